Context: an optimization exercise on an open-source flow, tuned for small area, a short achievable clock period and few clock cycles per item. The choices shown serve that exercise and are no tape-out recipe. Where RTL was checked, it was by simulation tests only, not by an equivalence proof against the original. The runs stand in the order in which they began. Some may have run side by side, so a run need not build on the results above it, and the first need not be the original design. Some runs may be left out. An edit can pass the tests and still lose a function that they never use. The RTL of run 2 was laid out without a check of its function. Power is estimated from default activity; no workload was simulated.

### flow/constraint.sdc
create_clock -name core_clock -period 9.0 [get_ports {clk}]
set_input_delay 1.8000 -clock core_clock [delete_from_list [all_inputs] [get_ports {clk}]]
set_output_delay 1.8000 -clock core_clock [all_outputs]
set_load 0.01 [all_outputs]
### flow/run.sh
#!/bin/bash
# synth_recipe.tcl (not shown) runs the flow's synth.tcl, then flattens the netlist and writes it again
# the make line also repeats each setting of config.mk as NAME=value (left out here)
make -C /OpenROAD-flow-scripts/flow DESIGN_CONFIG=/design/flow/config.mk WORK_HOME=/design/flow/orfs CLKGATE_MAP_FILE= SYNTH_SCRIPT=/design/flow/synth_recipe.tcl finish
### flow/config.mk
export PLATFORM = sky130hd
export DESIGN_NAME = ring_stats_collector
export DESIGN_NICKNAME = ring_stats_collector
export VERILOG_FILES = /design/flow/design.v
export SDC_FILE = /design/flow/constraint.sdc
export NUM_CORES = 4
export LEC_CHECK = 0
export CAP_MARGIN = 20
export CORE_AREA = 10 10 660 660
export DIE_AREA = 0 0 670 670
export SLEW_MARGIN = 20
### flow/design.v
module ring_stats_collector #(
    parameter int NUM_NODES            = 8,
    parameter int CNT_W                = 64,
    parameter int NUM_PACKETS_PER_NODE = 20,
    parameter int TIMEOUT_CYCLES       = 65535
) (
    input  logic                       clk,
    input  logic                       rst_n,
    input  logic                       start,
    input  logic [NUM_NODES*CNT_W-1:0] sent_flat,
    input  logic [NUM_NODES*CNT_W-1:0] recv_flat,
    input  logic [NUM_NODES*CNT_W-1:0] lat_flat,
    output logic                       busy,
    output logic                       done,
    output logic                       timeout,
    output logic [CNT_W-1:0]           sum_sent,
    output logic [CNT_W-1:0]           sum_recv,
    output logic [CNT_W-1:0]           sum_lat,
    output logic [CNT_W-1:0]           avg_lat,
    output logic [CNT_W-1:0]           drop_cnt
    ,
    output logic [CNT_W-1:0]           min_recv,
    output logic [$clog2(NUM_NODES)-1:0] min_recv_node
);
    localparam int IDX_W = $clog2(NUM_NODES);
    localparam int DC_W  = $clog2(CNT_W + 1);
    localparam logic [IDX_W-1:0] LAST_IDX    = IDX_W'(NUM_NODES - 1);
    localparam logic [CNT_W-1:0] EXPECTED    = CNT_W'(NUM_NODES * NUM_PACKETS_PER_NODE);
    localparam logic [CNT_W-1:0] TIMEOUT_LIM = CNT_W'(TIMEOUT_CYCLES);
    localparam logic [DC_W-1:0]  DIV_STEPS   = DC_W'(CNT_W);
    typedef enum logic [1:0] {IDLE, SCAN, DIVIDE, DONE} state_t;
    state_t           state;
    logic [IDX_W-1:0] idx;
    logic [CNT_W-1:0] acc_sent, acc_recv, acc_lat;
    logic [CNT_W-1:0] timer;
    logic [CNT_W-1:0] quo, rem;
    logic [DC_W-1:0]  div_cnt;
    logic [CNT_W-1:0] sel_sent, sel_recv, sel_lat;
    logic [CNT_W-1:0] nxt_sent, nxt_recv, nxt_lat;
    logic             scan_last, recv_met, timed_out;
    logic [CNT_W-1:0] rem_shift, rem_next;
    logic             rem_ge;
    always_comb begin
        sel_sent  = sent_flat[idx*CNT_W +: CNT_W];
        sel_recv  = recv_flat[idx*CNT_W +: CNT_W];
        sel_lat   = lat_flat[idx*CNT_W +: CNT_W];
        nxt_sent  = acc_sent + sel_sent;
        nxt_recv  = acc_recv + sel_recv;
        nxt_lat   = acc_lat + sel_lat;
        scan_last = (idx == LAST_IDX);
        recv_met  = (nxt_recv >= EXPECTED);
        timed_out = (timer >= TIMEOUT_LIM);
    end
    always_comb begin
        rem_shift = {rem[CNT_W-2:0], quo[CNT_W-1]};
        rem_ge    = rem[CNT_W-1] || (rem_shift >= sum_recv);
        rem_next  = rem_ge ? (rem_shift - sum_recv) : rem_shift;
    end
    logic [CNT_W-1:0] min_acc;
    logic [IDX_W-1:0] min_acc_idx;
    logic             min_take;
    always_comb begin
        min_take = (idx == '0) || (sel_recv < min_acc);
    end
    always_ff @(posedge clk or negedge rst_n) begin
        if (!rst_n) begin
            state    <= IDLE;
            idx      <= '0;
            acc_sent <= '0;
            acc_recv <= '0;
            acc_lat  <= '0;
            timer    <= '0;
            quo      <= '0;
            rem      <= '0;
            div_cnt  <= '0;
            busy     <= 1'b0;
            done     <= 1'b0;
            timeout  <= 1'b0;
            sum_sent <= '0;
            sum_recv <= '0;
            sum_lat  <= '0;
            avg_lat  <= '0;
            drop_cnt <= '0;
            min_acc       <= '0;
            min_acc_idx   <= '0;
            min_recv      <= '0;
            min_recv_node <= '0;
        end else begin
            if ((state == SCAN || state == DIVIDE) && timer != '1) begin
                timer <= timer + 1'b1;
            end
            case (state)
                IDLE, DONE: begin
                    if (start) begin
                        state    <= SCAN;
                        busy     <= 1'b1;
                        done     <= 1'b0;
                        timeout  <= 1'b0;
                        timer    <= '0;
                        idx      <= '0;
                        acc_sent <= '0;
                        acc_recv <= '0;
                        acc_lat  <= '0;
                    end
                end
                SCAN: begin
                    if (!scan_last) begin
                        idx      <= idx + 1'b1;
                        acc_sent <= nxt_sent;
                        acc_recv <= nxt_recv;
                        acc_lat  <= nxt_lat;
                        if (min_take) begin
                            min_acc     <= sel_recv;
                            min_acc_idx <= idx;
                        end
                    end else if (recv_met || timed_out) begin
                        state    <= DIVIDE;
                        timeout  <= !recv_met;
                        sum_sent <= nxt_sent;
                        sum_recv <= nxt_recv;
                        sum_lat  <= nxt_lat;
                        drop_cnt <= (nxt_sent >= nxt_recv) ? (nxt_sent - nxt_recv) : '0;
                        quo      <= nxt_lat;
                        rem      <= '0;
                        div_cnt  <= '0;
                        min_recv      <= min_take ? sel_recv : min_acc;
                        min_recv_node <= min_take ? idx : min_acc_idx;
                    end else begin
                        idx      <= '0;
                        acc_sent <= '0;
                        acc_recv <= '0;
                        acc_lat  <= '0;
                    end
                end
                DIVIDE: begin
                    if (div_cnt == DIV_STEPS) begin
                        state   <= DONE;
                        avg_lat <= (sum_recv == '0) ? '0 : quo;
                        done    <= 1'b1;
                        busy    <= 1'b0;
                    end else begin
                        rem     <= rem_next;
                        quo     <= {quo[CNT_W-2:0], rem_ge};
                        div_cnt <= div_cnt + 1'b1;
                    end
                end
                default: state <= IDLE;
            endcase
        end
    end
endmodule
==> out/summary.md, run 1 <==
In the routed design, unresolved DRC markers number 0. The period utilization is 0.952, and the number of flops mapped to enable cells by yosys is 0. Setup repair after global routing left no endpoint under its margin. The library cells used most frequently in the layout, excluding fill and tap cells, are sky130_fd_sc_hd__clkdlybuf4s50_1 (1925), sky130_fd_sc_hd__nand2_1 (1187), sky130_fd_sc_hd__dfrtp_1 (850). From synthesis to final layout, the design area changed by 54.4%.

The worst-case clock buffer depth was 4. STA classifies the critical path endpoint as a flop. Startpoint of the worst register-to-register path: idx[1]$_DFFE_PN0P_. The worst setup path is launched from an input pin. The total power after layout is 41.4 mW.

The die area is 449000 sq um, and the area of all placed cells without fillers is 100000 sq um. The post-CTS setup buffer count came out at 0. The final hold violation count was 0. The die is 670 um wide. The main flop type after synthesis was sky130_fd_sc_hd__dfrtp_1. The total number of nets in the final design was 11000; the clock sink count was 853.

Clock tree synthesis inserted a total of 115 buffers. The logs give 415 for the initial antenna violation count and 70200 for the total via count after detailed routing. The cell area that synthesis handed to floorplanning was 64900 sq um. The share of layout cells above drive strength 1 is 0.160, and the post-detailed-route wirelength per cell is 36.6 um. In the synthesized netlist, the number of instances is 6822.

Leaving out fill and tap cells, the most frequent cell in the layout is sky130_fd_sc_hd__clkdlybuf4s50_1. Timing analysis after detailed placement gives a worst setup slack of -1.29 ns. In this run the power density over the cells is 414 nW/um^2. The delay of the slowest cell on the worst path is 0.52 ns, and the reg2reg setup slack is 0.61 ns.

The number of nets in the synthesized netlist is 8754. The leakage component of the power is 42.1 nW. The floorplan has 238 rows. For the sequential cell fraction of total power, the log shows 0.130. The post-synthesis share of cell area spent on and, or, nand and nor gates came out at 0.145.

Total congestion overflow: 0. In this run the remaining antenna-violating nets after routing total 0. For the final routed database, the setup TNS stands at 0 ns. The run gives 554 mm as the total wire length. By area the synthesized netlist is led by sky130_fd_sc_hd__dfrtp_1 (33%), sky130_fd_sc_hd__mux4_2 (13%), sky130_fd_sc_hd__ha_1 (7.5%), sky130_fd_sc_hd__nand2_1 (6.9%), sky130_fd_sc_hd__o21ai_0 (3.6%). The count of max-cap constraint violations was 0; the latest clock arrival within the worst-skew pair was 0.92 ns.

The worst hold path passes through 2 cells. The global-route usage over all layers is 0.234, and the total of fill cells in the finished design is 45900. Cell internal power was estimated by the tool at 20.2 mW. The tools report the timing-limited maximum frequency as 117 MHz. In this run the most critical hold path is launched from min_recv[3]$_DFFE_PN0P_. The number of different library cells used by synthesis comes to 97. Share of synthesized registers carrying an async set or reset: 1.00. The tools report the hold-critical path endpoint as min_recv[3]$_DFFE_PN0P_. The largest fanout on the critical path works out to 3.

Via count of the first global-routing pass: 65800. After synthesis the netlist holds a flip-flop and latch count of 853. The type of the most critical hold path is flop to flop. Averaged over all synthesized cells, the footprint is 9.51 sq um. Reg-to-reg critical path endpoint: drop_cnt[63]$_DFFE_PN0P_.

The number of input and output port buffers inserted was 1928. Vertical die dimension: 670 um. The analysis attributes to net switching a power of 21.3 mW. For the worst setup path, the data required time is 9.75 ns. The run gives 488 mm as the placed wire-length estimate.

The power share of the combinational group was 0.746; the proportion of netlist area held by the largest area contributor was 0.329. VDD sags by at most 0.361 mV. The transition time of the tightest slew-check pin works out to 1.34 ns. The largest individual stage delay along the critical path comes from the cell sky130_fd_sc_hd__clkdlybuf4s50_1. The remaining max-slew budget at the tightest pin was 0.103; the worst reg2reg path depth was 29. The worst hold slack after final layout is 0.476 ns, and the fraction of the mapped netlist area in compound gates is 0.185.

The iteration count of the initial detailed-routing pass is 6. The setup slack of the critical path after layout came out at 0.431 ns. The part of the Yosys area used for sequential elements is 0.329. The share of power burned in the clock network was 0.124; the critical path data arrival time was 9.32 ns.

Once placement finished, the instance area stood at 95100 sq um. The depth of the CTS H-tree was 3; the switching power as a share of total power was 0.513. The number of vias per cell was 4.63. At the end of routability-driven placement, the weighted congestion stood at 1.05. The xor and xnor fraction of the mapped netlist area was 0.0472; the wire length of the first global-routing pass was 699 mm.

After clock tree synthesis, the clock-pin slew on the worst setup and hold paths is 0.06 ns. After the first detailed-routing iteration, the DRC count stood at 7917. The core area came out at 420000 sq um. The post-synthesis mux area share is 0.176, and the effective utilization at floorplan is 0.154. For the number of warning messages in the yosys log, the log shows 1. The combinational family with the most area after synthesis was compound AO/OA/AOI/OAI gates. The biggest area contributor in the post-synthesis netlist is sky130_fd_sc_hd__dfrtp_1. 1929 I/O pins were placed.

The run finished with no timing, DRC or antenna violations. The clock arrives with 0.122 ns of skew. TritonCTS built the clock tree. The kind of critical path was input pin to flop.

The tree is rooted in a sky130_fd_sc_hd__clkbuf_16. The smallest clock period supported by the final layout is computed as 8.57 ns. Entering global routing, the biggest net connects 131 pins. The adder-cell share of the synthesized area works out to 0.0767. The tools report the number of pins with negative max-slew slack in the final report as 0.

The final number of setup-violating endpoints was 0.
-- power groups by stage --
stage | Sequential (mW) | Combinational (mW) | Clock [mW]
2_1_floorplan | 5.24 | 15.8 | 0
3_3_place_gp | 5.41 | 30.5 | 0
3_5_place_dp | 5.43 | 30.3 | 0
4_1_cts | 5.37 | 30.5 | 5.24
5_1_grt | 5.48 | 32.8 | 5.37
6_report | 5.39 | 30.9 | 5.12
-- through the flow --
stage | utilization | instances
floorplan | - | 6822
global placement | 0.226 | 14600
detailed placement | 0.226 | 14600
CTS | 0.236 | 14800
global route | 0.238 | 15100
finish | 0.238 | 15200
-- critical path, delay by kind of cell --
| family | cells | cell delay (ns) |
|---|---|---|
| simple gates | 5 | 1.53 |
| compound gates | 20 | 3.60 |
| buf+inv | 5 | 1.03 |
| xor+xnor | 2 | 0.22 |
| mux | 1 | 0.51 |
| fa+ha+maj | 2 | 0.60 |
-- registers in the layout (all words and copies together) (netlist names), 7 cells and up --
signal	cells
acc_lat	64
timer	64
acc_recv	64
drop_cnt	64
sum_recv	64
div_cnt	7
acc_sent	64
sum_lat	64
rem	64
avg_lat	64
sum_sent	64
min_recv	64
min_acc	64
quo	64
-- layer usage --
| layer | track usage | part of all wire | vias to the layer above |
|---|---|---|---|
| met5 | 0 | 0.0018 | - |
| met4 | 0.126 | 0.066 | 154 |
| met3 | 0.0998 | 0.11 | 923 |
| met2 | 0.359 | 0.44 | 3833 |
| met1 | 0.276 | 0.38 | 35200 |
| li1 | - | - | 30100 |
-- area by class of cell --
class	count	area [sq um]	share of cell area
clock inverters	72	976	0.00975
diodes	367	918	0.00917
flip-flops and latches	853	21400	0.213
clock buffers	138	3090	0.0308
inverters	242	917	0.00916
well taps	5640	7060	0.0705
repair buffers	2542	24700	0.246
multi-input cells	5307	41100	0.411
-- cell usage after synthesis (18+ instances only) --
library cell               instances
sky130_fd_sc_hd__buf_1            66
sky130_fd_sc_hd__nor2b_1          57
sky130_fd_sc_hd__nand4_1         101
sky130_fd_sc_hd__xnor2_1         191
sky130_fd_sc_hd__and3_1           88
sky130_fd_sc_hd__xor2_1          155
sky130_fd_sc_hd__nand2b_1         51
sky130_fd_sc_hd__a21oi_1         431
sky130_fd_sc_hd__ha_1            388
sky130_fd_sc_hd__o21ai_0         468
sky130_fd_sc_hd__or2_2            18
sky130_fd_sc_hd__mux2i_1          78
sky130_fd_sc_hd__o21bai_1         57
sky130_fd_sc_hd__dfrtp_1         853
sky130_fd_sc_hd__a221o_1          64
sky130_fd_sc_hd__nor2_1          292
sky130_fd_sc_hd__and2_1           33
sky130_fd_sc_hd__nor3_1           67
sky130_fd_sc_hd__a22o_1          185
sky130_fd_sc_hd__mux4_2          384
sky130_fd_sc_hd__a31oi_1          38
sky130_fd_sc_hd__clkbuf_1        244
sky130_fd_sc_hd__and4_1           21
sky130_fd_sc_hd__a21o_1          215
sky130_fd_sc_hd__inv_1           241
sky130_fd_sc_hd__or3_1            22
sky130_fd_sc_hd__mux2_2          174
sky130_fd_sc_hd__o31ai_1         117
sky130_fd_sc_hd__buf_2            93
sky130_fd_sc_hd__o211ai_1         20
sky130_fd_sc_hd__nor4_1           47
sky130_fd_sc_hd__a211oi_1         19
sky130_fd_sc_hd__o21a_1           41
sky130_fd_sc_hd__nand2_1        1191
sky130_fd_sc_hd__nand3_1          80
-- how the worst max path moves through the flow --
stage                  startpoint                        to  slack [ns]  cells past startpoint
2_1_floorplan  idx[0]$_DFFE_PN0P_  drop_cnt[55]$_DFFE_PN0P_        0.77                     34
3_3_place_gp       sent_flat[256]  drop_cnt[62]$_DFFE_PN0P_       -1.39                     38
3_5_place_dp       sent_flat[256]  drop_cnt[58]$_DFFE_PN0P_       -1.29                     38
4_1_cts             sent_flat[65]  drop_cnt[58]$_DFFE_PN0P_        0.05                     35
5_1_grt            sent_flat[257]  drop_cnt[27]$_DFFE_PN0P_        0.02                     34
6_report           sent_flat[257]  drop_cnt[58]$_DFFE_PN0P_        0.43                     35
-- cells by family (layout without fill, tap and decap cells) --
logic type / after synthesis / after routing
AO/OA/AOI/OAI: 1821 / 1821
AND/OR/NAND/NOR: 2107 / 2107
other: 0 / 367
multiplexers: 636 / 636
flip-flops: 853 / 853
buffers and inverters: 662 / 2994
adder cells (fa/ha/maj): 395 / 395
XOR/XNOR: 348 / 348
-- repair_timing --
action | in CTS | in global routing
endpoints found under the setup margin | 64 | 64
hold buffers | 0 | 0
resized for setup | 6 | 14
pin swaps | 0 | 0
hold endpoints to repair | 0 | 0
Testbench counts, summed over its fixed seeds: cycles 28,416, items 384.
==> run 2: changes to the inputs <==
==> flow/design.v (replaced) <==
module ring_stats_collector #(
    parameter int NUM_NODES            = 8,
    parameter int CNT_W                = 64,
    parameter int NUM_PACKETS_PER_NODE = 20,
    parameter int TIMEOUT_CYCLES       = 65535
) (
    input  logic                       clk,
    input  logic                       rst_n,
    input  logic                       start,
    input  logic [NUM_NODES*CNT_W-1:0] sent_flat,
    input  logic [NUM_NODES*CNT_W-1:0] recv_flat,
    input  logic [NUM_NODES*CNT_W-1:0] lat_flat,
    output logic                       busy,
    output logic                       done,
    output logic                       timeout,
    output logic [CNT_W-1:0]           sum_sent,
    output logic [CNT_W-1:0]           sum_recv,
    output logic [CNT_W-1:0]           sum_lat,
    output logic [CNT_W-1:0]           avg_lat,
    output logic [CNT_W-1:0]           drop_cnt
    ,
    output logic [CNT_W-1:0]           min_recv,
    output logic [$clog2(NUM_NODES)-1:0] min_recv_node
);
    localparam int IDX_W = $clog2(NUM_NODES);
    localparam logic [CNT_W-1:0] EXPECTED = CNT_W'(NUM_NODES * NUM_PACKETS_PER_NODE);
    localparam int FD_W = 8;
    localparam int FQ_W = 9;
    localparam int TMR_W = 16;  
    function automatic logic [2*CNT_W-1:0] csa(input logic [CNT_W-1:0] a, b, c);
        logic [CNT_W-1:0] s, cy;
        s  = a ^ b ^ c;
        cy = (a & b) | (a & c) | (b & c);
        csa = {cy[CNT_W-2:0], 1'b0, s};
    endfunction
    function automatic logic [CNT_W-1:0] sum8(input logic [NUM_NODES*CNT_W-1:0] v);
        logic [CNT_W-1:0] s1, c1, s2, c2, s3, c3, s4, c4, s5, c5, s6, c6;
        {c1, s1} = csa(v[0*CNT_W +: CNT_W], v[1*CNT_W +: CNT_W], v[2*CNT_W +: CNT_W]);
        {c2, s2} = csa(v[3*CNT_W +: CNT_W], v[4*CNT_W +: CNT_W], v[5*CNT_W +: CNT_W]);
        {c3, s3} = csa(s1, c1, s2);
        {c4, s4} = csa(c2, v[6*CNT_W +: CNT_W], v[7*CNT_W +: CNT_W]);
        {c5, s5} = csa(s3, c3, s4);
        {c6, s6} = csa(s5, c5, c4);
        sum8 = s6 + c6;
    endfunction
    logic [CNT_W-1:0] in_sent, in_recv, in_lat;
    assign in_sent = sum8(sent_flat);
    assign in_recv = sum8(recv_flat);
    assign in_lat  = sum8(lat_flat);
    logic [CNT_W-1:0] rv [NUM_NODES];
    logic [3:0]       l1_c, l1_r;    
    logic [1:0]       l2_c, l2_r;    
    logic [CNT_W-1:0] m1 [4];
    logic [CNT_W-1:0] q0, q1;
    logic [CNT_W-1:0] in_min;
    logic [IDX_W-1:0] in_min_idx;
    always_comb begin
        for (int i = 0; i < NUM_NODES; i++) rv[i] = recv_flat[i*CNT_W +: CNT_W];
        for (int p = 0; p < 4; p++) begin
            l1_c[p] = rv[2*p+1] < rv[2*p];
            m1[p]   = l1_c[p] ? rv[2*p+1] : rv[2*p];
        end
        for (int p = 0; p < 2; p++) l2_c[p] = m1[2*p+1] < m1[2*p];
        q0 = l2_r[0] ? (l1_r[1] ? rv[3] : rv[2]) : (l1_r[0] ? rv[1] : rv[0]);
        q1 = l2_r[1] ? (l1_r[3] ? rv[7] : rv[6]) : (l1_r[2] ? rv[5] : rv[4]);
        if (q1 < q0) begin
            in_min     = q1;
            in_min_idx = {1'b1, l2_r[1], l2_r[1] ? l1_r[3] : l1_r[2]};
        end else begin
            in_min     = q0;
            in_min_idx = {1'b0, l2_r[0], l2_r[0] ? l1_r[1] : l1_r[0]};
        end
    end
    logic             sdiv;       
    logic [6:0]       cnt;
    logic [TMR_W-1:0] timer;
    logic [CNT_W-1:0] rem;
    logic             accept, waiting, complete, decide, cap;
    assign accept   = start && !busy;
    assign waiting  = busy && !sdiv;
    assign complete = (sum_recv >= EXPECTED);
    assign decide   = waiting && (complete || (&timer));
    assign cap      = accept || (waiting && !decide);
    localparam int MW = FD_W + 3;
    logic [MW-1:0] in_m3, in_m5, in_m7, m3, m5, m7;
    assign in_m3 = MW'(in_recv[FD_W-1:0]) + {in_recv[FD_W-1:0], 1'b0};
    assign in_m5 = MW'(in_recv[FD_W-1:0]) + {in_recv[FD_W-1:0], 2'b0};
    assign in_m7 = {in_recv[FD_W-1:0], 3'b0} - MW'(in_recv[FD_W-1:0]);
    logic [CNT_W-1:0] fq;
    logic             fast;
    always_comb begin
        logic [FD_W+FQ_W+1:0] r;
        logic [MW-1:0]        t, s, m [8];
        logic [FD_W-1:0]      d;
        logic                 dz;
        d  = sum_recv[FD_W-1:0];
        dz = (d == '0);
        m[0] = '0;
        m[1] = MW'(d);
        m[2] = MW'({d, 1'b0});
        m[3] = m3;
        m[4] = MW'({d, 2'b0});
        m[5] = m5;
        m[6] = {m3[MW-2:0], 1'b0};
        m[7] = m7;
        r  = {2'b0, sum_lat[FD_W+FQ_W-1:0]};
        fq = '0;
        for (int j = FQ_W - 3; j >= 0; j -= 3) begin
            t = r[j +: MW];
            s = t;
            for (int k = 1; k < 8; k++) begin
                if (t >= m[k]) begin
                    fq[j +: 3] = 3'(k);
                    s = t - m[k];
                end
            end
            r[j +: MW] = s;
        end
        if (dz) fq = '0;
        fast = (sum_recv[CNT_W-1:FD_W] == '0) &&
               (dz || ((sum_lat[CNT_W-1:FD_W+FQ_W] == '0) &&
                       (sum_lat[FD_W+FQ_W-1:FQ_W] < d)));
    end
    logic [CNT_W-1:0] rem_shift, rem_next;
    logic             rem_ge;
    always_comb begin
        rem_shift = {rem[CNT_W-2:0], avg_lat[CNT_W-1]};
        rem_ge    = rem[CNT_W-1] || (rem_shift >= sum_recv);
        rem_next  = rem_ge ? (rem_shift - sum_recv) : rem_shift;
    end
    always_ff @(posedge clk or negedge rst_n) begin
        if (!rst_n) begin
            busy <= 1'b0;
            done <= 1'b0;
            sdiv <= 1'b0;
        end else begin
            if (accept) begin
                busy <= 1'b1;
                done <= 1'b0;
            end else if (decide) begin
                if (fast) begin
                    busy <= 1'b0;
                    done <= 1'b1;
                end else begin
                    sdiv <= 1'b1;
                end
            end else if (sdiv && cnt == 7'd63) begin
                sdiv <= 1'b0;
                busy <= 1'b0;
                done <= 1'b1;
            end
        end
    end
    always_ff @(posedge clk) begin
        if (cap) begin
            sum_sent      <= in_sent;
            sum_recv      <= in_recv;
            sum_lat       <= in_lat;
            l1_r          <= l1_c;
            l2_r          <= l2_c;
            m3            <= in_m3;
            m5            <= in_m5;
            m7            <= in_m7;
        end
        if (cap || decide) begin
            min_recv      <= in_min;
            min_recv_node <= in_min_idx;
        end
        if (accept) timer <= '0;
        else if (waiting) timer <= timer + 1'b1;
        if (decide) begin
            timeout <= !complete;
            avg_lat <= fast ? fq : sum_lat;
            rem     <= '0;
            cnt     <= '0;
        end else if (sdiv) begin
            avg_lat <= {avg_lat[CNT_W-2:0], rem_ge};
            rem     <= rem_next;
            cnt     <= cnt + 1'b1;
        end
    end
    assign drop_cnt = (sum_sent >= sum_recv) ? (sum_sent - sum_recv) : '0;
endmodule
--- a/flow/config.mk
+++ b/flow/config.mk
@@ -6,6 +6,6 @@
 export NUM_CORES = 4
 export LEC_CHECK = 0
 export CAP_MARGIN = 20
-export CORE_AREA = 10 10 660 660
-export DIE_AREA = 0 0 670 670
+export CORE_AREA = 5 5 445 445
+export DIE_AREA = 0 0 450 450
 export SLEW_MARGIN = 20
==> out/summary.md, run 2 <==
The run gives 86200 sq um as the total standard cell area after synthesis. Effective utilization at floorplan: 0.448. The initialized floorplan defines 161 standard-cell rows. The number of nets in the synthesized netlist is 13500, and the average size of a mapped cell is 8.79 sq um. The Yosys step of the flow raised 4 warnings.

Main flop type after synthesis: sky130_fd_sc_hd__edfxtp_1. The flow did not finish. The vertical die dimension was 450 um. The logs give 92 for the count of distinct cell types in the synthesized netlist and 9804 for the number of instances in the synthesized netlist.

The flop and latch count out of synthesis was 447. The synthesized design contains 357 enable-type register cells. In the post-synthesis netlist, the biggest area contributors are sky130_fd_sc_hd__fa_1 (26%), sky130_fd_sc_hd__ha_1 (14%), sky130_fd_sc_hd__edfxtp_1 (12%), sky130_fd_sc_hd__inv_1 (8.9%), sky130_fd_sc_hd__a21oi_1 (4.2%). The cell taking the most area after synthesis was sky130_fd_sc_hd__fa_1. By count the netlist is led by sky130_fd_sc_hd__inv_1 (2035), sky130_fd_sc_hd__fa_1 (1139), sky130_fd_sc_hd__ha_1 (974), sky130_fd_sc_hd__a21oi_1 (731), sky130_fd_sc_hd__nand2_1 (646).

The tool reported: "[ERROR PPL-0024] Number of IO pins (1929) exceeds maximum number of available positions (1628). Increase the die perimeter from 1800.00um to 2623.44um". The flow stopped in I/O pin placement (3_2_place_iop). By instance count, the leading cell after synthesis is sky130_fd_sc_hd__inv_1. The proportion of netlist area held by the largest area contributor came out at 0.264. The tools report the part of the Yosys area used for sequential elements as 0.145. The overall die width was 450 um; the share of synthesized registers carrying an async set or reset was 0.00671.
run 2: changes by cell type after synthesis, sizes merged, moves of 98 or more:
cell,before,now
a21o,215,349
a21oi,431,732
a22o,185,39
buf,175,65
dfrtp,853,3
edfxtp,0,357
fa,5,1139
ha,388,974
inv,241,2037
mux2,174,76
mux2i,78,210
mux4,384,0
nand2,1193,646
nor2,294,514
run 2: cells by family after synthesis:
logic type,synth area share
compound gates,0.165
buf+inv,0.0991
fa+ha+maj,0.406
simple gates,0.109
flops,0.145
xor+xnor,0.0406
mux,0.0344
==> run 3: changes to the inputs <==
--- a/flow/design.v
+++ b/flow/design.v
@@ -33,6 +33,35 @@
         cy = (a & b) | (a & c) | (b & c);
         csa = {cy[CNT_W-2:0], 1'b0, s};
     endfunction
+    function automatic logic [CNT_W:0] add_bk(input logic [CNT_W-1:0] a, b, input logic cin);
+        logic [CNT_W-1:0] p, g, gg, pp, mk;
+        p  = a ^ b;
+        g  = a & b;
+        gg = {g[CNT_W-1:1], g[0] | (p[0] & cin)};
+        pp = p;
+        for (int l = 1; l < CNT_W; l = l * 2) begin
+            for (int i = 0; i < CNT_W; i++) mk[i] = (i % (2*l)) == (2*l - 1);
+            gg = gg | (mk & pp & (gg << l));
+            pp = pp & (~mk | (pp << l));
+        end
+        for (int l = CNT_W / 4; l >= 1; l = l / 2) begin
+            for (int i = 0; i < CNT_W; i++) mk[i] = (i >= 3*l - 1) && ((i % (2*l)) == (l - 1));
+            gg = gg | (mk & pp & (gg << l));
+            pp = pp & (~mk | (pp << l));
+        end
+        add_bk = {gg[CNT_W-1], p ^ {gg[CNT_W-2:0], cin}};
+    endfunction
+    function automatic logic lt_tree(input logic [CNT_W-1:0] a, b);
+        logic [CNT_W-1:0] l, g, l0;
+        l = ~a & b;
+        g = a & ~b;
+        for (int w = 1; w < CNT_W; w = w * 2) begin
+            l0 = l;
+            l  = (l >> w) | (~(g >> w) & l);
+            g  = (g >> w) | (~(l0 >> w) & g);
+        end
+        lt_tree = l[0];
+    endfunction
     function automatic logic [CNT_W-1:0] sum8(input logic [NUM_NODES*CNT_W-1:0] v);
         logic [CNT_W-1:0] s1, c1, s2, c2, s3, c3, s4, c4, s5, c5, s6, c6;
         {c1, s1} = csa(v[0*CNT_W +: CNT_W], v[1*CNT_W +: CNT_W], v[2*CNT_W +: CNT_W]);
@@ -41,7 +70,7 @@
         {c4, s4} = csa(c2, v[6*CNT_W +: CNT_W], v[7*CNT_W +: CNT_W]);
         {c5, s5} = csa(s3, c3, s4);
         {c6, s6} = csa(s5, c5, c4);
-        sum8 = s6 + c6;
+        sum8 = add_bk(s6, c6, 1'b0);
     endfunction
     logic [CNT_W-1:0] in_sent, in_recv, in_lat;
     assign in_sent = sum8(sent_flat);
@@ -49,26 +78,27 @@
     assign in_lat  = sum8(lat_flat);
     logic [CNT_W-1:0] rv [NUM_NODES];
     logic [3:0]       l1_c, l1_r;    
-    logic [1:0]       l2_c, l2_r;    
     logic [CNT_W-1:0] m1 [4];
-    logic [CNT_W-1:0] q0, q1;
+    logic [CNT_W-1:0] m2 [2];
+    logic [1:0]       l2;
     logic [CNT_W-1:0] in_min;
     logic [IDX_W-1:0] in_min_idx;
     always_comb begin
         for (int i = 0; i < NUM_NODES; i++) rv[i] = recv_flat[i*CNT_W +: CNT_W];
         for (int p = 0; p < 4; p++) begin
-            l1_c[p] = rv[2*p+1] < rv[2*p];
-            m1[p]   = l1_c[p] ? rv[2*p+1] : rv[2*p];
-        end
-        for (int p = 0; p < 2; p++) l2_c[p] = m1[2*p+1] < m1[2*p];
-        q0 = l2_r[0] ? (l1_r[1] ? rv[3] : rv[2]) : (l1_r[0] ? rv[1] : rv[0]);
-        q1 = l2_r[1] ? (l1_r[3] ? rv[7] : rv[6]) : (l1_r[2] ? rv[5] : rv[4]);
-        if (q1 < q0) begin
-            in_min     = q1;
-            in_min_idx = {1'b1, l2_r[1], l2_r[1] ? l1_r[3] : l1_r[2]};
+            l1_c[p] = lt_tree(rv[2*p+1], rv[2*p]);
+            m1[p]   = l1_r[p] ? rv[2*p+1] : rv[2*p];
+        end
+        for (int p = 0; p < 2; p++) begin
+            l2[p] = lt_tree(m1[2*p+1], m1[2*p]);
+            m2[p] = l2[p] ? m1[2*p+1] : m1[2*p];
+        end
+        if (lt_tree(m2[1], m2[0])) begin
+            in_min     = m2[1];
+            in_min_idx = {1'b1, l2[1], l2[1] ? l1_r[3] : l1_r[2]};
         end else begin
-            in_min     = q0;
-            in_min_idx = {1'b0, l2_r[0], l2_r[0] ? l1_r[1] : l1_r[0]};
+            in_min     = m2[0];
+            in_min_idx = {1'b0, l2[0], l2[0] ? l1_r[1] : l1_r[0]};
         end
     end
     logic             sdiv;       
@@ -83,9 +113,14 @@
     assign cap      = accept || (waiting && !decide);
     localparam int MW = FD_W + 3;
     logic [MW-1:0] in_m3, in_m5, in_m7, m3, m5, m7;
+    logic [MW-1:1] m3_r;
+    logic [MW-1:2] m5_r, m7_r;
     assign in_m3 = MW'(in_recv[FD_W-1:0]) + {in_recv[FD_W-1:0], 1'b0};
     assign in_m5 = MW'(in_recv[FD_W-1:0]) + {in_recv[FD_W-1:0], 2'b0};
     assign in_m7 = {in_recv[FD_W-1:0], 3'b0} - MW'(in_recv[FD_W-1:0]);
+    assign m3 = {m3_r, sum_recv[0]};
+    assign m5 = {m5_r, sum_recv[1:0]};
+    assign m7 = {m7_r, m3_r[1], sum_recv[0]};
     logic [CNT_W-1:0] fq;
     logic             fast;
     always_comb begin
@@ -121,12 +156,13 @@
                (dz || ((sum_lat[CNT_W-1:FD_W+FQ_W] == '0) &&
                        (sum_lat[FD_W+FQ_W-1:FQ_W] < d)));
     end
-    logic [CNT_W-1:0] rem_shift, rem_next;
+    logic [CNT_W-1:0] rem_shift, rem_next, rem_diff;
     logic             rem_ge;
     always_comb begin
         rem_shift = {rem[CNT_W-2:0], avg_lat[CNT_W-1]};
-        rem_ge    = rem[CNT_W-1] || (rem_shift >= sum_recv);
-        rem_next  = rem_ge ? (rem_shift - sum_recv) : rem_shift;
+        {rem_ge, rem_diff} = add_bk(rem_shift, ~sum_recv, 1'b1);
+        rem_ge    = rem_ge || rem[CNT_W-1];
+        rem_next  = rem_ge ? rem_diff : rem_shift;
     end
     always_ff @(posedge clk or negedge rst_n) begin
         if (!rst_n) begin
@@ -157,10 +193,9 @@
             sum_recv      <= in_recv;
             sum_lat       <= in_lat;
             l1_r          <= l1_c;
-            l2_r          <= l2_c;
-            m3            <= in_m3;
-            m5            <= in_m5;
-            m7            <= in_m7;
+            m3_r          <= in_m3[MW-1:1];
+            m5_r          <= in_m5[MW-1:2];
+            m7_r          <= in_m7[MW-1:2];
         end
         if (cap || decide) begin
             min_recv      <= in_min;
@@ -179,5 +214,8 @@
             cnt     <= cnt + 1'b1;
         end
     end
-    assign drop_cnt = (sum_sent >= sum_recv) ? (sum_sent - sum_recv) : '0;
+    logic             drop_ge;
+    logic [CNT_W-1:0] drop_diff;
+    assign {drop_ge, drop_diff} = add_bk(sum_sent, ~sum_recv, 1'b1);
+    assign drop_cnt = drop_ge ? drop_diff : '0;
 endmodule
--- a/flow/config.mk
+++ b/flow/config.mk
@@ -6,6 +6,6 @@
 export NUM_CORES = 4
 export LEC_CHECK = 0
 export CAP_MARGIN = 20
-export CORE_AREA = 5 5 445 445
-export DIE_AREA = 0 0 450 450
+export CORE_AREA = 10 10 660 660
+export DIE_AREA = 0 0 670 670
 export SLEW_MARGIN = 20
==> out/summary.md, run 3 <==
After detailed routing, the number of remaining DRC violations is 0. Synthesis-to-finish area growth: 42.1%. The run gives 0.228 as the global-route usage over all layers. The H-tree was split into 3 levels. In this run, synthesis produced a sequential element count of 445. The clock period minus worst slack was 8.78 ns. The tools report the buffer type at the clock tree root as sky130_fd_sc_hd__clkbuf_16. The tools report the worst hold slack after final layout as 0.473 ns. The logs give 0.312 mV for the largest vdd supply drop and 0.153 for the part of the Yosys area used for sequential elements. For this block, the initial DRC count from the detailed router was 6184. The main flop type after synthesis is sky130_fd_sc_hd__edfxtp_1. The initial antenna violation count was 262; the overall die width was 670 um. The fraction of the mapped netlist area in compound gates is 0.130, and the core utilization of the finished layout is 0.276. The proportion of netlist area held by the largest area contributor was 0.316. The clock-pin slew on the worst setup and hold paths was 0.06 ns; the post-layout instance count excluding filler cells was 17000.

Kind of end point of the critical path: a flop. The period utilization is 0.976. The areal power density over the cells came out at 256 nW/um^2.

The completed layout was analyzed and its total power is 29.8 mW. In the layout the commonest cells are sky130_fd_sc_hd__inv_1 (2052), sky130_fd_sc_hd__clkdlybuf4s50_1 (1881), sky130_fd_sc_hd__fa_1 (1277). The routed layout has 75800 vias. The logs give 76 for the clock buffer count from CTS and 449000 sq um for the die area.

The largest fanout on the critical path came out at 3. Among all stages on the critical path, the largest delay is contributed by sky130_fd_sc_hd__fa_2. The logs give 14700 for the total number of nets in the final design and 53.3 nW for the leakage component of the power. The flow ran to the end and the layout has no timing, DRC or antenna violations. The run gives 12100 as the number of nets in the synthesized netlist.

The most common library cell in the layout ignoring fill and taps was sky130_fd_sc_hd__inv_1. The worst setup path is of the input pin to flop kind. The share of layout cells above drive strength 1 is 0.103. After synthesis, the most frequently instantiated cells are sky130_fd_sc_hd__inv_1 (2066), sky130_fd_sc_hd__fa_1 (1291), sky130_fd_sc_hd__ha_1 (651), sky130_fd_sc_hd__nand2_1 (461), sky130_fd_sc_hd__nor2_1 (379).

Type of the most critical hold path: flop to flop. The xor and xnor fraction of the mapped netlist area was 0.0300; the total standard cell area after synthesis was 81800 sq um. The logs give 0 for the final number of setup-violating endpoints and 0.255 for the met1 demand-to-capacity share in global routing. The logs give 9.36 ns for the critical path data arrival time and 699 mm for the wire length of the first global-routing pass. The post-detailed-route wirelength per cell came out at 31.2 um. Across the run, the number of max-cap violations was 0. The logs give 8630 for the number of instances in the synthesized netlist and 109 for the count of distinct cell types in the synthesized netlist.

Counting every sink on the clock net gives 445. Prior to clock tree synthesis, the placed netlist has a worst setup slack of -1.33 ns. The final hold violation count was 0; the total congestion overflow was 0. The filler cells instantiated in the layout total 44800. The longest clock path from root to sink contains 4 buffers.

In the post-route analysis, the smallest setup slack over all paths is 0.220 ns. The worst setup path is launched from an input pin. The total wire length is 531 mm. In the post-synthesis netlist, the biggest area contributors are sky130_fd_sc_hd__fa_1 (32%), sky130_fd_sc_hd__edfxtp_1 (13%), sky130_fd_sc_hd__ha_1 (10%), sky130_fd_sc_hd__inv_1 (9.5%), sky130_fd_sc_hd__mux2i_1 (3.6%). The most used routing layer is met2. The number of warning messages in the yosys log was 5; the post-synthesis mux area share was 0.0577. The post-synthesis share of cell area spent on and, or, nand and nor gates was 0.0908. After synthesis, the largest family of logic cells by area is adder cells. The number of routed nets with antenna violations was 0.

The number of flops mapped to enable cells by yosys is 355. The share of synthesized registers carrying an async set or reset works out to 0.00674. The number of vias per cell was 4.46; the via count of the first global-routing pass was 77900. The adder-cell share of the synthesized area was 0.432. Static timing analysis puts the maximum clock frequency at 114 MHz. For the number of buffers inserted for hold repair after clock tree synthesis, the log shows 0. TritonCTS built the clock tree. Dividing the synthesized area by the synthesized cell count gives 9.48 sq um. At the pin with the least slew margin, the transition time is 1.20 ns. The effective utilization at floorplan came out at 0.195. At the later pin of the worst-skew pair, clock insertion delay measures 0.83 ns.

At the worst endpoint, the required time is 9.58 ns. The tools report the core area as 420000 sq um. At the end of routability-driven placement, the weighted congestion stood at 1.03.

The remaining max-slew budget at the tightest pin is 0.190. The global routing usage on met3 came out at 0.0716. The most repeated cell in the gate-level netlist after synthesis is sky130_fd_sc_hd__inv_1. The count of buffers added on input and output ports is 1928. The floorplan has 238 rows.

The cell taking the most area after synthesis was sky130_fd_sc_hd__fa_1. The number of placed instances, taps included, is 16800. The iteration count of the initial detailed-routing pass is 6. For the maximum number of pins on one net before global-route repair, the log shows 81. The vertical die dimension works out to 670 um. The tools report the total I/O pin count as 1929. The number of pins with negative max-slew slack in the final report is 0. The global routing met2 resource utilization is 0.411, and the delay of the slowest cell on the worst path is 0.62 ns. The clock arrives with 0.0948 ns of skew.

The wire-length estimate of the detail-placed layout is 482 mm.
==> run 3: cell count changes after synthesis, moves of 99 or more <==
cell                       change
sky130_fd_sc_hd__nand2_1     -185
sky130_fd_sc_hd__fa_1        +152
sky130_fd_sc_hd__o21ai_0     -202
sky130_fd_sc_hd__nor2_1      -135
sky130_fd_sc_hd__clkbuf_1     -99
sky130_fd_sc_hd__a21o_1      -146
sky130_fd_sc_hd__xnor2_1     -135
sky130_fd_sc_hd__a21oi_1     -395
sky130_fd_sc_hd__maj3_1      +125
sky130_fd_sc_hd__ha_1        -323
==> run 3: worst paths after layout <==
kind / startpoint / to / slack (ns) / cells past startpoint
max: lat_flat[68] / sum_lat[63]$_DFFE_PP_ / 0.22 / 34
min: cnt[6]$_SDFFE_PP0P_ / cnt[6]$_SDFFE_PP0P_ / 0.47 / 1
max reg2reg: sum_recv[0]$_DFFE_PP_ / avg_lat[1]$_DFFE_PP_ / 0.46 / 45
min reg2reg: cnt[6]$_SDFFE_PP0P_ / cnt[6]$_SDFFE_PP0P_ / 0.47 / 1
max in group asynchronous: rst_n / sdiv$_DFFE_PN0P_ / 7.63 / 1
min in group asynchronous: rst_n / done$_DFFE_PN0P_ / 1.20 / 1
==> run 3: area by class of cell <==
class | instances | area, sq um | area share
Antenna cell | 81 | 203 | 0.00174
Clock buffer | 81 | 1950 | 0.0168
Clock inverter | 50 | 526 | 0.00452
Inverter | 2070 | 7780 | 0.0669
Multi-Input combinational cell | 5957 | 61100 | 0.526
Sequential cell | 445 | 12500 | 0.107
Tap cell | 5640 | 7060 | 0.0607
Timing Repair Buffer | 2664 | 25100 | 0.216
==> run 3: through the flow <==
| step | cell area, sq um | TNS [ns] |
|---|---|---|
| floorplan | 81800 | 0 |
| detailed placement | 113000 | -29.80 |
| global placement | 113000 | -27.24 |
| CTS | 116000 | 0 |
| finish | 116000 | 0 |
| global route | 116000 | -0.115 |
==> run 3: cells by family (layout without fill, tap and decap cells) <==
group           after synthesis  count (layout)
flops                       445             445
simple gates               1556            1556
buf+inv                    2228            4865
compound gates             1601            1601
other cells                   0              81
xor+xnor                    280             280
fa+ha+maj                  2076            2076
mux                         444             444
==> run 3: what timing repair did <==
action | CTS | global route
resized for setup | 64 | 85
pin swaps | 20 | 64
setup buffers | 5 | 11
gates cloned | 0 | 1
setup endpoints to repair | 69 | 54
==> run 3: critical path: cells and delay by family <==
kind | cells | cell delay [ns]
AOI/OAI and AO/OA | 16 | 2.92
xor gates and xnor gates | 4 | 0.56
adders and majority gates | 6 | 2.70
buffers and inverters | 7 | 1.21
and+or+nand+nor | 1 | 0.14
==> run 3: per-layer routing <==
| metal | vias to the layer above | routed length, um |
|---|---|---|
| li1 | 33600 | - |
| met1 | 37900 | 194000 |
| met2 | 3338 | 266000 |
| met3 | 809 | 48200 |
| met4 | 146 | 21400 |
| met5 | - | 900 |
==> run 3: report_power, final <==
group	switching (mW)	total (mW)	internal [mW]
Clock	1.34	3.14	1.80
Sequential	0.121	3.93	3.81
Combinational	12.1	22.7	10.6
Testbench counts for the RTL of run 3, summed over its fixed seeds: cycles 768, items 384.
==> run 4: changes to the inputs <==
==> flow/flow/run.sh (new file) <==
#!/bin/bash
# Layout flow: the standard ORFS flow (standard.sh) with three knobs changed:
#  - synthesis without Yosys's early "abc -fast" pass (SYNTH_ARGS=-noabc), so extract_fa sees
#    the carry-save adders in their written polarity and maps them to full adders without
#    inverters between them; the later ABC mapping and all register handling are unchanged;
#  - port buffers are sky130_fd_sc_hd__buf_1 instead of the delay buffer buffer_ports picks;
#  - IO pins may sit on adjacent routing tracks, so the smaller die in config.mk fits them.
# The whole make output goes to flow_make.log here; ORFS keeps each step's log in orfs/logs.
set -euo pipefail
bash standard.sh \
  SYNTH_ARGS=-noabc \
  "BUFFER_PORTS_ARGS=-buffer_cell sky130_fd_sc_hd__buf_1" \
  "PLACE_PINS_ARGS=-min_distance 1 -min_distance_in_tracks" \
  finish > flow_make.log 2>&1
==> flow/standard.sh (new file) <==
#!/bin/bash
# synth_recipe.tcl (not shown) runs the flow's synth.tcl, then flattens the netlist and writes it again
# the make line also repeats each setting of config.mk as NAME=value (left out here)
make -C /OpenROAD-flow-scripts/flow DESIGN_CONFIG=/design/flow/config.mk WORK_HOME=/design/flow/orfs CLKGATE_MAP_FILE= SYNTH_SCRIPT=/design/flow/synth_recipe.tcl "${@:-finish}"
--- a/flow/config.mk
+++ b/flow/config.mk
@@ -6,6 +6,6 @@
 export NUM_CORES = 4
 export LEC_CHECK = 0
 export CAP_MARGIN = 20
-export CORE_AREA = 10 10 660 660
-export DIE_AREA = 0 0 670 670
+export CORE_AREA = 5 5 395 395
+export DIE_AREA = 0 0 400 400
 export SLEW_MARGIN = 20
removed: flow/run.sh
==> out/summary.md, run 4 <==
The post-detailed-route wirelength per cell works out to 29.9 um. The routed design could run at a clock period as short as 8.69 ns. The total area inside the core boundary comes to 152000 sq um. The synthesized netlist occupies a cell area of 75300 sq um.

The logs give 6098 for the first-iteration detailed-routing DRC count and 0 for the count of unresolved DRC violations after routing. The worst-case clock buffer depth is 3. For the effective utilization at floorplan, the log shows 0.497. The period utilization came out at 0.966. The run gives 0 as the count of max-cap constraint violations. The run gives 445 as the clock sink count.

The clock arrives with 0.0538 ns of skew. The most frequent cell on the critical path is sky130_fd_sc_hd__fa_1. The number of routed nets with antenna violations is 0, and the part of the Yosys area used for sequential elements is 0.166. Leaving out fill and tap cells, the most frequent cells in the layout are sky130_fd_sc_hd__buf_1 (1927), sky130_fd_sc_hd__fa_1 (1288), sky130_fd_sc_hd__ha_1 (664). The tools report the number of nets in the synthesized netlist as 10600. The number of different library cells used by synthesis comes to 96.

The run finished with no timing, DRC or antenna violations. Final hold violation count: 0. Across the VDD grid, the largest voltage drop is 0.325 mV. For the pin with the worst max-slew slack, the measured transition is 1.17 ns. Across all layers, the routed design uses 69100 vias. The logs give 2 for the depth of the CTS H-tree and 0.599 for the core utilization of the finished layout. Based on the critical path, the design can be clocked at up to 115 MHz. The vertical die dimension was 400 um; the clock buffer count from CTS was 59.

The tools report the iteration count of the initial detailed-routing pass as 7. Synthesis handed over a netlist of 7082 instances. The share of synthesized registers carrying an async set or reset is 0.00674, and the maximum number of pins on one net before global-route repair is 152. In the routed layout, each cell is associated on average with a via count of 5.94. The delay of the slowest cell on the worst path works out to 0.58 ns. For the number of pins with negative max-slew slack in the final report, the log shows 0.

The worst hold path belongs to the class flop to flop. Together, buffers and inverters on the worst path number 3. The total number of nets in the final design is 12900, and the initial antenna violation count is 194.

Among cell families on the critical path, the largest total delay comes from adder cells. The areal power density over the cells is 275 nW/um^2. Setup repair after global routing could not meet its margin everywhere. After detailed routing, the total wire length is 348 mm.

The logs give 0.218 for the remaining max-slew budget at the tightest pin and 9.12 ns for the critical path data arrival time. The worst setup path is launched from an input pin. The die covers 160000 sq um.

Leakage component of the power: 37.4 nW. The proportion of netlist area held by the largest area contributor is 0.343. The setup path with the least slack is of type input pin to flop. The clock-pin slew on the worst setup and hold paths was 0.06 ns; the overall die width was 400 um. The number of input and output port buffers inserted is 1928, and the synthesis-to-finish area growth is 20.5%. Number of flops mapped to enable cells by yosys: 355.

In the post-synthesis netlist, the biggest area contributors are sky130_fd_sc_hd__fa_1 (34%), sky130_fd_sc_hd__edfxtp_1 (14%), sky130_fd_sc_hd__ha_1 (11%), sky130_fd_sc_hd__mux2i_1 (3.2%), sky130_fd_sc_hd__o21ai_0 (3.0%). TritonCTS built the clock tree. Each instance of the synthesized netlist takes up on average 10.6 sq um. The global-route usage over all layers came out at 0.423. In this run, synthesis produced a sequential element count of 445.

The number of buffers inserted for hold repair after clock tree synthesis is 0. Among all stages on the critical path, the largest delay is contributed by sky130_fd_sc_hd__fa_1. The tools report the kind of end point of the critical path as a flop. Among all cell types in the netlist, the one instantiated most often is sky130_fd_sc_hd__fa_1. The wire-length estimate of the detail-placed layout is 307 mm. For this run, the number of Yosys warnings is 5. Setup violations remaining at the end of the flow were counted as 0. The tree is rooted in a sky130_fd_sc_hd__clkbuf_16. Setup total negative slack on the finished layout was measured at 0 ns.

At the worst endpoint, the required time is 9.43 ns. The total power after layout was 24.9 mW; the final estimated routing congestion in global placement was 1.10. Row generation in the floorplan step produced 143 rows. The share of layout cells above drive strength 1 was 0.0807. The synthesized design spends more area on one cell type than any other, namely sky130_fd_sc_hd__fa_1. Along the worst path, the maximum fanout reaches 3. Clock latency on the worst-skew pair, taken at its later pin, is 0.73 ns. For this design the top-level I/O count stands at 1929. Via count of the first global-routing pass: 71000. By count the netlist is led by sky130_fd_sc_hd__fa_1 (1291), sky130_fd_sc_hd__ha_1 (664), sky130_fd_sc_hd__inv_1 (588), sky130_fd_sc_hd__nand2_1 (487), sky130_fd_sc_hd__o21ai_0 (445). The first global-routing pass estimated 483 mm of wire. For this run the aggregate overflow at the end of global routing stands at 0.

The main flop type after synthesis is sky130_fd_sc_hd__edfxtp_1. The library cell used most frequently in the layout, excluding fill and tap cells, is sky130_fd_sc_hd__buf_1.
==> run 4: changes by cell type after synthesis, moves of 31 or more <==
cell                       change
sky130_fd_sc_hd__xor2_1       +43
sky130_fd_sc_hd__a31oi_1      -38
sky130_fd_sc_hd__mux2i_1      -56
sky130_fd_sc_hd__maj3_1       +84
sky130_fd_sc_hd__inv_1      -1478
sky130_fd_sc_hd__nand3_1      -92
sky130_fd_sc_hd__o22ai_1      -57
sky130_fd_sc_hd__nand2b_1     +31
sky130_fd_sc_hd__o21ai_0     +143
sky130_fd_sc_hd__a22o_1       +32
sky130_fd_sc_hd__nor2b_1      +34
sky130_fd_sc_hd__xnor2_1      -46
==> run 4: area by class of cell <==
type | count | area (sq um)
Clock inverter | 41 | 621
Timing Repair Buffer | 2378 | 10800
Sequential cell | 445 | 12500
Multi-Input combinational cell | 5907 | 60100
Inverter | 589 | 2210
Clock buffer | 71 | 1610
Fill cell | 13300 | 60800
Antenna cell | 174 | 435
Tap cell | 2030 | 2540
==> run 4: worst paths after layout <==
kind / depth (start not counted) / to / start / slack, ns
setup reg to reg: 47 / avg_lat[1]$_DFFE_PP_ / sum_lat[6]$_DFFE_PP_ / 0.37
hold reg to reg: 2 / timer[6]$_SDFFE_PP0P_ / timer[6]$_SDFFE_PP0P_ / 0.49
setup / recovery: 32 / sum_recv[63]$_DFFE_PP_ / recv_flat[322] / 0.31
min in group asynchronous: 1 / done$_DFFE_PN0P_ / rst_n / 0.90
hold / removal: 2 / timer[6]$_SDFFE_PP0P_ / timer[6]$_SDFFE_PP0P_ / 0.49
max in group asynchronous: 1 / sdiv$_DFFE_PN0P_ / rst_n / 7.90
==> run 4: metal layers <==
metal	vias to the layer above	wire, um	GRT usage
met2	4124	155000	0.652
li1	29600	-	-
met3	1292	35400	0.127
met5	-	329	0.0160
met4	30	38900	0.381
met1	34100	119000	0.472
==> run 4: power breakdown <==
group	total (mW)	switching, mW	internal, mW
clock network	2.77	1.13	1.64
registers	3.64	0.00418	3.63
logic	18.5	10.2	8.30
==> run 4: timing repair <==
| action | in CTS | in global routing |
|---|---|---|
| gates cloned | 0 | 0 |
| gates resized for setup | 3 | 51 |
| pin swaps | 0 | 19 |
| setup endpoints to repair | 2 | 70 |
| setup buffers | 0 | 5 |
==> run 4: per-stage QoR <==
stage	cells	hold WS (ns)	cell area (sq um)	setup slack [ns]
after floorplan	7082	0.450	75300	0.0369
after global placement	11300	0.470	87900	-0.598
after detailed placement	11300	0.476	87900	-0.646
after CTS	11500	0.491	90100	0.0342
after global routing	11600	0.523	90600	-0.0209
final	11600	0.493	90700	0.308
==> run 4: cells by family after synthesis <==
logic type / synth area share
compound gates: 0.134
xor+xnor: 0.0322
fa+ha+maj: 0.483
buf+inv: 0.0392
flops: 0.166
mux: 0.0481
simple gates: 0.0976
==> run 4: worst reg2reg max path: cells and delay by family, from the launching register on <==
kind,cells,cell delay [ns]
AO/OA/AOI/OAI,23,4.44
AND/OR/NAND/NOR,12,1.33
buffers and inverters,6,0.84
adder cells (fa/ha/maj),3,0.72
multiplexers,3,0.62
flip-flops,1,0.49
==> run 5: changes to the inputs <==
--- a/flow/design.v
+++ b/flow/design.v
@@ -72,10 +72,12 @@
         {c6, s6} = csa(s5, c5, c4);
         sum8 = add_bk(s6, c6, 1'b0);
     endfunction
-    logic [CNT_W-1:0] in_sent, in_recv, in_lat;
-    assign in_sent = sum8(sent_flat);
+    logic                       sel_sent;
+    logic [NUM_NODES*CNT_W-1:0] sl_flat;
+    logic [CNT_W-1:0]           in_recv, in_sl;
+    assign sl_flat = sel_sent ? sent_flat : lat_flat;
     assign in_recv = sum8(recv_flat);
-    assign in_lat  = sum8(lat_flat);
+    assign in_sl   = sum8(sl_flat);
     logic [CNT_W-1:0] rv [NUM_NODES];
     logic [3:0]       l1_c, l1_r;    
     logic [CNT_W-1:0] m1 [4];
@@ -101,13 +103,14 @@
             in_min_idx = {1'b0, l2[0], l2[0] ? l1_r[1] : l1_r[0]};
         end
     end
+    logic             wt;         
     logic             sdiv;       
-    logic [6:0]       cnt;
+    logic [5:0]       cnt;
     logic [TMR_W-1:0] timer;
-    logic [CNT_W-1:0] rem;
+    logic             rem_top;    
     logic             accept, waiting, complete, decide, cap;
     assign accept   = start && !busy;
-    assign waiting  = busy && !sdiv;
+    assign waiting  = wt;
     assign complete = (sum_recv >= EXPECTED);
     assign decide   = waiting && (complete || (&timer));
     assign cap      = accept || (waiting && !decide);
@@ -125,7 +128,9 @@
     logic             fast;
     always_comb begin
         logic [FD_W+FQ_W+1:0] r;
-        logic [MW-1:0]        t, s, m [8];
+        logic [MW-1:0]        t, s, m [8], df [8];
+        logic [8:0]           c;      
+        logic [7:0]           oh;
         logic [FD_W-1:0]      d;
         logic                 dz;
         d  = sum_recv[FD_W-1:0];
@@ -142,13 +147,18 @@
         fq = '0;
         for (int j = FQ_W - 3; j >= 0; j -= 3) begin
             t = r[j +: MW];
-            s = t;
-            for (int k = 1; k < 8; k++) begin
-                if (t >= m[k]) begin
-                    fq[j +: 3] = 3'(k);
-                    s = t - m[k];
-                end
+            for (int k = 0; k < 8; k++) begin
+                {c[k], df[k]} = {1'b0, t} - {1'b0, m[k]};
+                c[k] = !c[k];
             end
+            c[0] = 1'b1;
+            c[8] = 1'b0;
+            for (int k = 0; k < 8; k++) oh[k] = c[k] && !c[k+1];
+            s = '0;
+            for (int k = 0; k < 8; k++) s = s | ({MW{oh[k]}} & df[k]);
+            fq[j+2] = c[4];
+            fq[j+1] = (c[2] && !c[4]) || c[6];
+            fq[j]   = oh[1] || oh[3] || oh[5] || oh[7];
             r[j +: MW] = s;
         end
         if (dz) fq = '0;
@@ -156,31 +166,34 @@
                (dz || ((sum_lat[CNT_W-1:FD_W+FQ_W] == '0) &&
                        (sum_lat[FD_W+FQ_W-1:FQ_W] < d)));
     end
-    logic [CNT_W-1:0] rem_shift, rem_next, rem_diff;
-    logic             rem_ge;
-    always_comb begin
-        rem_shift = {rem[CNT_W-2:0], avg_lat[CNT_W-1]};
-        {rem_ge, rem_diff} = add_bk(rem_shift, ~sum_recv, 1'b1);
-        rem_ge    = rem_ge || rem[CNT_W-1];
-        rem_next  = rem_ge ? rem_diff : rem_shift;
-    end
+    logic             add_ge, q_bit, last;
+    logic [CNT_W-1:0] add_diff, rem_new;
+    assign {add_ge, add_diff} = add_bk(sum_sent, ~sum_recv, 1'b1);
+    assign drop_cnt = add_ge ? add_diff : '0;
+    assign q_bit    = rem_top || add_ge;
+    assign rem_new  = q_bit ? add_diff : sum_sent;
+    assign last     = (cnt == 6'd63);
+    assign sel_sent = decide || (sdiv && last);
     always_ff @(posedge clk or negedge rst_n) begin
         if (!rst_n) begin
             busy <= 1'b0;
             done <= 1'b0;
+            wt   <= 1'b0;
             sdiv <= 1'b0;
         end else begin
             if (accept) begin
                 busy <= 1'b1;
                 done <= 1'b0;
+                wt   <= 1'b1;
             end else if (decide) begin
+                wt   <= 1'b0;
                 if (fast) begin
                     busy <= 1'b0;
                     done <= 1'b1;
                 end else begin
                     sdiv <= 1'b1;
                 end
-            end else if (sdiv && cnt == 7'd63) begin
+            end else if (sdiv && last) begin
                 sdiv <= 1'b0;
                 busy <= 1'b0;
                 done <= 1'b1;
@@ -188,34 +201,33 @@
         end
     end
     always_ff @(posedge clk) begin
+        l1_r  <= l1_c;
+        m3_r  <= in_m3[MW-1:1];
+        m5_r  <= in_m5[MW-1:2];
+        m7_r  <= in_m7[MW-1:2];
+        timer   <= busy ? timer + 1'b1 : '0;
+        cnt     <= sdiv ? cnt + 1'b1 : '0;
+        rem_top <= sdiv ? rem_new[CNT_W-1] : 1'b0;
         if (cap) begin
-            sum_sent      <= in_sent;
             sum_recv      <= in_recv;
-            sum_lat       <= in_lat;
-            l1_r          <= l1_c;
-            m3_r          <= in_m3[MW-1:1];
-            m5_r          <= in_m5[MW-1:2];
-            m7_r          <= in_m7[MW-1:2];
+            sum_lat       <= in_sl;
+        end
+        if ((decide && fast) || (sdiv && last)) begin
+            sum_sent      <= in_sl;
+        end else if (decide) begin
+            sum_sent      <= {{(CNT_W-1){1'b0}}, sum_lat[CNT_W-1]};
+        end else if (sdiv) begin
+            sum_sent      <= {rem_new[CNT_W-2:0], avg_lat[CNT_W-2]};
         end
         if (cap || decide) begin
             min_recv      <= in_min;
             min_recv_node <= in_min_idx;
         end
-        if (accept) timer <= '0;
-        else if (waiting) timer <= timer + 1'b1;
+        if (wt) timeout <= !complete;
         if (decide) begin
-            timeout <= !complete;
             avg_lat <= fast ? fq : sum_lat;
-            rem     <= '0;
-            cnt     <= '0;
         end else if (sdiv) begin
-            avg_lat <= {avg_lat[CNT_W-2:0], rem_ge};
-            rem     <= rem_next;
-            cnt     <= cnt + 1'b1;
-        end
-    end
-    logic             drop_ge;
-    logic [CNT_W-1:0] drop_diff;
-    assign {drop_ge, drop_diff} = add_bk(sum_sent, ~sum_recv, 1'b1);
-    assign drop_cnt = drop_ge ? drop_diff : '0;
+            avg_lat <= {avg_lat[CNT_W-2:0], q_bit};
+        end
+    end
 endmodule
--- a/flow/config.mk
+++ b/flow/config.mk
@@ -8,4 +8,5 @@
 export CAP_MARGIN = 20
 export CORE_AREA = 5 5 395 395
 export DIE_AREA = 0 0 400 400
+export SETUP_SLACK_MARGIN = 2
 export SLEW_MARGIN = 20
==> out/summary.md, run 5 <==
The run stopped with a tool error. Stage where the run ended: global routing (5_1_grt). The tool reported: "[ERROR GRT-0116] Global routing finished with congestion. Check the congestion regions in the DRC Viewer". The commonest cells after synthesis are sky130_fd_sc_hd__nand2_1 (1877), sky130_fd_sc_hd__fa_1 (854), sky130_fd_sc_hd__ha_1 (535), sky130_fd_sc_hd__inv_1 (489), sky130_fd_sc_hd__a21oi_1 (357). The cell sitting at the root of the clock tree is a sky130_fd_sc_hd__clkbuf_16. The cell taking the most area after synthesis was sky130_fd_sc_hd__fa_1. Adder-cell share of the synthesized area: 0.388. By area the synthesized netlist is led by sky130_fd_sc_hd__fa_1 (26%), sky130_fd_sc_hd__edfxtp_1 (15%), sky130_fd_sc_hd__nand2_1 (11%), sky130_fd_sc_hd__ha_1 (10%), sky130_fd_sc_hd__mux2i_1 (3.1%).

The flop and latch count out of synthesis was 382; the number of nets in the synthesized netlist was 10500. The tools report the global-route usage over all layers as 0.556. The clock buffer count from CTS was 47; the maximum number of pins on one net before global-route repair was 164.

The vertical die dimension came out at 400 um. The effective utilization at floorplan was 0.440; the overall die width was 400 um. In this run the core area contains 143 standard-cell rows. The via count of the first global-routing pass is 78700, and the average size of a mapped cell is 8.79 sq um. For this run the aggregate overflow at the end of global routing stands at 7.

The mapped netlist covers 66700 sq um. The number of buffers inserted for hold repair after clock tree synthesis came out at 0. The post-synthesis mux area share was 0.0511; the post-synthesis share of cell area spent on and, or, nand and nor gates was 0.185. Depth of the CTS H-tree: 2.

The logs give 383 mm for the placed wire-length estimate and 7581 for the number of instances in the synthesized netlist. The netlist uses 97 different library cells. The main flop type after synthesis was sky130_fd_sc_hd__edfxtp_1. The xor and xnor fraction of the mapped netlist area came out at 0.0280.

The longest clock path from root to sink contains 3 buffers. The share of synthesized registers carrying an async set or reset was 0.0105; the clock sink count was 382. Counting flops with a built-in enable in the synthesized netlist gives 324.

Most repeated cell in the gate-level netlist after synthesis: sky130_fd_sc_hd__nand2_1. The logs give 1929 for the total I/O pin count and 1.26 for the final estimated routing congestion in global placement. Fraction of the mapped netlist area in compound gates: 0.138.

The run gives 0.164 as the part of the Yosys area used for sequential elements. After synthesis, the largest family of logic cells by area is adder cells. The Yosys step of the flow raised 6 warnings.

The proportion of netlist area held by the largest area contributor is 0.256, and the wire length of the first global-routing pass is 613 mm. The number of input and output port buffers inserted works out to 1928.
## run 5: cell types whose count changed after synthesis, sizes merged, moves of 35 or more
| cell | delta |
|---|---|
| inv | -98 |
| nand4 | -35 |
| a21o | -42 |
| nand2 | +1389 |
| nand3 | +47 |
| o21ai | -87 |
| xor2 | -67 |
| ha | -129 |
| fa | -437 |
| clkbuf | +114 |
## run 5: metal layers
metal	GRT usage	GRT overflow
met1	0.568	0
met2	0.776	1
met3	0.300	0
met4	0.569	6
met5	0.100	0
## run 5: worst max-delay path by stage
| stage | slack [ns] | depth (start not counted) | endpoint | startpoint |
|---|---|---|---|---|
| after floorplan | -0.45 | 45 | sum_sent[63]$_DFFE_PP_ | sum_recv[14]$_DFFE_PP_ |
| after global placement | -1.65 | 42 | sum_sent[63]$_DFFE_PP_ | sum_recv[15]$_DFFE_PP_ |
| after detailed placement | -1.80 | 43 | sum_sent[63]$_DFFE_PP_ | sum_recv[15]$_DFFE_PP_ |
| after CTS | -1.38 | 45 | sum_sent[63]$_DFFE_PP_ | sum_recv[29]$_DFFE_PP_ |
## run 5: logic make-up after synthesis
group,after synthesis
and+or+nand+nor,2884
adders and majority gates,1593
AOI/OAI and AO/OA,1432
buffers and inverters,752
DFF,382
muxes,325
xor gates and xnor gates,213
## run 5: repair_timing
item,4_1_cts
setup endpoints to repair,282
hold endpoints to repair,0
cloned,6
gates resized for setup,235
pin swaps,120
setup buffers,104
## run 5: power groups by stage
stage	Sequential, mW	Combinational (mW)	Clock, mW
after CTS	5.22	56.0	2.14
after detailed placement	5.23	51.3	0
after global placement	5.20	49.9	0
after floorplan	5.08	26.3	0
## run 5: stage by stage
stage / area (sq um) / TNS [ns] / setup WS (ns) / util / cells
after CTS: 84700 / -23.48 / -1.38 / 0.559 / 12200
after floorplan: 67100 / -0.793 / -0.452 / - / 7581
after global placement: 81100 / -35.47 / -1.65 / 0.535 / 12000
after detailed placement: 81100 / -43.48 / -1.80 / 0.535 / 12000
Testbench counts for the RTL of run 5, summed over its fixed seeds: cycles 768, items 384.
==> run 6: changes to the inputs <==
--- a/flow/design.v
+++ b/flow/design.v
@@ -78,42 +78,50 @@
     assign sl_flat = sel_sent ? sent_flat : lat_flat;
     assign in_recv = sum8(recv_flat);
     assign in_sl   = sum8(sl_flat);
+    logic             mb;             
     logic [CNT_W-1:0] rv [NUM_NODES];
-    logic [3:0]       l1_c, l1_r;    
-    logic [CNT_W-1:0] m1 [4];
+    logic [3:0]       l1_c, l1_r;     
+    logic [CNT_W-1:0] a0, b0, a2, b2, w1, w3;
     logic [CNT_W-1:0] m2 [2];
-    logic [1:0]       l2;
     logic [CNT_W-1:0] in_min;
     logic [IDX_W-1:0] in_min_idx;
     always_comb begin
         for (int i = 0; i < NUM_NODES; i++) rv[i] = recv_flat[i*CNT_W +: CNT_W];
-        for (int p = 0; p < 4; p++) begin
-            l1_c[p] = lt_tree(rv[2*p+1], rv[2*p]);
-            m1[p]   = l1_r[p] ? rv[2*p+1] : rv[2*p];
-        end
-        for (int p = 0; p < 2; p++) begin
-            l2[p] = lt_tree(m1[2*p+1], m1[2*p]);
-            m2[p] = l2[p] ? m1[2*p+1] : m1[2*p];
-        end
+        w1 = l1_r[1] ? rv[3] : rv[2];
+        w3 = l1_r[3] ? rv[7] : rv[6];
+        a0 = (mb && l1_r[0]) ? rv[1] : rv[0];
+        a2 = (mb && l1_r[2]) ? rv[5] : rv[4];
+        b0 = mb ? w1 : rv[1];
+        b2 = mb ? w3 : rv[5];
+        l1_c[0] = lt_tree(b0, a0);
+        l1_c[1] = lt_tree(rv[3], rv[2]);
+        l1_c[2] = lt_tree(b2, a2);
+        l1_c[3] = lt_tree(rv[7], rv[6]);
+        m2[0] = l1_c[0] ? b0 : a0;
+        m2[1] = l1_c[2] ? b2 : a2;
         if (lt_tree(m2[1], m2[0])) begin
             in_min     = m2[1];
-            in_min_idx = {1'b1, l2[1], l2[1] ? l1_r[3] : l1_r[2]};
+            in_min_idx = {1'b1, l1_c[2], l1_c[2] ? l1_r[3] : l1_r[2]};
         end else begin
             in_min     = m2[0];
-            in_min_idx = {1'b0, l2[0], l2[0] ? l1_r[1] : l1_r[0]};
-        end
-    end
+            in_min_idx = {1'b0, l1_c[0], l1_c[0] ? l1_r[1] : l1_r[0]};
+        end
+    end
+    logic             fs;         
+    logic             fromw;      
     logic             wt;         
     logic             sdiv;       
+    logic             sel_r;      
     logic [5:0]       cnt;
     logic [TMR_W-1:0] timer;
     logic             rem_top;    
-    logic             accept, waiting, complete, decide, cap;
+    logic             accept, complete, expired, decide, cap;
     assign accept   = start && !busy;
-    assign waiting  = wt;
     assign complete = (sum_recv >= EXPECTED);
-    assign decide   = waiting && (complete || (&timer));
-    assign cap      = accept || (waiting && !decide);
+    assign expired  = &timer;
+    assign decide   = fs && (complete || fromw);
+    assign cap      = accept || wt;
+    assign mb       = fs;
     localparam int MW = FD_W + 3;
     logic [MW-1:0] in_m3, in_m5, in_m7, m3, m5, m7;
     logic [MW-1:1] m3_r;
@@ -173,30 +181,48 @@
     assign q_bit    = rem_top || add_ge;
     assign rem_new  = q_bit ? add_diff : sum_sent;
     assign last     = (cnt == 6'd63);
-    assign sel_sent = decide || (sdiv && last);
+    assign sel_sent = sel_r;
     always_ff @(posedge clk or negedge rst_n) begin
         if (!rst_n) begin
-            busy <= 1'b0;
-            done <= 1'b0;
-            wt   <= 1'b0;
-            sdiv <= 1'b0;
+            busy  <= 1'b0;
+            done  <= 1'b0;
+            fs    <= 1'b0;
+            fromw <= 1'b0;
+            wt    <= 1'b0;
+            sdiv  <= 1'b0;
+            sel_r <= 1'b0;
         end else begin
+            sel_r <= 1'b0;
             if (accept) begin
-                busy <= 1'b1;
-                done <= 1'b0;
-                wt   <= 1'b1;
-            end else if (decide) begin
-                wt   <= 1'b0;
-                if (fast) begin
+                busy  <= 1'b1;
+                done  <= 1'b0;
+                fs    <= 1'b1;
+                fromw <= 1'b0;
+                sel_r <= 1'b1;
+            end else if (fs) begin
+                fs <= 1'b0;
+                if (!decide) begin
+                    wt <= 1'b1;
+                end else if (fast) begin
                     busy <= 1'b0;
                     done <= 1'b1;
                 end else begin
                     sdiv <= 1'b1;
                 end
-            end else if (sdiv && last) begin
-                sdiv <= 1'b0;
-                busy <= 1'b0;
-                done <= 1'b1;
+            end else if (wt) begin
+                if (complete || expired) begin
+                    wt    <= 1'b0;
+                    fs    <= 1'b1;
+                    fromw <= 1'b1;
+                    sel_r <= 1'b1;
+                end
+            end else if (sdiv) begin
+                if (cnt == 6'd62) sel_r <= 1'b1;
+                if (last) begin
+                    sdiv <= 1'b0;
+                    busy <= 1'b0;
+                    done <= 1'b1;
+                end
             end
         end
     end
@@ -219,11 +245,11 @@
         end else if (sdiv) begin
             sum_sent      <= {rem_new[CNT_W-2:0], avg_lat[CNT_W-2]};
         end
-        if (cap || decide) begin
+        if (fs) begin
             min_recv      <= in_min;
             min_recv_node <= in_min_idx;
-        end
-        if (wt) timeout <= !complete;
+            timeout       <= !complete;
+        end
         if (decide) begin
             avg_lat <= fast ? fq : sum_lat;
         end else if (sdiv) begin
--- a/flow/config.mk
+++ b/flow/config.mk
@@ -6,7 +6,7 @@
 export NUM_CORES = 4
 export LEC_CHECK = 0
 export CAP_MARGIN = 20
-export CORE_AREA = 5 5 395 395
-export DIE_AREA = 0 0 400 400
+export CORE_AREA = 5 5 415 415
+export DIE_AREA = 0 0 420 420
 export SETUP_SLACK_MARGIN = 2
 export SLEW_MARGIN = 20
==> out/summary.md, run 6 <==
By instance count, the leading cell after synthesis is sky130_fd_sc_hd__fa_1. The tools report the clock sink count as 385. The stage where the run came to a stop is global routing (5_1_grt). The global-route usage over all layers is 0.473. Clock tree synthesis selected as its root buffer the cell sky130_fd_sc_hd__clkbuf_16.

After clock tree synthesis, the flow added hold-fix buffers numbering 0. The tool reported: "[ERROR GRT-0116] Global routing finished with congestion. Check the congestion regions in the DRC Viewer". The via count of the first global-routing pass was 68600. In the post-synthesis netlist, the biggest area contributors are sky130_fd_sc_hd__fa_1 (26%), sky130_fd_sc_hd__edfxtp_1 (15%), sky130_fd_sc_hd__mux2_2 (10%), sky130_fd_sc_hd__ha_1 (7.9%), sky130_fd_sc_hd__mux2i_1 (5.3%).

The tools report the placed wire-length estimate as 357 mm. The first global-routing pass estimated 566 mm of wire. After floorplanning, the core was divided into 150 placement rows. Count of distinct cell types in the synthesized netlist: 106. When the netlist entered floorplanning its net count stood at 9057. Number of warning messages in the yosys log: 5.

The clock buffer count from CTS is 50, and the number of instances in the synthesized netlist is 6255. The commonest cells after synthesis are sky130_fd_sc_hd__fa_1 (854), sky130_fd_sc_hd__mux2_2 (589), sky130_fd_sc_hd__ha_1 (409), sky130_fd_sc_hd__inv_1 (399), sky130_fd_sc_hd__nor2_1 (392). The average size of a mapped cell is 10.4 sq um, and the number of input and output port buffers inserted is 1928.

1929 I/O pins were placed. The part of the Yosys area used for sequential elements came out at 0.169. The synthesized design contains 324 enable-type register cells.

In this run the cell area measured after placement is 76700 sq um. The maximum number of pins on one net before global-route repair was 131; the flop and latch count out of synthesis was 385. For the worst-case clock buffer depth, the log shows 3.

The proportion of netlist area held by the largest area contributor was 0.263; the total congestion overflow was 7. Vertical die dimension: 420 um. The total standard cell area after synthesis is 64900 sq um, and the overall die width is 420 um. For the final estimated routing congestion in global placement, the log shows 1.16. The tools report the effective utilization at floorplan as 0.388.

The biggest area contributor in the post-synthesis netlist is sky130_fd_sc_hd__fa_1. Main flop type after synthesis: sky130_fd_sc_hd__edfxtp_1. Share of synthesized registers carrying an async set or reset: 0.0182. The run gives 2 as the depth of the CTS H-tree.

The run stopped with a tool error.
==> run 6: kinds of logic after synthesis <==
| kind of cell | share of synthesized area |
|---|---|
| and+or+nand+nor | 0.0991 |
| xor gates and xnor gates | 0.0294 |
| DFF | 0.169 |
| muxes | 0.160 |
| AOI/OAI and AO/OA | 0.131 |
| adders and majority gates | 0.368 |
| buffers and inverters | 0.0428 |
==> run 6: per-stage QoR <==
stage                     setup WS, ns  instances  setup TNS, ns  total power, mW  utilization
after floorplan                  0.324       6255              0             33.7            -
after global placement          -0.913      10500          -4.20             51.5        0.459
after detailed placement        -0.972      10500          -5.10             52.2        0.459
after CTS                      -0.0875      10700         -0.151             58.9        0.487
==> run 6: layer usage <==
metal,overflow,GRT usage
met5,0,0.0645
met4,3,0.423
met3,0,0.223
met2,3,0.681
met1,1,0.513
==> run 6: power groups by stage <==
stage	Sequential, mW	Clock [mW]	Combinational [mW]
2_1_floorplan	5.27	0	28.4
3_3_place_gp	5.51	0	46.0
4_1_cts	5.50	2.13	51.3
3_5_place_dp	5.52	0	46.7
==> run 6: how the worst max path moves through the flow <==
stage                   start                     end  slack (ns)
4_1_cts         lat_flat[258]  sum_sent[63]$_DFFE_PP_       -0.09
3_5_place_dp   sent_flat[258]  sum_sent[63]$_DFFE_PP_       -0.97
3_3_place_gp   sent_flat[258]  sum_sent[63]$_DFFE_PP_       -0.91
2_1_floorplan   lat_flat[322]  sum_sent[63]$_DFFE_PP_        0.32
==> run 6: repair_timing <==
action                                  in CTS
setup buffers                              113
cloned                                       9
pin swaps                                  140
resized for setup                          528
endpoints found under the setup margin     229
Testbench counts for the RTL of run 6, summed over its fixed seeds: cycles 768, items 384.
==> run 7: changes to the inputs <==
--- a/flow/design.v
+++ b/flow/design.v
@@ -51,6 +51,18 @@
         end
         add_bk = {gg[CNT_W-1], p ^ {gg[CNT_W-2:0], cin}};
     endfunction
+    function automatic logic [FD_W+3:0] sub_ks(input logic [FD_W+2:0] a, b);
+        logic [FD_W+2:0] p, g, pp, gg;
+        p  = a ^ ~b;
+        g  = a & ~b;
+        gg = {g[FD_W+2:1], g[0] | p[0]};
+        pp = p;
+        for (int l = 1; l < FD_W + 3; l = l * 2) begin
+            gg = gg | (pp & (gg << l));
+            pp = pp & (pp << l);
+        end
+        sub_ks = {gg[FD_W+2], p ^ {gg[FD_W+1:0], 1'b1}};
+    endfunction
     function automatic logic lt_tree(input logic [CNT_W-1:0] a, b);
         logic [CNT_W-1:0] l, g, l0;
         l = ~a & b;
@@ -70,7 +82,7 @@
         {c4, s4} = csa(c2, v[6*CNT_W +: CNT_W], v[7*CNT_W +: CNT_W]);
         {c5, s5} = csa(s3, c3, s4);
         {c6, s6} = csa(s5, c5, c4);
-        sum8 = add_bk(s6, c6, 1'b0);
+        sum8 = s6 + c6;
     endfunction
     logic                       sel_sent;
     logic [NUM_NODES*CNT_W-1:0] sl_flat;
@@ -155,10 +167,7 @@
         fq = '0;
         for (int j = FQ_W - 3; j >= 0; j -= 3) begin
             t = r[j +: MW];
-            for (int k = 0; k < 8; k++) begin
-                {c[k], df[k]} = {1'b0, t} - {1'b0, m[k]};
-                c[k] = !c[k];
-            end
+            for (int k = 0; k < 8; k++) {c[k], df[k]} = sub_ks(t, m[k]);
             c[0] = 1'b1;
             c[8] = 1'b0;
             for (int k = 0; k < 8; k++) oh[k] = c[k] && !c[k+1];
==> flow/flow/run.sh (replaced) <==
#!/bin/bash
# Layout flow: the standard ORFS flow (standard.sh) with two knobs changed:
#  - synthesis without Yosys's early "abc -fast" pass (SYNTH_ARGS=-noabc), so extract_fa sees
#    the carry-save adders in their written polarity and maps them to full adders without
#    inverters between them; the later ABC mapping and all register handling are unchanged;
#  - port buffers are sky130_fd_sc_hd__buf_1 instead of the delay buffer buffer_ports picks.
# The whole make output goes to flow_make.log here; ORFS keeps each step's log in orfs/logs.
set -euo pipefail
bash standard.sh \
  SYNTH_ARGS=-noabc \
  "BUFFER_PORTS_ARGS=-buffer_cell sky130_fd_sc_hd__buf_1" \
  finish > flow_make.log 2>&1
==> flow/config.mk (replaced) <==
export PLATFORM = sky130hd
export DESIGN_NAME = ring_stats_collector
export DESIGN_NICKNAME = ring_stats_collector
export VERILOG_FILES = /design/flow/design.v
export SDC_FILE = /design/flow/constraint.sdc
export NUM_CORES = 4
export LEC_CHECK = 0
export ABC_AREA = 1
export CAP_MARGIN = 20
export CORE_AREA = 10 10 660 660
export DIE_AREA = 0 0 670 670
export SETUP_SLACK_MARGIN = 1
export SLEW_MARGIN = 20
==> out/summary.md, run 7 <==
The die covers 449000 sq um. The worst register-to-register path has a depth of 23. Clock latency on the worst-skew pair, taken at its later pin, is 0.74 ns. The global-route usage over all layers is 0.254.

The worst register-to-register path begins at sel_r$_DFF_PN0_. The routed layout has 74400 vias. Area of all placed cells without fillers: 86000 sq um.

The total negative setup slack came out at 0 ns. Summed over all instances, the cell type with the most area after synthesis is sky130_fd_sc_hd__fa_1. Among all cell types in the netlist, the one instantiated most often is sky130_fd_sc_hd__nand2_1. The flow ran to the end, but the layout failed its checks. The worst hold slack after final layout came out at 0.449 ns. The synthesized design contains 385 register bits. The number of hold buffers added after CTS was 0. Counting every instance in the synthesized netlist gives 8550.

For this design the top-level I/O count stands at 1929. The tools report the placed wire-length estimate as 545 mm. The most common library cell in the layout ignoring fill and taps was sky130_fd_sc_hd__nand2_1.

The iteration count of the initial detailed-routing pass was 8. The initial antenna violation count came out at 463. The worst register-to-register path has a setup slack of 1.21 ns. The tools report the buffer type at the clock tree root as sky130_fd_sc_hd__clkbuf_16.

For the depth of the CTS H-tree, the log shows 2. The reg-to-reg critical path endpoint is sum_sent[61]$_DFFE_PP_. The congestion estimate from routability-driven global placement came to 1.05.

The analysis attributes to cell leakage a power of 36.4 nW. For this block, the initial DRC count from the detailed router was 7615. The count of distinct cell types in the synthesized netlist came out at 57. STA puts the critical path data arrival time at 8.37 ns. By count the netlist is led by sky130_fd_sc_hd__nand2_1 (2464), sky130_fd_sc_hd__inv_1 (964), sky130_fd_sc_hd__fa_1 (788), sky130_fd_sc_hd__nor2_1 (565), sky130_fd_sc_hd__mux2_2 (506). The number of pins with negative max-slew slack in the final report came out at 0. The effective utilization at floorplan came out at 0.159.

The family with the most delay on the worst path was adder cells. In the routed design, unresolved DRC markers number 0. In this run the core area contains 238 standard-cell rows. For the final database, setup skew stands at 0.0418 ns. The path class of the tightest hold or removal check is flop to flop.

The count of buffers added on input and output ports is 1928. The hold-critical path endpoint was timer[0]$_SDFF_PN0_. Ranked by total cell area, the synthesized netlist is headed by sky130_fd_sc_hd__fa_1 (24%), sky130_fd_sc_hd__edfxtp_1 (15%), sky130_fd_sc_hd__nand2_1 (14%), sky130_fd_sc_hd__mux2_2 (8.5%), sky130_fd_sc_hd__ha_1 (7.7%). In this run the worst path has a maximum fanout of 33. The share of layout cells above drive strength 1 was 0.104. The share of synthesized registers carrying an async set or reset works out to 0.0182. In the layout the commonest cells are sky130_fd_sc_hd__nand2_1 (2449), sky130_fd_sc_hd__buf_1 (1890), sky130_fd_sc_hd__inv_1 (955). The buffering stage count on the worst path with inverters included works out to 6.

At the end of the flow, the number of nets in the layout was 13300. In this run the deepest clock path goes through 3 buffers. Derived from the worst setup path, the maximum achievable clock frequency is 128 MHz. The tools report the required time of the worst setup path as 9.58 ns.

Setup repair after global routing could not meet its margin everywhere. The critical path is of the flop to flop type. After clock tree synthesis, the clock-pin slew on the worst setup and hold paths is 0.06 ns. The number of warning messages in the yosys log came out at 5. The final number of setup-violating endpoints was 0. The slowest stage of the critical path belongs to the cell sky130_fd_sc_hd__fa_1.

Entering global routing, the biggest net connects 149 pins. The remaining max-slew budget at the tightest pin is 0.149. IR analysis of the VDD net gives a maximum drop of 0.484 mV. The transition time of the tightest slew-check pin works out to 1.27 ns. Walking the worst path, the cells encountered are buf_4 -> buf_12 -> buf_4 -> buf_4 -> mux2_2 -> fa_1 -> fa_1 -> fa_1 -> fa_1 -> ha_1 -> a21oi_1 -> inv_1 -> a31oi_1 -> o21ai_0 -> a21oi_1 -> nor3_1 -> nor3_1 -> o41ai_1 -> buf_4 -> a31oi_1 -> xor2_1 -> nand2_1 -> nand2_1. The tools report the kind of end point of the critical path as a flop. TritonCTS built the clock tree.

In this run the horizontal extent of the chip is 670 um. The start point of the worst hold path is timer[0]$_SDFF_PN0_. After detailed routing, the average wire length per cell comes to 36.4 um.

The core utilization of the finished layout is 0.204, and the proportion of netlist area held by the largest area contributor is 0.236. For the total congestion overflow, the log shows 0. In this design, the stage delay of the slowest critical-path cell is 0.57 ns. For the count of max-cap constraint violations, the log shows 0. The average size of a mapped cell is 7.83 sq um, and the number of flops mapped to enable cells by yosys is 324.

The clock buffer count from CTS came out at 59. The tools report the clock sink count as 385. In this run the cell area measured after placement is 82900 sq um.

Cell depth of the worst hold path: 1. The most used flip-flop cell after synthesis is sky130_fd_sc_hd__edfxtp_1. The floorplan step defined a core boundary enclosing 420000 sq um.

The wire length of the first global-routing pass is 751 mm, and the final hold violation count is 0. The part of the Yosys area used for sequential elements is 0.164. Period utilization: 0.865.

The synthesis-to-finish area growth came out at 28.4%. In this run the vertical extent of the chip is 670 um. The checks that failed were antenna rules.

The element type at the critical path start was a flop. Subtracting the final worst setup slack from the clock period gives 7.79 ns. The number of routed nets with antenna violations is 2, and the total wire length is 598 mm. The total standard cell area after synthesis was 66900 sq um; the via count of the first global-routing pass was 70400. The number of nets in the synthesized netlist is 11300.

After detailed routing, the number of vias per cell comes to 4.53. For this design the ratio of total power to cell area is 394 nW/um^2.
## run 7: how the worst max path moves through the flow
stage | start | endpoint | slack, ns | cells after the start
6_report | sel_r$_DFF_PN0_ | sum_sent[61]$_DFFE_PP_ | 1.21 | 23
5_1_grt | sum_recv[1]$_DFFE_PP_ | avg_lat[0]$_DFFE_PP_ | 0.89 | 57
4_1_cts | sum_recv[0]$_DFFE_PP_ | drop_cnt[59] | 1.00 | 26
3_5_place_dp | recv_flat[67] | sum_recv[61]$_DFFE_PP_ | -0.93 | 24
3_3_place_gp | recv_flat[67] | sum_recv[61]$_DFFE_PP_ | -0.95 | 24
2_1_floorplan | sent_flat[4] | sum_sent[43]$_DFFE_PP_ | 1.53 | 23
## run 7: cell type report
class | count | area [sq um]
Sequential cell | 385 | 11000
Clock inverter | 42 | 509
Tap cell | 5640 | 7060
Timing Repair Buffer | 2239 | 10300
Inverter | 969 | 3650
Clock buffer | 68 | 1580
Antenna cell | 148 | 370
Fill cell | 47900 | 335000
Multi-Input combinational cell | 6942 | 51500
## run 7: logic make-up (layout without fill, tap and decap cells)
| group | Yosys count | in the layout | synth area share |
|---|---|---|---|
| buffers and inverters | 1223 | 3318 | 0.0719 |
| adder cells (fa/ha/maj) | 1199 | 1199 | 0.313 |
| other | 0 | 148 | 0 |
| AND/OR/NAND/NOR | 3707 | 3707 | 0.225 |
| flip-flops | 385 | 385 | 0.164 |
| AO/OA/AOI/OAI | 1285 | 1285 | 0.110 |
| XOR/XNOR | 239 | 239 | 0.0313 |
| multiplexers | 512 | 512 | 0.0860 |
## run 7: power breakdown
part	leakage, nW	switching [mW]	internal, mW	total [mW]
sequential	3.75	0.327	3.13	3.45
combinational	31.7	17.9	9.81	27.7
clock	1.01	1.11	1.53	2.64
## run 7: through the flow
| stage | setup WS (ns) | total power [mW] | cells |
|---|---|---|---|
| floorplan | 1.53 | 19.1 | 8550 |
| global placement | -0.947 | 30.5 | 16100 |
| detailed placement | -0.934 | 30.7 | 16100 |
| CTS | 1.00 | 33.6 | 16300 |
| global route | 0.885 | 36.5 | 16300 |
| finish | 1.21 | 33.8 | 16400 |
## run 7: layer usage
layer / vias to the layer above / routed length [um] / GRT usage
met4: 178 / 27300 / 0.0870
met3: 1071 / 58500 / 0.0761
met5: - / 1140 / 0
met2: 4170 / 269000 / 0.410
li1: 32500 / - / -
met1: 36500 / 242000 / 0.321
## run 7: timing repair
action | 4_1_cts | 5_1_grt
setup endpoints to repair | 112 | 83
pin swaps | 1 | 14
setup buffers | 14 | 14
gates resized for setup | 38 | 90
Testbench counts for the RTL of run 7, summed over its fixed seeds: cycles 768, items 384.
==> run 8: changes to the inputs <==
--- a/flow/config.mk
+++ b/flow/config.mk
@@ -9,5 +9,5 @@
 export CAP_MARGIN = 20
 export CORE_AREA = 10 10 660 660
 export DIE_AREA = 0 0 670 670
-export SETUP_SLACK_MARGIN = 1
+export SETUP_SLACK_MARGIN = 2
 export SLEW_MARGIN = 20
==> out/summary.md, run 8 <==
The main flop type after synthesis was sky130_fd_sc_hd__edfxtp_1. Data arrives at the worst endpoint at 7.88 ns. The worst setup path is of the flop to flop kind.

The iteration count of the initial detailed-routing pass was 6; the areal power density over the cells was 409 nW/um^2. Switching power as a share of total power: 0.570. For the total standard cell area after synthesis, the log shows 66900 sq um.

For the pin with the worst max-slew slack, the measured transition is 1.22 ns. The tools report the latest clock arrival within the worst-skew pair as 0.74 ns. The endpoint identified for the worst register-to-register timing path is avg_lat[0]$_DFFE_PP_.

Yosys mapped a number of flops with a built-in enable equal to 324. The clock buffer count from CTS is 60, and the overall die width is 670 um. Ranked by total cell area, the synthesized netlist is headed by sky130_fd_sc_hd__fa_1 (24%), sky130_fd_sc_hd__edfxtp_1 (15%), sky130_fd_sc_hd__nand2_1 (14%), sky130_fd_sc_hd__mux2_2 (8.5%), sky130_fd_sc_hd__ha_1 (7.7%). The most frequent cell on the critical path was sky130_fd_sc_hd__nand2_1. VDD sags by at most 0.393 mV. The final hold violation count was 0; the share of synthesized registers carrying an async set or reset was 0.0182. The clock-pin slew on the worst setup and hold paths was 0.06 ns. The tools report the total wire length as 602 mm. Type of the most critical hold path: flop to flop. The startpoint identified for the worst register-to-register timing path is sum_recv[3]$_DFFE_PP_. The wire length of the first global-routing pass is 751 mm, and the number of routed nets with antenna violations is 0. The share of layout cells above drive strength 1 works out to 0.150. The final layout contains 13500 nets. The placed wire-length estimate is 543 mm. Number of input and output port buffers inserted: 1928. The leakage component of the power was 37.7 nW; the depth of the CTS H-tree was 2.

The tools report the worst-case setup slack after placement as 0.203 ns. Summing internal, switching and leakage power gives 36.7 mW. The cell depth of the worst hold path came out at 1. The commonest cells after synthesis are sky130_fd_sc_hd__nand2_1 (2464), sky130_fd_sc_hd__inv_1 (964), sky130_fd_sc_hd__fa_1 (788), sky130_fd_sc_hd__nor2_1 (565), sky130_fd_sc_hd__mux2_2 (506). The tools report the initial antenna violation count as 451. Timing would allow up to 137 MHz. The part of the Yosys area used for sequential elements came out at 0.164. The final estimated routing congestion in global placement is 1.06, and the setup slack of the critical path after layout is 1.71 ns. By instance count, the leading cell after synthesis is sky130_fd_sc_hd__nand2_1. The synthesized design spends more area on one cell type than any other, namely sky130_fd_sc_hd__fa_1. The share of power burned in the clock network was 0.068. Cell internal power was estimated by the tool at 15.7 mW. After synthesis, the mean cell area works out to 7.83 sq um. The remaining max-slew budget at the tightest pin came out at 0.178. The clock passes through at most 3 buffers. The die covers 449000 sq um. The start point of the worst hold path is timer[0]$_SDFF_PN0_.

In this run the clock root is driven by a sky130_fd_sc_hd__clkbuf_16. The global-route usage over all layers is 0.253. The core utilization of the finished layout came out at 0.213. The via count of the first global-routing pass came out at 71200. Entering global routing, the biggest net connects 143 pins. The run gives 0.095 as the sequential cell fraction of total power.

The kind of end point of the critical path was a flop. After detailed routing, the average wire length per cell comes to 36.3 um. The power share of the combinational group is 0.837, and the flop and latch count out of synthesis is 385. The run gives 20.9 mW as the net load switching power. The final route contains 75500 vias.

During I/O placement, the number of pins put on the boundary was 1929. The run finished with no timing, DRC or antenna violations. Across the run, the number of max-cap violations was 0.

Worst-path cell with the longest stage delay: sky130_fd_sc_hd__edfxtp_1. The reg2reg setup slack was 1.71 ns; the clock sink count was 385. The number of instances in the synthesized netlist was 8550. In the layout the commonest cells are sky130_fd_sc_hd__nand2_1 (2418), sky130_fd_sc_hd__buf_1 (1845), sky130_fd_sc_hd__inv_1 (920). The count of distinct cell types in the synthesized netlist is 57, and the first-iteration detailed-routing DRC count is 7942.

In the routed design, unresolved DRC markers number 0. The period utilization is 0.810. STA classifies the critical path startpoint as a flop. In this run the vertical extent of the chip is 670 um. Compared with the post-synthesis result, the final layout area differs by 34.0%. For the worst hold slack after final layout, the log shows 0.459 ns. The proportion of netlist area held by the largest area contributor is 0.236, and the worst reg2reg path depth is 51. The number of nets handed over by synthesis was 11300. Setup repair after global routing could not meet its margin everywhere. The tools report the effective utilization at floorplan as 0.159. TritonCTS built the clock tree.

Of all nets on the critical path, the largest fanout is 4. The logs give 16100 for the instance count after placement with tap cells included and 9.59 ns for the required time of the worst setup path. The finished layout holds 16600 standard cells, fillers aside. The number of pins with negative max-slew slack in the final report came out at 0. The area of all placed cells without fillers came out at 89600 sq um. Setup violations remaining at the end of the flow were counted as 0. The floorplan row count is 238. The final setup skew was 0.0540 ns.

The total area inside the core boundary comes to 420000 sq um. The library cell used most frequently in the layout, excluding fill and tap cells, is sky130_fd_sc_hd__nand2_1. The run gives 0 ns as the total negative setup slack. For hold timing, the worst endpoint is timer[0]$_SDFF_PN0_. The number of vias per cell was 4.55.

On the worst path, the slowest cell contributes a delay of 0.58 ns. The smallest clock period supported by the final layout is computed as 7.29 ns. After global routing the overflow that remains totals 0. During synthesis, Yosys emitted a total of 5 warnings.

After detailed placement, the total cell area comes to 82500 sq um.
## run 8: cell counts after synthesis
Identical to the previous run, type by type.
## run 8: worst max path at each step
stage          cells after the start  slack, ns             startpoint                endpoint
2_1_floorplan                     26       2.01         sent_flat[322]  sum_sent[46]$_DFFE_PP_
4_1_cts                           29       1.52  sum_recv[0]$_DFFE_PP_            drop_cnt[55]
3_5_place_dp                      24       0.20           recv_flat[3]  sum_recv[57]$_DFFE_PP_
5_1_grt                           51       1.39  sum_recv[3]$_DFFE_PP_    avg_lat[0]$_DFFE_PP_
6_report                          51       1.71  sum_recv[3]$_DFFE_PP_    avg_lat[0]$_DFFE_PP_
3_3_place_gp                      24       0.11           recv_flat[3]  sum_recv[57]$_DFFE_PP_
## run 8: cells by family (layout without fill, tap and decap cells)
kind of cell / Yosys count / in the layout / share of synthesized area
flops: 385 / 385 / 0.164
mux: 512 / 512 / 0.0860
buf+inv: 1223 / 3464 / 0.0719
compound gates: 1285 / 1285 / 0.110
simple gates: 3707 / 3707 / 0.225
other cells: 0 / 163 / 0
fa+ha+maj: 1199 / 1199 / 0.313
xor+xnor: 239 / 239 / 0.0313
## run 8: layout make-up
type / count / area [sq um]
Multi-Input combinational cell: 6942 / 53600
Timing Repair Buffer: 2379 / 11900
Clock inverter: 36 / 329
Tap cell: 5640 / 7060
Clock buffer: 77 / 1650
Fill cell: 47700 / 331000
Inverter: 969 / 3710
Timing Repair inverter: 3 / 61.3
Antenna cell: 163 / 408
Sequential cell: 385 / 11000
## run 8: metal layers
| layer | GRT usage | wire [um] | part of all wire |
|---|---|---|---|
| met1 | 0.313 | 242000 | 0.40 |
| met2 | 0.408 | 270000 | 0.45 |
| met3 | 0.0893 | 61100 | 0.10 |
| met4 | 0.0884 | 27900 | 0.046 |
| met5 | 0 | 1330 | 0.0022 |
## run 8: what timing repair did
item	in CTS	in global routing
pin swaps	122	186
setup endpoints to repair	204	181
gates cloned	1	7
gates resized for setup	390	430
setup buffers	118	73
hold buffers	0	0
## run 8: power by group through the flow
stage / logic, mW / clock network, mW / registers, mW
6_report: 30.7 / 2.51 / 3.48
3_5_place_dp: 27.0 / 0 / 3.52
2_1_floorplan: 15.9 / 0 / 3.36
4_1_cts: 28.9 / 2.58 / 3.49
5_1_grt: 33.2 / 2.63 / 3.49
3_3_place_gp: 26.7 / 0 / 3.52
## run 8: critical path, delay by kind of cell, from the launching register on
kind | cells | cell delay, ns
flip-flops | 1 | 0.58
buffers and inverters | 11 | 1.37
AND/OR/NAND/NOR | 26 | 2.93
AO/OA/AOI/OAI | 11 | 1.45
adder cells (fa/ha/maj) | 3 | 0.84
==> run 9: changes to the inputs <==
--- a/flow/config.mk
+++ b/flow/config.mk
@@ -9,5 +9,6 @@
 export CAP_MARGIN = 20
 export CORE_AREA = 10 10 660 660
 export DIE_AREA = 0 0 670 670
+export PLACE_DENSITY = 0.75
 export SETUP_SLACK_MARGIN = 2
 export SLEW_MARGIN = 20
==> out/summary.md, run 9 <==
The latest clock arrival within the worst-skew pair is 0.76 ns, and the adder-cell share of the synthesized area is 0.313. The number of pins with negative max-slew slack in the final report is 0, and the post-detailed-route wirelength per cell is 37.3 um. The H-tree was split into 2 levels.

The average size of a mapped cell came out at 7.83 sq um. The core utilization of the finished layout was 0.214; the iteration count of the initial detailed-routing pass was 6. In this run, distinct cell masters in the synthesized netlist total 57. Kind of critical path: flop to primary output. By area the synthesized netlist is led by sky130_fd_sc_hd__fa_1 (24%), sky130_fd_sc_hd__edfxtp_1 (15%), sky130_fd_sc_hd__nand2_1 (14%), sky130_fd_sc_hd__mux2_2 (8.5%), sky130_fd_sc_hd__ha_1 (7.7%). The leakage component of the power was 37.8 nW; the count of unresolved DRC violations after routing was 0. The global-route usage over all layers is 0.261, and the share of synthesized registers carrying an async set or reset is 0.0182. The transition time of the tightest slew-check pin works out to 1.09 ns.

Setup repair after global routing could not meet its margin everywhere. Main flop type after synthesis: sky130_fd_sc_hd__edfxtp_1. The die is 670 um tall.

Synthesis inferred 385 register bits. In this run the horizontal extent of the chip is 670 um. Worst-case clock buffer depth: 3.

The final estimated routing congestion in global placement was 1.07; the remaining max-slew budget at the tightest pin was 0.266. The total standard cell area after synthesis was 66900 sq um; the required time of the worst setup path was 7.20 ns. Clock-pin slew on the worst setup and hold paths: 0.07 ns.

The most common cell in the synthesized netlist is sky130_fd_sc_hd__nand2_1. The tools report the core area as 420000 sq um. The proportion of netlist area held by the largest area contributor came out at 0.236. The tool flagged a number of max-cap violations equal to 0.

The areal power density over the cells came out at 408 nW/um^2. For the final database, setup skew stands at 0.0690 ns. The fraction of the mapped netlist area in compound gates is 0.110, and the total congestion overflow is 0.

For the via count of the first global-routing pass, the log shows 72400. In this run the tool buffered the top-level ports with 1928 buffer cells. The first global-routing pass estimated 771 mm of wire. The maximum number of pins on one net before global-route repair is 147, and the number of instances in the synthesized netlist is 8550. The run gives 385 as the clock sink count.

For the largest vdd supply drop, the log shows 0.546 mV. The most common library cell in the layout ignoring fill and taps is sky130_fd_sc_hd__nand2_1. Cell taking the most area after synthesis: sky130_fd_sc_hd__fa_1.

The post-synthesis share of cell area spent on and, or, nand and nor gates is 0.225, and the xor and xnor fraction of the mapped netlist area is 0.0313. The logs give 13500 for the total number of nets in the final design and 0.0347 ns for the worst-case setup slack after placement. The top cell types in the final layout, fill and taps aside, are sky130_fd_sc_hd__nand2_1 (2415), sky130_fd_sc_hd__buf_1 (1840), sky130_fd_sc_hd__inv_1 (928). For the final hold violation count, the log shows 0. The floorplan row count was 238; the clock buffer count from CTS was 57. The start point of the worst hold path is timer[0]$_SDFF_PN0_. The number of buffers inserted for hold repair after clock tree synthesis is 0.

The worst setup path startpoint was sum_recv[0]$_DFFE_PP_. The total I/O pin count is 1929. The initial antenna violation count is 497, and the part of the Yosys area used for sequential elements is 0.164. The tree is rooted in a sky130_fd_sc_hd__clkbuf_16. The count of nets left with antenna violations once routing finished came out at 0. The run finished with no timing, DRC or antenna violations.

The placed wire-length estimate was 556 mm; the share of layout cells above drive strength 1 was 0.151. For the final number of setup-violating endpoints, the log shows 0. Yosys printed 5 warnings. The post-synthesis mux area share works out to 0.0860. Element type at the critical path start: a flop. The largest fanout on the critical path is 3, and the synthesis-to-finish area growth is 34.5%.

Timing would allow up to 138 MHz. The critical path data arrival time was 5.46 ns; the number of flops mapped to enable cells by yosys was 324. The startpoint of the worst register-to-register path is sum_recv[0]$_DFFE_PP_. The first-iteration detailed-routing DRC count was 9070. After routing, the total negative slack on setup checks comes to 0 ns. The worst path meets setup with 1.74 ns of slack. The tightest min-delay check is of the flop to flop type. Ranked by instance count, the synthesized netlist is headed by sky130_fd_sc_hd__nand2_1 (2464), sky130_fd_sc_hd__inv_1 (964), sky130_fd_sc_hd__fa_1 (788), sky130_fd_sc_hd__nor2_1 (565), sky130_fd_sc_hd__mux2_2 (506). The clock period minus worst slack came out at 7.26 ns.

In the routed layout, each cell is associated on average with a via count of 4.67. The logs give 77600 for the total via count after detailed routing and 11300 for the number of nets in the synthesized netlist. Period utilization: 0.807. The worst setup path is captured at a primary output. The effective utilization at floorplan was 0.159.

By area, the combinational part of the netlist is dominated by adder cells. The logs give 620 mm for the total wire length and 449000 sq um for the die area. TritonCTS built the clock tree.
## run 9: cell counts after synthesis
No cell type changed its count.
## run 9: report_power, final
part           leakage, nW  internal (mW)  total [mW]  switching [mW]
clock                0.990           1.45        2.55            1.10
combinational         33.0           11.1        30.7            19.6
sequential            3.75           3.13        3.44           0.312
## run 9: area by class of cell
type                    instances  area (sq um)
clock buffers                  66          1520
diodes                        194           485
inverters                     969          3710
well taps                    5640          7060
fillers                     47100        330000
flip-flops and latches        385         11000
repair buffers               2374         12000
clock inverters                42           492
multi-input cells            6943         53800
## run 9: path summary, 6_finish.rpt
check                                       end  slack, ns  depth (start not counted)
setup reg to reg           avg_lat[6]$_DFFE_PP_       1.80                         53
setup / recovery                   drop_cnt[59]       1.74                         27
hold / removal              timer[0]$_SDFF_PN0_       0.46                          1
hold reg to reg             timer[0]$_SDFF_PN0_       0.46                          1
min in group asynchronous       sel_r$_DFF_PN0_       0.96                          1
max in group asynchronous          fs$_DFF_PN0_       7.69                          1
## run 9: critical path: stages (launching register included)
cell                       delay, ns
sky130_fd_sc_hd__edfxtp_1       0.48
sky130_fd_sc_hd__buf_6          0.18
sky130_fd_sc_hd__ha_4           0.15
sky130_fd_sc_hd__fa_2           0.35
sky130_fd_sc_hd__inv_2          0.08
sky130_fd_sc_hd__a31oi_4        0.09
sky130_fd_sc_hd__inv_2          0.09
sky130_fd_sc_hd__a21boi_4       0.07
sky130_fd_sc_hd__o21a_1         0.20
sky130_fd_sc_hd__o21a_1         0.20
sky130_fd_sc_hd__o21a_2         0.24
sky130_fd_sc_hd__o21ai_2        0.16
sky130_fd_sc_hd__a21o_1         0.18
sky130_fd_sc_hd__buf_12         0.16
sky130_fd_sc_hd__a21oi_4        0.06
sky130_fd_sc_hd__buf_6          0.13
sky130_fd_sc_hd__o21ai_4        0.14
sky130_fd_sc_hd__buf_6          0.14
sky130_fd_sc_hd__nand2_4        0.05
sky130_fd_sc_hd__o21ai_4        0.15
sky130_fd_sc_hd__nand3_2        0.10
sky130_fd_sc_hd__nand2_4        0.10
sky130_fd_sc_hd__buf_6          0.10
sky130_fd_sc_hd__a31oi_4        0.07
sky130_fd_sc_hd__fa_2           0.41
sky130_fd_sc_hd__xor2_2         0.17
sky130_fd_sc_hd__nor2_2         0.22
sky130_fd_sc_hd__buf_2          0.19
## run 9: repair_timing
item / in CTS / in global routing
setup buffers: 167 / 84
setup endpoints to repair: 245 / 203
cloned: 6 / 4
pin swaps: 105 / 172
resized for setup: 504 / 306
## run 9: cells by family (layout without fill, tap and decap cells)
group,count (synthesis),count (layout)
compound gates,1285,1285
xor+xnor,239,239
fa+ha+maj,1199,1199
buf+inv,1223,3451
flops,385,385
mux,512,512
other cells,0,194
simple gates,3707,3708
## run 9: layer usage
metal / GRT usage / vias to the layer above / wire [um]
li1: - / 32800 / -
met1: 0.322 / 38000 / 241000
met2: 0.410 / 5202 / 270000
met3: 0.0949 / 1380 / 72800
met4: 0.108 / 170 / 34700
met5: 0 / - / 1130
## run 9: per-stage QoR
step / hold WS, ns / instances / instance area (sq um) / power [mW]
2_1_floorplan: 0.418 / 8550 / 67000 / 19.2
3_3_place_gp: 0.427 / 16000 / 82100 / 29.7
3_5_place_dp: 0.445 / 16100 / 82200 / 30.1
4_1_cts: 0.459 / 16300 / 87500 / 34.6
5_1_grt: 0.501 / 16500 / 89700 / 39.3
6_report: 0.457 / 16600 / 90000 / 36.7
==> run 10: changes to the inputs <==
--- a/flow/config.mk
+++ b/flow/config.mk
@@ -9,6 +9,5 @@
 export CAP_MARGIN = 20
 export CORE_AREA = 10 10 660 660
 export DIE_AREA = 0 0 670 670
-export PLACE_DENSITY = 0.75
-export SETUP_SLACK_MARGIN = 2
+export SETUP_SLACK_MARGIN = 3
 export SLEW_MARGIN = 20
==> out/summary.md, run 10 <==
The flow ran to the end, but the layout failed its checks. In this run the layout check failures are antenna rules. Across the run, the number of max-cap violations was 0. The most common library cell in the layout ignoring fill and taps was sky130_fd_sc_hd__nand2_1. The via count of the first global-routing pass is 71700. The main flop type after synthesis is sky130_fd_sc_hd__edfxtp_1.

In the layout the commonest cells are sky130_fd_sc_hd__nand2_1 (2379), sky130_fd_sc_hd__buf_1 (1800), sky130_fd_sc_hd__inv_1 (921). Relative to the synthesized area, the layout overhead comes to 38.0%. Synthesis inferred 385 register bits. The met1 wire length is 242 mm. Global-route usage over all layers: 0.255.

During synthesis, Yosys emitted a total of 5 warnings. Synthesis produced a netlist with a net count of 11300. STA puts the critical path data required time at 9.51 ns. The family with the most delay on the worst path was buffers and inverters. During placement, the flow inserted port buffers numbering 1928. 1929 I/O pins were placed. The die is 670 um tall. The tools report the remaining max-slew budget at the tightest pin as 0.130.

In the detailed route, the total length drawn on met3 is 70.1 mm. The share of synthesized registers carrying an async set or reset was 0.0182; the clock period minus worst slack was 7.18 ns. For the final routed database, the setup TNS stands at 0 ns. Post-detailed-route wirelength per cell: 36.7 um. The first routing iteration left 7865 violations.

For the count of unresolved DRC violations after routing, the log shows 0. The critical path is of the flop to flop type. A synthesized cell averages 7.83 sq um. The final hold violation count was 0; the number of pins with negative max-slew slack in the final report was 0. The cell taking the most area after synthesis was sky130_fd_sc_hd__fa_1. The logs give 541 mm for the placed wire-length estimate and 0.164 for the part of the Yosys area used for sequential elements. The total number of nets in the final design is 13500.

The type of the most critical hold path was flop to flop. Worst-case setup slack after placement: 0.635 ns. The final layout contains routed wiring with a total length of 611 mm. The run gives 238 as the floorplan row count. The total power after layout is 40.1 mW, and the initial antenna violation count is 450. Setup repair after global routing could not meet its margin everywhere.

The clock-pin slew on the worst setup and hold paths was 0.06 ns; the largest vdd supply drop was 0.332 mV. By count the netlist is led by sky130_fd_sc_hd__nand2_1 (2464), sky130_fd_sc_hd__inv_1 (964), sky130_fd_sc_hd__fa_1 (788), sky130_fd_sc_hd__nor2_1 (565), sky130_fd_sc_hd__mux2_2 (506). The logs give 758 mm for the wire length of the first global-routing pass and 0 for the final number of setup-violating endpoints. Sorting the synthesized cells by area gives the leading types as sky130_fd_sc_hd__fa_1 (24%), sky130_fd_sc_hd__edfxtp_1 (15%), sky130_fd_sc_hd__nand2_1 (14%), sky130_fd_sc_hd__mux2_2 (8.5%), sky130_fd_sc_hd__ha_1 (7.7%).

sky130_fd_sc_hd__nand2_1 is the most common cell in the netlist. The core utilization of the finished layout was 0.220; the leakage component of the power was 38.8 nW. Period utilization: 0.798. For the final database, setup skew stands at 0.0751 ns.

The share of layout cells above drive strength 1 is 0.170, and the total via count after detailed routing is 76600. For the setup slack of the critical path after layout, the log shows 1.82 ns. At the end of routability-driven placement, the weighted congestion stood at 1.06.

The run gives 57 as the count of distinct cell types in the synthesized netlist. The total congestion overflow came out at 0. For the die area, the log shows 449000 sq um. The number of instances in the synthesized netlist was 8550.

The delay of the slowest cell on the worst path is 0.48 ns. After clock tree synthesis, the flow added hold-fix buffers numbering 0. Counting the fill cells in the layout gives 47100. Buffer type at the clock tree root: sky130_fd_sc_hd__clkbuf_16. The number of buffers and inverters on the critical path is 39. At the pin with the least slew margin, the transition time is 1.30 ns. The number of routed nets with antenna violations was 2.

The pre-antenna-repair detailed-routing pass consisted of 7 iterations. The proportion of netlist area held by the largest area contributor is 0.236, and the effective utilization at floorplan is 0.159. The most frequent cell on the critical path was sky130_fd_sc_hd__buf_4.

For this design, the sink count on the clock tree is 385. The number of placed instances, taps included, is 16000. In this run the power density over the cells is 434 nW/um^2.

For this design, the slowest cell found on the critical path is sky130_fd_sc_hd__edfxtp_1. The number of flops mapped to enable cells by yosys works out to 324. The top routing layer in use is met5.

The finished layout holds 16600 standard cells, fillers aside. Along the worst path, the maximum fanout reaches 5. The clock passes through at most 3 buffers. Entering global routing, the biggest net connects 174 pins. The core region is 420000 sq um. The tools report the latest clock arrival within the worst-skew pair as 0.77 ns. After detailed routing, the number of vias per cell comes to 4.60. STA classifies the critical path startpoint as a flop. TritonCTS built the clock tree. Depth of the CTS H-tree: 2. Counting the buffers created by CTS gives 60. In this run the cell area of the synthesized design comes to 66900 sq um.

The tools report the timing-limited maximum frequency as 139 MHz. The overall die width came out at 670 um. The tools report the critical path data arrival time as 7.69 ns. The detailed route wirelength on metal2 was 270 mm. Kind of end point of the critical path: a flop.
## run 10: changes by cell type in the layout (fill, tap and decap cells not counted), moves of 26 or more
cell and delta:
sky130_fd_sc_hd__buf_1 -40, sky130_fd_sc_hd__xor2_1 -26, sky130_fd_sc_hd__nand2_1 -36, sky130_fd_sc_hd__buf_4 -26, sky130_fd_sc_hd__o21ai_0 -27
## run 10: worst register-to-register path: cells and delay by family (launching register included)
kind            cells  cell delay, ns
compound gates      5            0.81
fa+ha+maj           1            0.27
buf+inv            39            4.86
flops               1            0.48
simple gates        6            0.49
## run 10: report_power, final
group | total, mW | internal, mW | switching [mW]
clock | 2.77 | 1.63 | 1.15
combinational | 33.9 | 13.0 | 20.8
sequential | 3.48 | 3.13 | 0.350
total | 40.1 | 17.8 | 22.3
## run 10: cell type report
cell class | instances | area (sq um) | share of cell area
timing repair buffer | 2415 | 13100 | 0.142
sequential | 385 | 11000 | 0.119
antenna | 172 | 430 | 0.00466
tap | 5640 | 7060 | 0.0764
clock buffer | 69 | 1570 | 0.0170
clock inverter | 45 | 617 | 0.00668
inverter | 969 | 3730 | 0.0403
timing repair inverter | 1 | 30.0 | 0.000325
multi-input combinational | 6944 | 54900 | 0.594
## run 10: per-layer routing
metal  GRT usage  vias up
met5           0        -
met2       0.408     4595
met3      0.0923     1192
met4      0.0866      158
li1            -    32900
met1       0.317    37700
## run 10: logic make-up after synthesis
kind of cell / after synthesis / synth area share
xor+xnor: 239 / 0.0313
fa+ha+maj: 1199 / 0.313
flops: 385 / 0.164
mux: 512 / 0.0860
compound gates: 1285 / 0.110
buf+inv: 1223 / 0.0719
simple gates: 3707 / 0.225
## run 10: per-stage QoR
stage	cell area, sq um	hold WS (ns)
after global routing	92100	0.459
after floorplan	67400	0.418
after CTS	87800	0.453
after global placement	82400	0.433
after detailed placement	82400	0.438
final	92400	0.452
## run 10: what timing repair did
action | CTS | global route
setup buffers | 151 | 159
pin swaps | 121 | 214
setup endpoints to repair | 285 | 283
resized for setup | 422 | 616
cloned | 11 | 15
## run 10: path summary, 6_finish.rpt
path,slack (ns),cells past startpoint,from,end
min in group asynchronous,1.05,1,rst_n,fromw$_DFFE_PN0P_
worst min register to register,0.45,1,timer[0]$_SDFF_PN0_,timer[0]$_SDFF_PN0_
worst max register to register,1.82,51,sum_lat[7]$_DFFE_PP_,avg_lat[6]$_DFFE_PP_
worst max-delay path,1.82,51,sum_lat[7]$_DFFE_PP_,avg_lat[6]$_DFFE_PP_
max in group asynchronous,7.53,1,rst_n,sel_r$_DFF_PN0_
worst min-delay path,0.45,1,timer[0]$_SDFF_PN0_,timer[0]$_SDFF_PN0_

-- afterwards: timing with drivers on the ports --
The flow's constraints put no driver on any port. The routed layouts listed below were extracted and timed again, unchanged, in two steps. Step 1 (the two cells are an assumption about what drives the block):
set clk [get_ports {clk}]
set_driving_cell -lib_cell sky130_fd_sc_hd__clkbuf_16 $clk
set_driving_cell -lib_cell sky130_fd_sc_hd__buf_2 [delete_from_list [all_inputs] $clk]
Step 2 times the ports against the registers' clock, not the clock port: input delays grow and output delays shrink by t, the midpoint of the rising clock arrivals with the driver on. Three values: ideal, step 1, step 2; two values: the first two.
run	t, ns	slack for setup (ns)	worst data-port slew with drivers (ns)
run 1	0.945	0.431 / 0.114 / -0.831	0.67
run 3	0.875	0.220 / 0.280 / -0.596	0.46
run 4	0.790	0.308 / 0.229 / -0.424	0.23
run 7	0.794	1.212 / 1.212 / 0.463	0.48
run 8	0.796	1.711 / 1.632 / 1.221	0.51
run 9	0.806	1.735 / 1.649 / 1.225	0.48
run 10	0.803	1.820 / 1.820 / 1.225	0.49
With both steps, setup timing fails in run 1, run 3 and run 4, where it was met with ideal ports. For run 1, which loses most, drivers alone change the setup slack by -0.317 ns; drivers and shift together by -1.262 ns.
